What follows belongs to an exercise in optimizing a design on an open flow for small area; a production flow would make more cautious choices.
At most, simulation tests tie the RTL to the original design; equivalence was not proved.
Runs are listed by start time; runs that overlapped did not see each other's results, and the first one shown may already differ from the original design.
Some runs may be left out. An edit can pass the tests and still lose a function that they never use.
The RTL of runs 3 and 5 was laid out without a check of its function.
Power figures rest on the tool's default switching activity, not on a simulated workload.

===== flow/design.v =====
`default_nettype none
module register_file_ab #(
    parameter int DATA_W   = 32,
    parameter int NUM_REGS = 32
) (
    input  logic              Clk,
    input  logic              Reset,
    input  logic [4:0]        Register_A_Sel,
    input  logic [4:0]        Register_B_Sel,
    input  logic [4:0]        Write_Sel,
    input  logic [DATA_W-1:0] Write_Data,
    input  logic              RF_Load,
    input  logic              RF_Double,
    output logic [DATA_W-1:0] Port_A,
    output logic [DATA_W-1:0] Port_B,
    output logic              RF_Busy,
    output logic              RF_Misaligned
);
    localparam int         c_ADDR_W    = 5;
    localparam logic [0:0] c_ST_IDLE   = 1'b0;
    localparam logic [0:0] c_ST_SECOND = 1'b1;
    logic [0:0]          r_state;
    logic [0:0]          w_state_next;
    logic [c_ADDR_W-1:0] r_second_addr;    
    logic                r_misaligned;
    logic [DATA_W-1:0]   r_regs [1:NUM_REGS-1];
    logic                w_we;
    logic [c_ADDR_W-1:0] w_waddr;
    logic                w_dbl_accept;
    always_ff @(posedge Clk) begin
        if (Reset) begin
            r_state <= c_ST_IDLE;
        end else begin
            r_state <= w_state_next;
        end
    end
    always_comb begin
        w_state_next = r_state;
        case (r_state)
            c_ST_IDLE:   if (RF_Load && RF_Double) w_state_next = c_ST_SECOND;
            c_ST_SECOND: w_state_next = c_ST_IDLE;
            default:     w_state_next = c_ST_IDLE;
        endcase
    end
    always_comb begin
        w_we         = 1'b0;
        w_waddr      = '0;
        w_dbl_accept = 1'b0;
        RF_Busy      = 1'b0;
        case (r_state)
            c_ST_IDLE: begin
                w_we         = RF_Load;
                w_dbl_accept = RF_Load & RF_Double;
                w_waddr      = RF_Double ? {Write_Sel[4:1], 1'b0} : Write_Sel;
            end
            c_ST_SECOND: begin
                RF_Busy = 1'b1;
                w_we    = 1'b1;
                w_waddr = r_second_addr;
            end
            default: ;
        endcase
        if (Reset) begin
            w_we = 1'b0;
        end
    end
    always_ff @(posedge Clk) begin
        if (Reset) begin
            r_second_addr <= '0;
            r_misaligned  <= 1'b0;
        end else if (w_dbl_accept) begin
            r_second_addr <= {Write_Sel[4:1], 1'b1};
            r_misaligned  <= Write_Sel[0];
        end
    end
    assign RF_Misaligned = r_misaligned;
    always_ff @(posedge Clk) begin
        if (Reset) begin
            for (int i = 1; i < NUM_REGS; i++) begin
                r_regs[i] <= '0;
            end
        end else if (w_we && (w_waddr != '0)) begin
            r_regs[w_waddr] <= Write_Data;
        end
    end
    always_comb begin
        Port_A = '0;
        if (Register_A_Sel != '0) begin
            if (w_we && (w_waddr == Register_A_Sel)) begin
                Port_A = Write_Data;
            end else begin
                Port_A = r_regs[Register_A_Sel];
            end
        end
    end
    always_comb begin
        Port_B = '0;
        if (Register_B_Sel != '0) begin
            if (w_we && (w_waddr == Register_B_Sel)) begin
                Port_B = Write_Data;
            end else begin
                Port_B = r_regs[Register_B_Sel];
            end
        end
    end
endmodule
`default_nettype wire

===== flow/run.sh =====
#!/bin/bash
# synth_recipe.tcl (not shown) runs the flow's synth.tcl, then flattens the netlist and writes it again
# the make line also repeats each setting of config.mk as NAME=value (left out here)
make -C /OpenROAD-flow-scripts/flow DESIGN_CONFIG=/design/flow/config.mk WORK_HOME=/design/flow/orfs CLKGATE_MAP_FILE= SYNTH_SCRIPT=/design/flow/synth_recipe.tcl finish

===== flow/constraint.sdc =====
create_clock -name core_clock -period 7.0 [get_ports {Clk}]
set_input_delay 1.4000 -clock core_clock [delete_from_list [all_inputs] [get_ports {Clk}]]
set_output_delay 1.4000 -clock core_clock [all_outputs]
set_load 0.01 [all_outputs]

===== flow/config.mk =====
export PLATFORM = sky130hd
export DESIGN_NAME = register_file_ab
export DESIGN_NICKNAME = register_file_ab
export VERILOG_FILES = /design/flow/design.v
export SDC_FILE = /design/flow/constraint.sdc
export NUM_CORES = 4
export LEC_CHECK = 0
export CAP_MARGIN = 20
export CORE_MARGIN = 2
export CORE_UTILIZATION = 40
export SLEW_MARGIN = 20

==> results of run 1 <==
[power groups by stage]
stage | Combinational (mW) | Clock [mW] | Sequential, mW
final | 1.89 | 5.88 | 7.16
after global routing | 1.96 | 6.15 | 7.18
after CTS | 1.87 | 5.93 | 7.15
after detailed placement | 1.87 | 0 | 7.28
after global placement | 1.86 | 0 | 7.27
after floorplan | 1.10 | 0 | 7.23
[final cells by class]
class	count	area, um2
flip-flops and latches	1031	30890
fillers	12300	75830
inverters	3	13.76
multi-input cells	2457	23690
clock inverters	65	554.3
well taps	1876	2347
repair buffers	316	2848
clock buffers	146	3003
diodes	4	10.01
[per-stage QoR]
stage	worst slack (ns)	power, mW
after floorplan	2.465	8.329
after global placement	0.3543	9.128
after detailed placement	0.6898	9.149
after CTS	0.6674	14.95
after global routing	0.5333	15.30
final	0.5475	14.92
[metal layers]
metal,part of all wire [%],track usage (%),vias up
met2,47,41.82,1911
met5,0.026,0,-
li1,-,-,14875
met3,9.7,4.905,354
met1,41,36.67,18615
met4,3.1,8.690,8
[cells by family after synthesis]
kind of cell | Yosys count
other | 1
multiplexers | 772
AND/OR/NAND/NOR | 1217
flip-flops | 1031
XOR/XNOR | 10
AO/OA/AOI/OAI | 426
buffers and inverters | 412
[placed cells by master (no fill, tap or decap), types with 4 or more instances in the layout]
cell	n
clkbuf_1	29
mux2i_1	70
nor3_1	35
a22o_1	32
or2_2	32
clkdlybuf4s50_1	110
bufinv_16	8
nand2b_2	6
diode_2	4
mux2_2	317
a2111oi_1	8
o22ai_1	127
o31a_1	31
o21ai_1	14
buf_8	4
mux4_2	382
conb_1	32
dfxtp_1	7
a22oi_1	35
nand2_1	9
edfxtp_1	1024
nor2b_1	7
a2111oi_0	8
o21ai_0	48
a21oi_1	68
nor2_1	77
a2111oi_2	16
buf_4	187
or3_1	4
and2_1	992
xnor2_1	8
clkinv_1	26
clkinv_2	22
a211oi_1	34
buf_12	12
clkbuf_16	114
nor2_4	33
[path summary, 6_finish.rpt]
kind                                         to                     startpoint  cells after the start
setup / recovery                     Port_B[30]              Register_B_Sel[4]                      8
hold / removal    r_second_addr[0]$_SDFFE_PP0P_  r_second_addr[0]$_SDFFE_PP0P_                      2
setup reg to reg    r_regs[8][20]$_SDFFCE_PN0P_             r_state$_SDFF_PP0_                      7
hold reg to reg   r_second_addr[0]$_SDFFE_PP0P_  r_second_addr[0]$_SDFFE_PP0P_                      2
[tightest hold or removal path: stages, from the launching register on]
cell,delay [ns]
dfxtp_1,0.34
a21oi_1,0.05
nor2_1,0.07
[state kept, by name, indices dropped and copies added (netlist names)]
name	cells
r_misaligned	1
r_state	1
r_second_addr	5
r_regs	1024
==> impl_results.rst, run 1 <==
.. list-table::
   :header-rows: 1

   * - Metric
     - Value
   * - Die height
     - ~380 um
   * - Starting density of the core
     - 40.23%
   * - Fin. max-slew vios
     - 0
   * - Delay of the slowest critical-path stage
     - around 0.74 ns
   * - Adder and majority gate portion of the synthesized area
     - 0%
   * - Outcome
     - finished clean
   * - Worst setup SP type
     - primary input
   * - Final estimated routing congestion in global placement
     - just under 0.9
   * - Largest net degree at the start of global routing
     - 76
   * - Clock H-tree levels
     - 3
   * - Number of nets still failing antenna checks after routing
     - 0
   * - Share of total power in combinational logic
     - 12.6%
   * - Area share of and/or/nand/nor cells after synthesis
     - between 10% and 20%
   * - Endpoint type of the worst setup path
     - output pin
   * - Cell count after synthesis
     - between 3000 and 4000
   * - Kind of cell with the highest combined delay on the critical path
     - buffers and inverters
   * - Worst-case hold slack
     - just under 0.5 ns
   * - 1st-pass router iterations
     - 6
   * - Cell with the largest stage delay on the worst path
     - o41ai_1
   * - Clk Latency, worst-skew pair
     - about 0.73 ns
   * - Average footprint of a synthesized cell
     - roughly 14 um2
   * - CTS tree
     - done
   * - Share of flip-flops with an asynchronous set or reset after synthesis
     - 0%
   * - Setup slack, reg-to-reg
     - about 2.8 ns
   * - Cell-internal power
     - roughly 11 mW
   * - Overflow after GRT
     - 0
   * - Ys Warns
     - 1
   * - Final setup violation count
     - 0
   * - Arrival time of data at the critical path endpoint
     - about 5 ns
   * - Critical path cell sequence
     - clkdlybuf4s50_1 > nand2b_2 > o22ai_1 > o41ai_1 > and4b_1 > nor3_1 > buf_4 > clkdlybuf4s50_1
   * - Max transition margin
     - between 10% and 20%
   * - Residual DRC count
     - 0
   * - Clock Skews
     - between 0.015 and 0.02 ns
   * - P per Cell Area
     - 235.6 nW/um2
   * - Total clock sinks
     - 1031
   * - Most used standard cells in the synthesized netlist
     - 1024 x edfxtp_1, 992 x and2_1, 382 x mux4_2
   * - Fraction of final layout cells sized beyond drive strength 1
     - between 20% and 30%
   * - Top_reg_cell synth
     - edfxtp_1
   * - Share of the core filled with cells
     - between 40% and 50%
   * - Register clock-pin slew on the reported worst setup and hold paths
     - around 0.060 ns
   * - Area of the core
     - between 100000 and 150000 um2
   * - Count of distinct cell types in the synthesized netlist
     - 52
   * - Routed wire length
     - approximately 190000 um
   * - Switch Pwr
     - 3.778 mW
   * - Highest ir drop seen on vdd
     - around 170 uV
   * - Register share of total power
     - between 40% and 50%
   * - Final worst-path cycle share
     - between 90% and 100%
   * - Cell Area, Placed
     - between 50000 and 60000 um2
   * - Register bit count reported by yosys
     - approximately 1000
   * - Leak
     - around 22 nW
   * - Required time of the critical path
     - 5.60 ns
   * - First-pass GRT wire length
     - between 200000 and 300000 um
   * - Unrepaired setup endpoints after global routing
     - no
   * - Cell taking the most area after synthesis
     - edfxtp_1
   * - Worst path most repeated cell
     - clkdlybuf4s50_1
   * - Worst path bufs/invs
     - 3
   * - Worst min-delay path class
     - flip-flop to flip-flop
   * - Port-buffer cells
     - 116
   * - GRT Overall Usage
     - roughly a quarter
   * - Final min period
     - 6.452 ns
   * - Cts repair resizes
     - 0
   * - Portion of total power attributed to the clock network
     - 39.4%
   * - TNS Setup
     - 0 ns
   * - HPWL after DPL
     - around 120000 um
   * - Number of vias after detailed routing
     - 35763
   * - Total of max-cap violations
     - 0
   * - Sequential area share after synthesis
     - 55.16%
   * - Via density per instance
     - between 6 and 7
   * - Count leader, synth
     - edfxtp_1
   * - Area of the die
     - 143000 um2
   * - Synthesized cell area
     - 56000 um2
   * - Switching power as a share of total power
     - between 20% and 30%
   * - Antenna violations before repair
     - 18
   * - Top Ports
     - approximately 120
   * - Total number of nets in the final design
     - 3973
   * - Yosys top cell area share
     - between 50% and 60%
   * - Drt first-iter violations
     - 4552
   * - Largest cells by area after synthesis
     - edfxtp_1 55%, mux4_2 15%, and2_1 11%
   * - Routed len/inst
     - around 32 um
   * - Dominant combinational cell family by area after synthesis
     - multiplexers
   * - Width of the die
     - 378.2 um
   * - Area added between synthesis and finish
     - 13.14%
   * - Transition time at the pin with the least slew margin
     - around 1.2 ns
   * - Synthesized-area fraction occupied by xor and xnor cells
     - less than 1%
   * - Portion of netlist area occupied by mux cells
     - between 20% and 30%
   * - Count of buffers added by post-CTS timing repair for setup
     - 0
   * - Critical Setup Path Class
     - primary input to output pin
   * - Summed area of non-filler cells in the final layout
     - 63360 um2
   * - Compound-gate portion of the synthesized area
     - about 5.2%
   * - Count of flip-flops with a built-in enable after synthesis
     - between 1000 and 1500
   * - Via count of the first global-routing pass
     - between 30000 and 40000
   * - Number of instances in the placed design
     - 5683
   * - FP Rows
     - ~140
   * - Num CTS Buffers
     - ~110
   * - Number of hold buffers added after cts
     - 0
   * - Maximum frequency from static timing analysis
     - approximately 150 MHz
   * - Final instance count without filler cells
     - around 5900
   * - Number of hold violations in the final report
     - 0
   * - Cell at the root of the clock tree
     - clkbuf_16
   * - Biggest fanout along the worst timing path
     - 18
   * - Clock buffer depth
     - 3
==> run 2: changes to the inputs <==
==> flow/design.v (replaced) <==
`default_nettype none
module register_file_ab #(
    parameter int DATA_W   = 32,
    parameter int NUM_REGS = 32
) (
    input  logic              Clk,
    input  logic              Reset,
    input  logic [4:0]        Register_A_Sel,
    input  logic [4:0]        Register_B_Sel,
    input  logic [4:0]        Write_Sel,
    input  logic [DATA_W-1:0] Write_Data,
    input  logic              RF_Load,
    input  logic              RF_Double,
    output logic [DATA_W-1:0] Port_A,
    output logic [DATA_W-1:0] Port_B,
    output logic              RF_Busy,
    output logic              RF_Misaligned
);
    logic                r_busy;           
    logic [3:0]          r_pair;           
    logic                r_misaligned;
    logic                w_we;             
    logic [4:0]          w_waddr;          
    logic [DATA_W-1:0]   w_wdata;          
    logic [DATA_W-1:0]   r_regs [1:NUM_REGS-1];
    logic [DATA_W-1:0]   w_next [1:NUM_REGS-1];
    always_ff @(posedge Clk) begin
        if (Reset) begin
            r_busy       <= 1'b0;
            r_pair       <= '0;
            r_misaligned <= 1'b0;
        end else begin
            r_busy <= ~r_busy & RF_Load & RF_Double;
            if (~r_busy & RF_Load & RF_Double) begin
                r_pair       <= Write_Sel[4:1];
                r_misaligned <= Write_Sel[0];
            end
        end
    end
    assign RF_Busy       = r_busy;
    assign RF_Misaligned = r_misaligned;
    assign w_we    = ~Reset & (r_busy | RF_Load);
    assign w_waddr = r_busy    ? {r_pair, 1'b1} :
                     RF_Double ? {Write_Sel[4:1], 1'b0} : Write_Sel;
    assign w_wdata = Reset ? '0 : Write_Data;
    logic [7:0] w_lh_n;                    
    logic [3:0] w_ll_n;                    
    for (genvar k = 0; k < 8; k++) begin : g_wpre_h
        assign w_lh_n[k] = ~(Reset | (w_we & (w_waddr[4:2] == 3'(k))));
    end
    for (genvar j = 0; j < 4; j++) begin : g_wpre_l
        assign w_ll_n[j] = ~(Reset | (w_waddr[1:0] == 2'(j)));
    end
    logic w_fwd_a, w_fwd_b;
    assign w_fwd_a = w_we & (w_waddr == Register_A_Sel) & (Register_A_Sel != 5'd0);
    assign w_fwd_b = w_we & (w_waddr == Register_B_Sel) & (Register_B_Sel != 5'd0);
    logic [7:0] w_ah_n, w_bh_n;
    logic [3:0] w_al_n, w_bl_n;
    for (genvar k = 0; k < 8; k++) begin : g_rpre_h
        assign w_ah_n[k] = ~((Register_A_Sel[4:2] == 3'(k)) & ~w_fwd_a);
        assign w_bh_n[k] = ~((Register_B_Sel[4:2] == 3'(k)) & ~w_fwd_b);
    end
    for (genvar j = 0; j < 4; j++) begin : g_rpre_l
        assign w_al_n[j] = ~(Register_A_Sel[1:0] == 2'(j));
        assign w_bl_n[j] = ~(Register_B_Sel[1:0] == 2'(j));
    end
    logic [NUM_REGS-1:0] w_sel_a, w_sel_b;    
    logic [DATA_W-1:0]   w_col   [0:NUM_REGS-1];
    for (genvar i = 1; i < NUM_REGS; i++) begin : g_reg
        logic w_load, w_hold;
        rf_nor2 u_load (.a(w_lh_n[i/4]), .b(w_ll_n[i%4]), .y(w_load));
        rf_inv  u_hold (.a(w_load), .y(w_hold));
        rf_nor2 u_sa   (.a(w_ah_n[i/4]), .b(w_al_n[i%4]), .y(w_sel_a[i]));
        rf_nor2 u_sb   (.a(w_bh_n[i/4]), .b(w_bl_n[i%4]), .y(w_sel_b[i]));
        for (genvar b = 0; b < DATA_W; b++) begin : g_bit
            rf_hold u_nx (.l(w_load), .h(w_hold), .d(w_wdata[b]),
                          .q(r_regs[i][b]), .y(w_next[i][b]));
        end
        always_ff @(posedge Clk) begin
            r_regs[i] <= w_next[i];
        end
        assign w_col[i] = r_regs[i];
    end
    assign w_col[0]   = Write_Data;
    assign w_sel_a[0] = w_fwd_a;
    assign w_sel_b[0] = w_fwd_b;
    for (genvar b = 0; b < DATA_W; b++) begin : g_rbit
        logic [NUM_REGS-1:0] w_d;
        for (genvar i = 0; i < NUM_REGS; i++) begin : g_d
            assign w_d[i] = w_col[i][b];
        end
        rf_read_bit u_a (.s(w_sel_a), .d(w_d), .y(Port_A[b]));
        rf_read_bit u_b (.s(w_sel_b), .d(w_d), .y(Port_B[b]));
    end
endmodule
module rf_read_bit (
    input  wire [31:0] s,
    input  wire [31:0] d,
    output wire        y
);
    wire [11:0] n;
    for (genvar k = 0; k < 10; k++) begin : g_aoi
        rf_aoi222 u (.s(s[3*k +: 3]), .d(d[3*k +: 3]), .y(n[k]));
    end
    rf_nand2 u_n30 (.a(s[30]), .b(d[30]), .y(n[10]));
    rf_nand2 u_n31 (.a(s[31]), .b(d[31]), .y(n[11]));
    assign y = ~&n;
endmodule
module rf_aoi222 (
    input  wire [2:0] s,
    input  wire [2:0] d,
    output wire       y
);
    assign y = ~|(s & d);
endmodule
module rf_nand2 (
    input  wire a,
    input  wire b,
    output wire y
);
    assign y = ~(a & b);
endmodule
module rf_nor2 (
    input  wire a,
    input  wire b,
    output wire y
);
    assign y = ~(a | b);
endmodule
module rf_inv (
    input  wire a,
    output wire y
);
    assign y = ~a;
endmodule
module rf_hold (
    input  wire l,
    input  wire h,
    input  wire d,
    input  wire q,
    output wire y
);
    assign y = (l & d) | (h & q);
endmodule
`default_nettype wire
--- a/flow/config.mk
+++ b/flow/config.mk
@@ -11 +11,2 @@
 export SLEW_MARGIN = 20
+export SYNTH_HIERARCHICAL = 1
==> run 2 against run 1 <==
  * Synthesized area fell by 31%
  * Clock power rose by 2%
  * The layout now fails its checks (setup timing)
  * Sequential power shrank 2.9%
  * Core utilization is 4.7 points higher
  * Combinational power grew 7%
  * Worst hold slack improved by 0.0042 ns
  * Largest power group unchanged
  * Fmax fell by 7.9%
  * Count of clock-buffer cells in the layout up 11
  * Sequential share of layout area shrank 7.0 points
  * Highest routed layer unchanged
  * Final area decreased by 24%
  * Worst setup slack lost 0.55 ns
  * Register-to-register slack worse by 0.09 ns
  * Critical endpoint is now Port_A[30]
==> impl_results.rst, run 2 <==
.. list-table::
   :header-rows: 1

   * - Metric
     - Value
   * - Outcome
     - finished with violations
   * - Causes of the layout check failure
     - setup timing
   * - Total number of nets in the final design
     - 3754 (-5.5%)
   * - GRT Overall Usage
     - 34.46% (+8.1 points)
   * - Port-buffer cells
     - 116 (unchanged)
   * - Number of hold buffers added after cts
     - 0 (unchanged)
   * - Register bit count reported by yosys
     - 998 (-3.2%)
   * - Cell Area, Placed
     - 43630 um2 (-27%)
   * - Register clock-pin slew on the reported worst setup and hold paths
     - 0.06 ns (about the same)
   * - Cell taking the most area after synthesis
     - dfxtp_1
   * - P per Cell Area
     - 313.2 nW/um2 (+33%)
   * - Area of the die
     - 98940 um2 (-31%)
   * - Count of distinct cell types in the synthesized netlist
     - 33 (-37%)
   * - Worst min-delay path class
     - flip-flop to flip-flop
   * - Switching power as a share of total power
     - 28.07% (+2.8 points)
   * - Critical Setup Path Class
     - primary input to output pin
   * - HPWL after DPL
     - 105700 um (-11%)
   * - Top_reg_cell synth
     - dfxtp_1
   * - Unrepaired setup endpoints after global routing
     - yes
   * - Cell at the root of the clock tree
     - clkbuf_16
   * - Yosys top cell area share
     - 51.79% (-3.1 points)
   * - Count of buffers added by post-CTS timing repair for setup
     - 0 (unchanged)
   * - Register share of total power
     - 46.3% (-1.7 points)
   * - Clock H-tree levels
     - 3 (unchanged)
   * - Summed area of non-filler cells in the final layout
     - 47860 um2 (-24%)
   * - Area added between synthesis and finish
     - 24.07%
   * - Switch Pwr
     - 4.208 mW (+11%)
   * - Most used standard cells in the synthesized netlist
     - 998 x dfxtp_1, 992 x a22o_1, 640 x a222oi_1
   * - Final min period
     - 7.003 ns (+0.5502 ns)
   * - Routed wire length
     - 181800 um (-3.7%)
   * - Starting density of the core
     - 40.48% (+0.25 points)
   * - Routed len/inst
     - 35.92 um (+12%)
   * - Worst reg2reg path endpoint
     - r_regs[6][22]$_DFF_P_
   * - First-pass GRT wire length
     - 255100 um (-4.6%)
   * - Total clock sinks
     - 998 (-3.2%)
   * - Number of hold violations in the final report
     - 0 (unchanged)
   * - Leak
     - 18.23 nW (-19%)
   * - Worst path most repeated cell
     - clkdlybuf4s50_1
   * - Worst hold endpoint
     - r_regs[1][1]$_DFF_P_
   * - Final worst slack
     - -0.002673 ns (-0.5502 ns)
   * - Final worst-path cycle share
     - 100.0% (+7.9 points)
   * - Die height
     - 314.6 um (-17%)
   * - Worst-case hold slack
     - 0.4929 ns (+0.004187 ns)
   * - Largest net degree at the start of global routing
     - 37 (-51%)
   * - Overflow after GRT
     - 0 (unchanged)
   * - Required time of the critical path
     - 5.60 ns (about the same)
   * - Synthesized cell area
     - 38580 um2 (-31%)
   * - Antenna violations before repair
     - 3 (-15)
   * - Worst slack, placed
     - -0.06270 ns (-0.7525 ns)
   * - Portion of total power attributed to the clock network
     - 40.2% (+0.8 points)
   * - Largest register by flop count
     - r_regs
   * - Cell-internal power
     - 10.78 mW (-3.3%)
   * - Hold path startpoint
     - r_regs[1][1]$_DFF_P_
   * - Drt first-iter violations
     - 9419 (+110%)
   * - Endpoint type of the worst setup path
     - output pin
   * - Total of max-cap violations
     - 0 (unchanged)
   * - Largest cells by area after synthesis
     - dfxtp_1 52%, a22o_1 23%, a222oi_1 17%
   * - Via density per instance
     - 7.732 (+28%)
   * - Number of filler cells placed in the layout
     - 8475 (-31%)
   * - Count leader, synth
     - dfxtp_1
   * - Area of the core
     - 95290 um2 (-32%)
   * - Transition time at the pin with the least slew margin
     - 1.323 ns (+0.1120 ns)
   * - Num CTS Buffers
     - 105 (-7.1%)
   * - Cell with the largest stage delay on the worst path
     - nor2_2
   * - Commonest cells after routing, fill and taps aside
     - 998 x dfxtp_1, 992 x a22o_1, 640 x a222oi_1
   * - Leading cell type in the layout, fill and taps excluded
     - dfxtp_1
   * - Biggest fanout along the worst timing path
     - 16 (-2)
   * - TNS Setup
     - -0.005393 ns (-0.005393 ns)
   * - 1st-pass router iterations
     - 13 (+7)
   * - Critical path cell sequence
     - clkdlybuf4s50_1 > or2_2 > o311ai_0 > a211o_2 > o2111ai_2 > buf_4 > nor2_2 > a222oi_1 > nand4_1 > or3_1 > clkdlybuf4s50_1
   * - Average footprint of a synthesized cell
     - 11.74 um2 (-19%)
   * - CTS tree
     - done
   * - Share of flip-flops with an asynchronous set or reset after synthesis
     - 0% (unchanged)
   * - Via count of the first global-routing pass
     - 35580 (-0.79%)
   * - FP Rows
     - 113 (-18%)
   * - Fin. max-slew vios
     - 0 (unchanged)
   * - Delay of the slowest critical-path stage
     - 1.02 ns (+0.28 ns)
   * - Clock Skews
     - 0.02629 ns (+0.01127 ns)
   * - Fraction of final layout cells sized beyond drive strength 1
     - 14.08% (-15 points)
   * - Setup slack, reg-to-reg
     - 2.69 ns (-0.09 ns)
   * - Number of vias after detailed routing
     - 39124 (+9.4%)
   * - Number of nets still failing antenna checks after routing
     - 0 (unchanged)
   * - Highest ir drop seen on vdd
     - 210.1 uV (+20%)
   * - Top Ports
     - 117 (unchanged)
   * - Reg2Reg Launch Point
     - r_busy$_SDFF_PP0_
   * - Cell count after synthesis
     - 3285 (-15%)
   * - Share of total power in combinational logic
     - 13.5% (+0.9 points)
   * - Number of instances in the placed design
     - 4840 (-15%)
   * - Worst setup SP type
     - primary input
   * - Final instance count without filler cells
     - 5060 (-14%)
   * - Count of flip-flops with a built-in enable after synthesis
     - 0 (-100%)
   * - Clk Latency, worst-skew pair
     - 0.70 ns (-0.03 ns)
   * - Maximum frequency from static timing analysis
     - 142.8 MHz (-7.9%)
   * - Worst path bufs/invs
     - 3 (unchanged)
   * - Arrival time of data at the critical path endpoint
     - 5.60 ns (+0.55 ns)
   * - Ys Warns
     - 12 (+11)
   * - Count of cells along the worst register-to-register path
     - 8 (+1)
   * - Number of flip-flops in the largest register
     - 992 (-3.1%)
   * - Residual DRC count
     - 0 (unchanged)
   * - Final estimated routing congestion in global placement
     - 0.9613 (+9.5%)
   * - Max transition margin
     - 11.70% (-7.4 points)
   * - Cells on Worst Hold Path
     - 1 (-1)
   * - Kind of cell with the highest combined delay on the critical path
     - simple AND/OR/NAND/NOR gates
   * - Largest regs
     - r_regs x992, r_pair x4
   * - Clock buffer depth
     - 3 (unchanged)
   * - Final setup violation count
     - 3 (+3)
   * - Sequential area share after synthesis
     - 51.79% (-3.4 points)
   * - Width of the die
     - 314.6 um (-17%)
==> run 2: stage by stage <==
step	util [%]	power [mW]
2_1_floorplan	-	7.947
3_3_place_gp	45.76	8.907
3_5_place_dp	45.79	8.938
4_1_cts	49.73	14.88
5_1_grt	50.22	15.38
6_report	50.22	14.99
==> run 2: logic make-up (layout without fill, tap and decap cells) <==
family	after synthesis	after routing	synth area share, %
AOI/OAI and AO/OA	1666	1666	39.76
DFF	998	998	51.79
and+or+nand+nor	553	561	7.388
buffers and inverters	50	549	0.5514
muxes	10	10	0.3276
xor gates and xnor gates	8	8	0.1816
other	0	3	0
==> run 2: modules after synthesis (local to each module, per instance) <==
module / cells / cell area [um2] / flip-flops and latches / times used
rf_hold: 1 / 8.758 / 0 / 992
rf_read_bit: 4 / 25.02 / 0 / 64
register_file_ab: 1145 / 20940 / 998 / 1
rf_aoi222: 1 / 10.01 / 0 / 640
rf_nor2: 1 / 3.754 / 0 / 93
rf_inv: 1 / 3.754 / 0 / 31
rf_nand2: 1 / 3.754 / 0 / 128
==> run 2: area by class of cell <==
type                    instances  area, um2  area share, %
well taps                    1265       1583          3.307
clock buffers                 157       3184          6.653
multi-input cells            2245      19370          40.48
flip-flops and latches        998      19980          41.74
diodes                          3      7.507        0.01569
inverters                      36      135.1         0.2823
clock inverters                39      568.0          1.187
repair buffers                317       3029          6.329
==> run 2: routing by layer <==
layer / track usage, % / part of all wire, % / wire [um]
met3: 9.513 / 15 / 28010
met5: 0.4836 / 0.052 / 94
met4: 17.76 / 6.1 / 11160
met1: 48.64 / 39 / 70520
met2: 47.58 / 40 / 71980
==> run 2: worst reg2reg max path, stage by stage (launching register included) <==
cell and delay [ns]:
dfxtp_1 0.84, mux2_2 0.48, and2_1 0.17, a21oi_1 0.88, nor2_4 0, buf_4 0.35, inv_1 0.97, buf_4 0.42
a22o_1 0.16
==> run 2: how the worst max path moves through the flow <==
| stage | startpoint | cells after the start | slack [ns] | endpoint |
|---|---|---|---|---|
| after floorplan | Register_A_Sel[0] | 9 | 1.48 | Port_A[0] |
| after global placement | RF_Load | 11 | -0.06 | Port_B[22] |
| after detailed placement | RF_Load | 11 | -0.06 | Port_B[5] |
| after CTS | RF_Load | 12 | 0.03 | Port_B[2] |
| after global routing | Register_A_Sel[1] | 11 | -0.03 | Port_A[19] |
| final | Register_A_Sel[0] | 11 | -0.003 | Port_A[30] |
==> run 2: power groups by stage <==
stage	logic [mW]	registers [mW]	clock network [mW]
6_report	2.02	6.95	6.02
3_3_place_gp	1.89	7.02	0
2_1_floorplan	1.06	6.88	0
3_5_place_dp	1.92	7.02	0
5_1_grt	2.08	7.02	6.27
4_1_cts	1.93	6.91	6.04
==> run 2: timing repair <==
| action | CTS | global route |
|---|---|---|
| hold endpoints to repair | 0 | 0 |
| gates cloned | 0 | 8 |
| setup endpoints to repair | 8 | 46 |
| pin swaps | 0 | 15 |
| resized for setup | 2 | 18 |
==> run 3: changes to the inputs <==
==> flow/design.v (replaced) <==
`default_nettype none
module register_file_ab #(
    parameter int DATA_W   = 32,
    parameter int NUM_REGS = 32
) (
    input  logic              Clk,
    input  logic              Reset,
    input  logic [4:0]        Register_A_Sel,
    input  logic [4:0]        Register_B_Sel,
    input  logic [4:0]        Write_Sel,
    input  logic [DATA_W-1:0] Write_Data,
    input  logic              RF_Load,
    input  logic              RF_Double,
    output logic [DATA_W-1:0] Port_A,
    output logic [DATA_W-1:0] Port_B,
    output logic              RF_Busy,
    output logic              RF_Misaligned
);
    logic                r_busy;           
    logic [3:0]          r_pair;           
    logic                r_misaligned;
    logic                w_we;             
    logic [4:0]          w_waddr;          
    logic [DATA_W-1:0]   w_wbus_n;         
    logic [DATA_W-1:0]   r_regs_n [1:NUM_REGS-1];    
    logic [DATA_W-1:0]   w_next_n [1:NUM_REGS-1];
    always_ff @(posedge Clk) begin
        if (Reset) begin
            r_busy       <= 1'b0;
            r_pair       <= '0;
            r_misaligned <= 1'b0;
        end else begin
            r_busy <= ~r_busy & RF_Load & RF_Double;
            if (~r_busy & RF_Load & RF_Double) begin
                r_pair       <= Write_Sel[4:1];
                r_misaligned <= Write_Sel[0];
            end
        end
    end
    assign RF_Busy       = r_busy;
    assign RF_Misaligned = r_misaligned;
    assign w_we    = ~Reset & (r_busy | RF_Load);
    assign w_waddr = r_busy    ? {r_pair, 1'b1} :
                     RF_Double ? {Write_Sel[4:1], 1'b0} : Write_Sel;
    logic w_rst_n;
    assign w_rst_n = ~Reset;
    for (genvar b = 0; b < DATA_W; b++) begin : g_bus
        rf_nand2 u_bus (.a(Write_Data[b]), .b(w_rst_n), .y(w_wbus_n[b]));
    end
    logic [7:0] w_lh;
    logic [3:0] w_ll;
    for (genvar k = 0; k < 8; k++) begin : g_wpre_h
        assign w_lh[k] = Reset | (w_we & (w_waddr[4:2] == 3'(k)));
    end
    for (genvar j = 0; j < 4; j++) begin : g_wpre_l
        assign w_ll[j] = Reset | (w_waddr[1:0] == 2'(j));
    end
    logic w_fwd_a, w_fwd_b;
    assign w_fwd_a = w_we & (w_waddr == Register_A_Sel) & (Register_A_Sel != 5'd0);
    assign w_fwd_b = w_we & (w_waddr == Register_B_Sel) & (Register_B_Sel != 5'd0);
    logic [7:0] w_ah, w_bh;
    logic [3:0] w_al, w_bl;
    for (genvar k = 0; k < 8; k++) begin : g_rpre_h
        assign w_ah[k] = (Register_A_Sel[4:2] == 3'(k)) & ~w_fwd_a;
        assign w_bh[k] = (Register_B_Sel[4:2] == 3'(k)) & ~w_fwd_b;
    end
    for (genvar j = 0; j < 4; j++) begin : g_rpre_l
        assign w_al[j] = (Register_A_Sel[1:0] == 2'(j));
        assign w_bl[j] = (Register_B_Sel[1:0] == 2'(j));
    end
    logic [NUM_REGS-1:0] w_sel_a_n, w_sel_b_n;    
    logic [DATA_W-1:0]   w_col_n [0:NUM_REGS-1];   
    for (genvar i = 1; i < NUM_REGS; i++) begin : g_reg
        logic w_load, w_hold;
        rf_nand2 u_hold (.a(w_lh[i/4]), .b(w_ll[i%4]), .y(w_hold));
        rf_inv   u_load (.a(w_hold), .y(w_load));
        rf_nand2 u_sa   (.a(w_ah[i/4]), .b(w_al[i%4]), .y(w_sel_a_n[i]));
        rf_nand2 u_sb   (.a(w_bh[i/4]), .b(w_bl[i%4]), .y(w_sel_b_n[i]));
        for (genvar b = 0; b < DATA_W; b++) begin : g_bit
            rf_hold u_nx (.l(w_load), .h(w_hold), .d(w_wbus_n[b]),
                          .q(r_regs_n[i][b]), .y(w_next_n[i][b]));
        end
        always_ff @(posedge Clk) begin
            r_regs_n[i] <= w_next_n[i];
        end
        assign w_col_n[i] = r_regs_n[i];
    end
    assign w_col_n[0]   = w_wbus_n;
    assign w_sel_a_n[0] = ~w_fwd_a;
    assign w_sel_b_n[0] = ~w_fwd_b;
    for (genvar b = 0; b < DATA_W; b++) begin : g_rbit
        logic [NUM_REGS-1:0] w_dn;
        for (genvar i = 0; i < NUM_REGS; i++) begin : g_d
            assign w_dn[i] = w_col_n[i][b];
        end
        rf_read_bit u_a (.sn(w_sel_a_n), .dn(w_dn), .y(Port_A[b]));
        rf_read_bit u_b (.sn(w_sel_b_n), .dn(w_dn), .y(Port_B[b]));
    end
endmodule
module rf_read_bit (
    input  wire [31:0] sn,
    input  wire [31:0] dn,
    output wire        y
);
    wire [15:0] p;
    for (genvar k = 0; k < 16; k++) begin : g_oai
        rf_oai22 u (.sn(sn[2*k +: 2]), .dn(dn[2*k +: 2]), .y(p[k]));
    end
    rf_or16 u_or (.p(p), .y(y));
endmodule
module rf_oai22 (
    input  wire [1:0] sn,
    input  wire [1:0] dn,
    output wire       y
);
    assign y = ~((sn[0] | dn[0]) & (sn[1] | dn[1]));
endmodule
module rf_or16 (
    input  wire [15:0] p,
    output wire        y
);
    assign y = |p;
endmodule
module rf_nand2 (
    input  wire a,
    input  wire b,
    output wire y
);
    assign y = ~(a & b);
endmodule
module rf_inv (
    input  wire a,
    output wire y
);
    assign y = ~a;
endmodule
module rf_hold (
    input  wire l,
    input  wire h,
    input  wire d,
    input  wire q,
    output wire y
);
    assign y = (l & d) | (h & q);
endmodule
`default_nettype wire
==> flow/flow/run.sh (new file) <==
#!/bin/bash
# Standard ORFS layout with a leaner clock tree (mid-size clock buffers,
# larger sink clusters, no dummy balancing loads) and minimum-size port
# buffers. Everything else is the standard flow (standard.sh).
set -euo pipefail
CTS="-sink_clustering_enable -repair_clock_nets -dont_use_dummy_load"
CTS="$CTS -buf_list sky130_fd_sc_hd__clkbuf_8 -sink_clustering_size 16 -sink_clustering_max_diameter 50"
bash standard.sh finish \
  "CTS_ARGS=$CTS" \
  "BUFFER_PORTS_ARGS=-buffer_cell sky130_fd_sc_hd__buf_1" \
  > standard.log 2>&1
==> flow/standard.sh (new file) <==
#!/bin/bash
# synth_recipe.tcl (not shown) runs the flow's synth.tcl, then flattens the netlist and writes it again
# the make line also repeats each setting of config.mk as NAME=value (left out here)
make -C /OpenROAD-flow-scripts/flow DESIGN_CONFIG=/design/flow/config.mk WORK_HOME=/design/flow/orfs CLKGATE_MAP_FILE= SYNTH_SCRIPT=/design/flow/synth_recipe.tcl "${@:-finish}"
removed: flow/run.sh
==> run 3 against run 2 <==
  * Still fails the layout checks on setup timing
  * Synthesized area is 0.42% lower
  * Critical path depth stayed put
  * Largest cell class unchanged
  * Synthesized cell count is 9.4% higher
  * Non-clock buffer count is 131 higher
  * Sequential cell count stayed put
  * Total power is 13% lower
  * Fmax is 0.86% lower
  * Worst setup slack worse by 0.061 ns
  * Sequential power is 6.0% higher
  * Register-to-register slack better by 0.05 ns
==> impl_results.rst, run 3 <==
.. list-table::
   :header-rows: 1

   * - Metric
     - Value
   * - Worst min-delay path class
     - flip-flop to flip-flop
   * - Critical path cell sequence
     - buf_1 > or4_1 > nand3_2 > a2111oi_4 > a21oi_1 > nand2_1 > buf_4 > o22ai_1 > nor4_1 > nand4_1 > buf_1
   * - Count leader, synth
     - o22ai_1
   * - Worst slack, placed
     - -0.03429 ns (+0.02841 ns)
   * - Number of nets still failing antenna checks after routing
     - 0 (unchanged)
   * - Switch Pwr
     - 4.108 mW (-2.4%)
   * - 1st-pass router iterations
     - 9 (-4)
   * - Yosys top cell area share
     - 52.01% (+0.22 points)
   * - Summed area of non-filler cells in the final layout
     - 44940 um2 (-6.1%)
   * - Count of buffers added by post-CTS timing repair for setup
     - 0 (unchanged)
   * - Cell taking the most area after synthesis
     - dfxtp_1
   * - Cell at the root of the clock tree
     - clkbuf_8
   * - Endpoint type of the worst setup path
     - output pin
   * - Area added between synthesis and finish
     - 16.99%
   * - Count of distinct cell types in the synthesized netlist
     - 32 (-3.0%)
   * - Leak
     - 17.97 nW (-1.5%)
   * - Register clock-pin slew on the reported worst setup and hold paths
     - 0.06 ns (about the same)
   * - Port-buffer cells
     - 116 (unchanged)
   * - Max transition margin
     - 10.54% (-1.2 points)
   * - Antenna violations before repair
     - 11 (+8)
   * - Top_reg_cell synth
     - dfxtp_1
   * - Via count of the first global-routing pass
     - 36771 (+3.3%)
   * - Drt first-iter violations
     - 6131 (-35%)
   * - Share of total power in combinational logic
     - 18.3% (+4.8 points)
   * - Average footprint of a synthesized cell
     - 10.69 um2 (-9.0%)
   * - Leading cell type in the layout, fill and taps excluded
     - o22ai_1
   * - Residual DRC count
     - 0 (unchanged)
   * - Area of the core
     - 95150 um2 (-0.15%)
   * - FP Rows
     - 113 (unchanged)
   * - Routed len/inst
     - 34.29 um (-4.5%)
   * - Total of max-cap violations
     - 0 (unchanged)
   * - Area of the die
     - 98530 um2 (-0.41%)
   * - GRT Overall Usage
     - 35.89% (+1.4 points)
   * - Routed wire length
     - 185500 um (+2.1%)
   * - Outcome
     - finished with violations
   * - Via density per instance
     - 7.398 (-4.3%)
   * - P per Cell Area
     - 290.7 nW/um2 (-7.2%)
   * - Maximum frequency from static timing analysis
     - 141.6 MHz (-0.86%)
   * - Overflow after GRT
     - 0 (unchanged)
   * - Final worst-path cycle share
     - 100.9% (+0.87 points)
   * - Worst-case hold slack
     - 0.4950 ns (+0.002096 ns)
   * - CTS tree
     - done
   * - Num CTS Buffers
     - 104 (-0.95%)
   * - Required time of the critical path
     - 5.60 ns (about the same)
   * - Final setup violation count
     - 1 (-2)
   * - Largest net degree at the start of global routing
     - 38 (+2.7%)
   * - Switching power as a share of total power
     - 31.45% (+3.4 points)
   * - Synthesized cell area
     - 38420 um2 (-0.42%)
   * - Number of filler cells placed in the layout
     - 8846 (+4.4%)
   * - Number of vias after detailed routing
     - 40022 (+2.3%)
   * - Largest register by flop count
     - r_regs_n
   * - Clk Latency, worst-skew pair
     - 0.80 ns (+0.10 ns)
   * - Largest regs
     - r_regs_n x992, r_pair x4
   * - Worst setup SP type
     - primary input
   * - Number of hold violations in the final report
     - 0 (unchanged)
   * - Final estimated routing congestion in global placement
     - 1.002 (+4.2%)
   * - Fin. max-slew vios
     - 0 (unchanged)
   * - Total clock sinks
     - 998 (unchanged)
   * - Ys Warns
     - 12 (unchanged)
   * - Commonest cells after routing, fill and taps aside
     - 1024 x o22ai_1, 998 x dfxtp_1, 992 x a22o_1
   * - TNS Setup
     - -0.06369 ns (-0.05830 ns)
   * - Portion of total power attributed to the clock network
     - 25.2% (-15 points)
   * - Critical Setup Path Class
     - primary input to output pin
   * - Cts repair resizes
     - 1 (-1)
   * - Total number of nets in the final design
     - 4196 (+12%)
   * - Fraction of final layout cells sized beyond drive strength 1
     - 11.51% (-2.6 points)
   * - Clock buffer depth
     - 3 (unchanged)
   * - Cell Area, Placed
     - 43410 um2 (-0.51%)
   * - First-pass GRT wire length
     - 263100 um (+3.1%)
   * - Cell count after synthesis
     - 3595 (+9.4%)
   * - Worst path bufs/invs
     - 3 (unchanged)
   * - Final min period
     - 7.064 ns (+0.06102 ns)
   * - Arrival time of data at the critical path endpoint
     - 5.66 ns (+0.06 ns)
   * - Top Ports
     - 117 (unchanged)
   * - Largest cells by area after synthesis
     - dfxtp_1 52%, a22o_1 23%, o22ai_1 17%
   * - Clock H-tree levels
     - 3 (unchanged)
   * - Final worst slack
     - -0.06369 ns (-0.06102 ns)
   * - Delay of the slowest critical-path stage
     - 1.07 ns (+0.05 ns)
   * - Most used standard cells in the synthesized netlist
     - 1024 x o22ai_1, 998 x dfxtp_1, 992 x a22o_1
   * - Share of flip-flops with an asynchronous set or reset after synthesis
     - 0% (unchanged)
   * - Clock Skews
     - 0.06836 ns (+0.04207 ns)
   * - Starting density of the core
     - 40.37% (-0.11 points)
   * - Register bit count reported by yosys
     - 998 (unchanged)
   * - Width of the die
     - 313.9 um (-0.21%)
   * - Cell with the largest stage delay on the worst path
     - nor4_1
   * - Share of the core filled with cells
     - 47.23% (-3.0 points)
   * - Highest ir drop seen on vdd
     - 142.9 uV (-32%)
   * - Cell-internal power
     - 8.954 mW (-17%)
   * - Sequential area share after synthesis
     - 52.01% (+0.22 points)
   * - Unrepaired setup endpoints after global routing
     - no
   * - Causes of the layout check failure
     - setup timing
   * - Biggest fanout along the worst timing path
     - 13 (-3)
   * - Count of flip-flops with a built-in enable after synthesis
     - 0 (unchanged)
   * - Register share of total power
     - 56.4% (+10 points)
   * - Die height
     - 313.9 um (-0.21%)
   * - Worst path most repeated cell
     - buf_1
   * - Transition time at the pin with the least slew margin
     - 1.330 ns (+0.006549 ns)
   * - Kind of cell with the highest combined delay on the critical path
     - simple AND/OR/NAND/NOR gates
   * - Number of hold buffers added after cts
     - 0 (unchanged)
   * - Number of flip-flops in the largest register
     - 992 (unchanged)
   * - HPWL after DPL
     - 118400 um (+12%)
==> run 3: modules after synthesis (local to each module, per instance), excerpt <==
module	flip-flops and latches	cell area, um2	copies in the design	cells
rf_nand2	0	3.754	125	1
register_file_ab	998	20730	1	1103
rf_oai22	0	6.256	1024	1
rf_inv	0	3.754	31	1
rf_or16	0	31.28	64	5
rf_hold	0	8.758	992	1
==> run 3: kinds of logic after synthesis <==
family,synth area share (%)
compound gates,39.98
flops,52.01
simple gates,7.051
buf+inv,0.4267
mux,0.4006
xor+xnor,0.1368
==> run 3: path summary, 6_finish.rpt <==
| kind | startpoint | depth (start not counted) | to | slack (ns) |
|---|---|---|---|---|
| worst max-delay path | Register_B_Sel[3] | 11 | Port_B[16] | -0.06 |
| worst min-delay path | r_regs_n[11][6]$_DFF_P_ | 1 | r_regs_n[11][6]$_DFF_P_ | 0.50 |
| worst max register to register | r_busy$_SDFF_PP0_ | 7 | r_regs_n[6][27]$_DFF_P_ | 2.74 |
| worst min register to register | r_regs_n[11][6]$_DFF_P_ | 1 | r_regs_n[11][6]$_DFF_P_ | 0.50 |
==> run 3: cell type report <==
class                           instances  area (um2)  area share, %
Multi-Input combinational cell       2556       18430          41.00
Timing Repair Buffer                  448        3378          7.517
Antenna cell                            2       5.005        0.01114
Tap cell                             1265        1583          3.522
Sequential cell                       998       19980          44.46
Clock buffer                          104        1431          3.185
Inverter                               37       138.9         0.3090
==> run 3: per-layer routing <==
metal	up-vias	GRT usage, %	share of wire, %	wire length, um
met2	3470	50.46	40	74270
met4	16	14.46	4.9	9062
li1	16744	-	-	-
met5	-	0	0.052	96
met1	19107	48.08	39	71880
met3	685	15.32	16	30210
==> run 3: per-stage QoR <==
stage / std cells / power [mW]
detailed placement: 5304 / 9.745
global route: 5409 / 13.49
CTS: 5408 / 12.94
global placement: 5303 / 9.704
floorplan: 3595 / 8.645
finish: 5410 / 13.06
==> run 3: power groups by stage <==
| stage | registers (mW) | clock network, mW | logic (mW) |
|---|---|---|---|
| after floorplan | 7.26 | 0 | 1.38 |
| after global placement | 7.45 | 0 | 2.26 |
| after detailed placement | 7.44 | 0 | 2.30 |
| after CTS | 7.34 | 3.30 | 2.30 |
| after global routing | 7.48 | 3.52 | 2.49 |
| final | 7.37 | 3.29 | 2.40 |
==> run 4: changes to the inputs <==
==> flow/design.v: back to that of run 2 <==
--- a/flow/flow/run.sh
+++ b/flow/flow/run.sh
@@ -6,3 +6,3 @@
 CTS="-sink_clustering_enable -repair_clock_nets -dont_use_dummy_load"
-CTS="$CTS -buf_list sky130_fd_sc_hd__clkbuf_8 -sink_clustering_size 16 -sink_clustering_max_diameter 50"
+CTS="$CTS -buf_list sky130_fd_sc_hd__clkbuf_8 -sink_clustering_size 18 -sink_clustering_max_diameter 50"
 bash standard.sh finish \
==> run 4 against run 3 <==
  * Now clean on timing, DRC and antenna
  * Total power is 8.1% lower
  * Count of clock-buffer cells in the layout is 5 lower
  * Non-clock buffer count is 175 lower
  * Worst setup slack better by 0.26 ns
  * Via count is 4.3% lower
  * Core utilization is 0.98 points lower
  * Clock skew is 0.0064 ns higher
  * Critical path type unchanged
  * Critical endpoint is now Port_B[0]
  * Highest routed layer unchanged
==> impl_results.rst, run 4 <==
.. list-table::
   :header-rows: 1

   * - Metric
     - Value
   * - P per Cell Area
     - 272.5 nW/um2 (-6.2%)
   * - Top_reg_cell synth
     - dfxtp_1
   * - Summed area of non-filler cells in the final layout
     - 44070 um2 (-1.9%)
   * - Via count of the first global-routing pass
     - 34863 (-5.2%)
   * - Worst-case hold slack
     - 0.4965 ns (+0.001477 ns)
   * - Count leader, synth
     - dfxtp_1
   * - Cell taking the most area after synthesis
     - dfxtp_1
   * - Via density per instance
     - 7.797 (+5.4%)
   * - Starting density of the core
     - 40.48% (+0.11 points)
   * - Outcome
     - finished clean
   * - Clock H-tree levels
     - 3 (unchanged)
   * - Maximum frequency from static timing analysis
     - 147.1 MHz (+3.9%)
   * - Share of flip-flops with an asynchronous set or reset after synthesis
     - 0% (unchanged)
   * - Die height
     - 314.6 um (+0.21%)
   * - Fin. max-slew vios
     - 0 (unchanged)
   * - Routed len/inst
     - 35.53 um (+3.6%)
   * - Leak
     - 16.51 nW (-8.1%)
   * - Total of max-cap violations
     - 0 (unchanged)
   * - Largest regs
     - r_regs x992, r_pair x4
   * - Num CTS Buffers
     - 99 (-4.8%)
   * - Clock Skews
     - 0.07479 ns (+0.006424 ns)
   * - Largest register by flop count
     - r_regs
   * - TNS Setup
     - 0 ns (+0.06369 ns)
   * - Yosys top cell area share
     - 51.79% (-0.22 points)
   * - Final worst-path cycle share
     - 97.13% (-3.8 points)
   * - Highest ir drop seen on vdd
     - 191.2 uV (+34%)
   * - Synthesized cell area
     - 38580 um2 (+0.42%)
   * - Total number of nets in the final design
     - 3696 (-12%)
   * - Fraction of final layout cells sized beyond drive strength 1
     - 10.76% (-0.75 points)
   * - Delay of the slowest critical-path stage
     - 0.52 ns (-0.55 ns)
   * - First-pass GRT wire length
     - 249400 um (-5.2%)
   * - Number of filler cells placed in the layout
     - 8919 (+0.83%)
   * - Number of hold violations in the final report
     - 0 (unchanged)
   * - Worst path bufs/invs
     - 4 (+1)
   * - Area of the core
     - 95290 um2 (+0.15%)
   * - CTS tree
     - done
   * - Commonest cells after routing, fill and taps aside
     - 998 x dfxtp_1, 992 x a22o_1, 640 x a222oi_1
   * - Final setup violation count
     - 0 (-1)
   * - Transition time at the pin with the least slew margin
     - 1.247 ns (-0.08284 ns)
   * - Count of distinct cell types in the synthesized netlist
     - 33 (+3.1%)
   * - Routed wire length
     - 174500 um (-5.9%)
   * - Number of flip-flops in the largest register
     - 992 (unchanged)
   * - GRT Overall Usage
     - 33.64% (-2.3 points)
   * - Cell with the largest stage delay on the worst path
     - or3_1
   * - Area added between synthesis and finish
     - 14.25%
   * - Number of nets still failing antenna checks after routing
     - 0 (unchanged)
   * - Count of flip-flops with a built-in enable after synthesis
     - 0 (unchanged)
   * - Register bit count reported by yosys
     - 998 (unchanged)
   * - FP Rows
     - 113 (unchanged)
   * - Endpoint type of the worst setup path
     - output pin
   * - Area taken by multi-input logic gates
     - 19240 um2 (+4.4%)
   * - Top Ports
     - 117 (unchanged)
   * - Biggest fanout along the worst timing path
     - 18 (+5)
   * - Cell at the root of the clock tree
     - clkbuf_8
   * - Total clock sinks
     - 998 (unchanged)
   * - Antenna violations before repair
     - 3 (-8)
   * - Worst min-delay path class
     - flip-flop to flip-flop
   * - Port-buffer cells
     - 116 (unchanged)
   * - Average footprint of a synthesized cell
     - 11.74 um2 (+9.9%)
   * - HPWL after DPL
     - 106200 um (-10%)
   * - Unrepaired setup endpoints after global routing
     - no
   * - Residual DRC count
     - 0 (unchanged)
   * - Required time of the critical path
     - 5.60 ns (about the same)
   * - Most used standard cells in the synthesized netlist
     - 998 x dfxtp_1, 992 x a22o_1, 640 x a222oi_1
   * - Cell Area, Placed
     - 42530 um2 (-2.0%)
   * - Number of vias after detailed routing
     - 38297 (-4.3%)
   * - Cts repair resizes
     - 0 (-1)
   * - Arrival time of data at the critical path endpoint
     - 5.40 ns (-0.26 ns)
   * - Area taken by flip-flops and latches
     - 19980 um2 (unchanged)
   * - 1st-pass router iterations
     - 14 (+5)
   * - Count of buffers added by post-CTS timing repair for setup
     - 0 (unchanged)
   * - Clock buffer depth
     - 3 (unchanged)
   * - Number of hold buffers added after cts
     - 0 (unchanged)
   * - Kind of cell with the highest combined delay on the critical path
     - simple AND/OR/NAND/NOR gates
   * - Drt first-iter violations
     - 9411 (+53%)
   * - Max transition margin
     - 16.69% (+6.1 points)
   * - Sequential area share after synthesis
     - 51.79% (-0.22 points)
   * - Worst setup SP type
     - primary input
   * - Width of the die
     - 314.6 um (+0.21%)
   * - Area of the die
     - 98940 um2 (+0.41%)
   * - Ys Warns
     - 12 (unchanged)
   * - Leading cell type in the layout, fill and taps excluded
     - dfxtp_1
   * - Setup slack, reg-to-reg
     - 2.96 ns (+0.22 ns)
   * - Final worst slack
     - 0.2010 ns (+0.2647 ns)
   * - Final estimated routing congestion in global placement
     - 0.9541 (-4.8%)
   * - Cell count after synthesis
     - 3285 (-8.6%)
   * - Final min period
     - 6.799 ns (-0.2647 ns)
   * - Register clock-pin slew on the reported worst setup and hold paths
     - 0.06 ns (about the same)
   * - Clk Latency, worst-skew pair
     - 0.80 ns (about the same)
   * - Overflow after GRT
     - 0 (unchanged)
   * - Critical Setup Path Class
     - primary input to output pin
   * - Largest net degree at the start of global routing
     - 35 (-7.9%)
   * - Largest cells by area after synthesis
     - dfxtp_1 52%, a22o_1 23%, a222oi_1 17%
   * - Worst slack, placed
     - 0.3876 ns (+0.4219 ns)
   * - Critical path cell sequence
     - buf_1 > nor4_1 > nor4b_1 > o2111ai_2 > o21ai_0 > buf_4 > nor2_4 > buf_4 > a222oi_1 > nand4_1 > or3_1 > buf_1
## run 4: changes by cell type in the layout (fill, tap and decap cells not counted), sizes merged, moves of 5 or more
cell,before,now
clkbuf,104,99
o22ai,1024,0
nor2b,5,36
o2111ai,0,13
nand4,64,192
a21o,6,0
buf,448,273
nand3,11,0
nor2,12,111
nor4,256,1
a222oi,0,640
a2111oi,10,0
or3,0,65
## run 4: kinds of logic (layout without fill, tap and decap cells)
group	after synthesis	count (layout)	share of synthesized area, %
xor gates and xnor gates	8	8	0.1816
and+or+nand+nor	553	553	7.388
muxes	10	10	0.3276
AOI/OAI and AO/OA	1666	1666	39.76
DFF	998	998	51.79
buffers and inverters	50	408	0.5514
other	0	4	0
## run 4: metrics by stage
| step | power [mW] | util, % | instances |
|---|---|---|---|
| after global placement | 8.778 | 44.60 | 4802 |
| final | 12.01 | 46.25 | 4912 |
| after floorplan | 7.947 | - | 3285 |
| after CTS | 11.92 | 46.06 | 4902 |
| after global routing | 12.37 | 46.24 | 4909 |
| after detailed placement | 8.810 | 44.63 | 4803 |
## run 4: path summary, 6_finish.rpt
kind,startpoint,to,depth (start not counted)
min,r_regs[4][22]$_DFF_P_,r_regs[4][22]$_DFF_P_,1
max reg2reg,r_busy$_SDFF_PP0_,r_regs[22][17]$_DFF_P_,8
min reg2reg,r_regs[4][22]$_DFF_P_,r_regs[4][22]$_DFF_P_,1
max,Register_B_Sel[2],Port_B[0],12
## run 4: modules after synthesis (local to each module, per instance)
module / area [um2] / cells inside
rf_inv: 3.754 / 1
rf_aoi222: 10.01 / 1
register_file_ab: 20940 / 1145
rf_nor2: 3.754 / 1
rf_nand2: 3.754 / 1
rf_hold: 8.758 / 1
rf_read_bit: 25.02 / 4
## run 4: final cells by class
| type | count | area share [%] |
|---|---|---|
| antenna | 4 | 0.02271 |
| clock buffer | 99 | 3.092 |
| inverter | 36 | 0.3066 |
| multi-input combinational | 2237 | 43.65 |
| sequential | 998 | 45.33 |
| tap | 1265 | 3.591 |
| timing repair buffer | 273 | 4.011 |
## run 4: power by group
group | leakage, nW | switching, mW | internal [mW]
Combinational | 7.51 | 1.15 | 0.713
Sequential | 8.29 | 0.558 | 6.38
Clock | 0.712 | 1.96 | 1.25
## run 4: per-layer routing
layer	GRT usage, %	wire length [um]
met5	0.1934	13
met2	47.35	70420
met1	47.93	68470
met4	16.35	9810
met3	8.024	25800
==> run 5: changes to the inputs <==
==> flow/design.v (replaced) <==
`default_nettype none
module register_file_ab #(
    parameter int DATA_W   = 32,
    parameter int NUM_REGS = 32
) (
    input  logic              Clk,
    input  logic              Reset,
    input  logic [4:0]        Register_A_Sel,
    input  logic [4:0]        Register_B_Sel,
    input  logic [4:0]        Write_Sel,
    input  logic [DATA_W-1:0] Write_Data,
    input  logic              RF_Load,
    input  logic              RF_Double,
    output logic [DATA_W-1:0] Port_A,
    output logic [DATA_W-1:0] Port_B,
    output logic              RF_Busy,
    output logic              RF_Misaligned
);
    logic                r_busy;           
    logic [3:0]          r_pair;           
    logic                r_misaligned;
    logic                w_we;             
    logic [4:0]          w_waddr;          
    logic [DATA_W-1:0]   r_regs_n [1:NUM_REGS-1];    
    logic [DATA_W-1:0]   w_next_n [1:NUM_REGS-1];
    always_ff @(posedge Clk) begin
        if (Reset) begin
            r_busy       <= 1'b0;
            r_pair       <= '0;
            r_misaligned <= 1'b0;
        end else begin
            r_busy <= ~r_busy & RF_Load & RF_Double;
            if (~r_busy & RF_Load & RF_Double) begin
                r_pair       <= Write_Sel[4:1];
                r_misaligned <= Write_Sel[0];
            end
        end
    end
    assign RF_Busy       = r_busy;
    assign RF_Misaligned = r_misaligned;
    assign w_we    = ~Reset & (r_busy | RF_Load);
    assign w_waddr = r_busy    ? {r_pair, 1'b1} :
                     RF_Double ? {Write_Sel[4:1], 1'b0} : Write_Sel;
    logic w_rst_n;
    assign w_rst_n = ~Reset;
    logic [4:0] w_wa_t, w_wa_c, w_ra_t, w_ra_c, w_rb_t, w_rb_c;
    for (genvar n = 0; n < 5; n++) begin : g_abit
        assign w_wa_t[n] = w_waddr[n];
        assign w_ra_t[n] = Register_A_Sel[n];
        assign w_rb_t[n] = Register_B_Sel[n];
        rf_inv u_wa (.a(w_waddr[n]),        .y(w_wa_c[n]));
        rf_inv u_ra (.a(Register_A_Sel[n]), .y(w_ra_c[n]));
        rf_inv u_rb (.a(Register_B_Sel[n]), .y(w_rb_c[n]));
    end
    logic [7:0] w_wh, w_lh, w_ah, w_bh;
    logic [3:0] w_wl, w_ll, w_al, w_bl;
    for (genvar k = 0; k < 8; k++) begin : g_pre_h
        rf_and4 u_wh (.a(w_we),
                      .b(k[2] ? w_wa_t[4] : w_wa_c[4]),
                      .c(k[1] ? w_wa_t[3] : w_wa_c[3]),
                      .d(k[0] ? w_wa_t[2] : w_wa_c[2]), .y(w_wh[k]));
        rf_or2  u_lh (.a(w_wh[k]), .b(Reset), .y(w_lh[k]));
        rf_and3 u_ah (.a(k[2] ? w_ra_t[4] : w_ra_c[4]),
                      .b(k[1] ? w_ra_t[3] : w_ra_c[3]),
                      .c(k[0] ? w_ra_t[2] : w_ra_c[2]), .y(w_ah[k]));
        rf_and3 u_bh (.a(k[2] ? w_rb_t[4] : w_rb_c[4]),
                      .b(k[1] ? w_rb_t[3] : w_rb_c[3]),
                      .c(k[0] ? w_rb_t[2] : w_rb_c[2]), .y(w_bh[k]));
    end
    for (genvar j = 0; j < 4; j++) begin : g_pre_l
        rf_and2 u_wl (.a(j[1] ? w_wa_t[1] : w_wa_c[1]),
                      .b(j[0] ? w_wa_t[0] : w_wa_c[0]), .y(w_wl[j]));
        rf_or2  u_ll (.a(w_wl[j]), .b(Reset), .y(w_ll[j]));
        rf_and2 u_al (.a(j[1] ? w_ra_t[1] : w_ra_c[1]),
                      .b(j[0] ? w_ra_t[0] : w_ra_c[0]), .y(w_al[j]));
        rf_and2 u_bl (.a(j[1] ? w_rb_t[1] : w_rb_c[1]),
                      .b(j[0] ? w_rb_t[0] : w_rb_c[0]), .y(w_bl[j]));
    end
    logic w_fwd_a, w_fwd_b;
    assign w_fwd_a = w_we & (w_waddr == Register_A_Sel) & (Register_A_Sel != 5'd0);
    assign w_fwd_b = w_we & (w_waddr == Register_B_Sel) & (Register_B_Sel != 5'd0);
    localparam int NH = 2;
    localparam int HW = DATA_W / NH;
    logic [NUM_REGS-1:1] w_sel_a_n [0:NH-1];       
    logic [NUM_REGS-1:1] w_sel_b_n [0:NH-1];
    logic [DATA_W-1:0]   w_col_n   [1:NUM_REGS-1];  
    logic [DATA_W-1:0]   w_bus_n   [0:NH-1];        
    for (genvar c = 0; c < NH; c++) begin : g_bus
        for (genvar b = 0; b < DATA_W; b++) begin : g_b
            rf_nand2 u_bus (.a(Write_Data[b]), .b(w_rst_n), .y(w_bus_n[c][b]));
        end
    end
    for (genvar i = 1; i < NUM_REGS; i++) begin : g_reg
        for (genvar c = 0; c < NH; c++) begin : g_h
            logic w_load, w_hold;
            rf_nand2 u_hold (.a(w_lh[i/4]), .b(w_ll[i%4]), .y(w_hold));
            rf_inv   u_load (.a(w_hold), .y(w_load));
            rf_nand2 u_sa   (.a(w_ah[i/4]), .b(w_al[i%4]), .y(w_sel_a_n[c][i]));
            rf_nand2 u_sb   (.a(w_bh[i/4]), .b(w_bl[i%4]), .y(w_sel_b_n[c][i]));
            for (genvar b = c * HW; b < (c + 1) * HW; b++) begin : g_bit
                rf_hold u_nx (.l(w_load), .h(w_hold), .d(w_bus_n[i * NH / NUM_REGS][b]),
                              .q(r_regs_n[i][b]), .y(w_next_n[i][b]));
            end
        end
        always_ff @(posedge Clk) begin
            r_regs_n[i] <= w_next_n[i];
        end
        assign w_col_n[i] = r_regs_n[i];
    end
    logic [NH-1:0] w_fwd_a_c, w_fwd_b_c;
    for (genvar c = 0; c < NH; c++) begin : g_fwd
        assign w_fwd_a_c[c] = w_fwd_a;
        assign w_fwd_b_c[c] = w_fwd_b;
    end
    for (genvar b = 0; b < DATA_W; b++) begin : g_rbit
        logic [NUM_REGS-1:1] w_dn;
        for (genvar i = 1; i < NUM_REGS; i++) begin : g_d
            assign w_dn[i] = w_col_n[i][b];
        end
        rf_read_bit u_a (.sn(w_sel_a_n[b / HW][NUM_REGS-1:1]), .dn(w_dn),
                         .fwd(w_fwd_a_c[b / HW]), .wn(w_bus_n[0][b]), .y(Port_A[b]));
        rf_read_bit u_b (.sn(w_sel_b_n[b / HW][NUM_REGS-1:1]), .dn(w_dn),
                         .fwd(w_fwd_b_c[b / HW]), .wn(w_bus_n[0][b]), .y(Port_B[b]));
    end
endmodule
module rf_read_bit (
    input  wire [31:1] sn,
    input  wire [31:1] dn,
    input  wire        fwd,
    input  wire        wn,
    output wire        y
);
    wire [15:0] p;
    wire [3:0]  q;
    for (genvar k = 0; k < 15; k++) begin : g_oai
        rf_oai22 u (.sn(sn[2*k+1 +: 2]), .dn(dn[2*k+1 +: 2]), .y(p[k]));
    end
    rf_nor2 u_last (.a(sn[31]), .b(dn[31]), .y(p[15]));
    for (genvar k = 0; k < 4; k++) begin : g_or
        rf_or4 u (.p(p[4*k +: 4]), .y(q[k]));
    end
    rf_or4_fwd u_top (.q(q), .fwd(fwd), .wn(wn), .y(y));
endmodule
module rf_oai22 (
    input  wire [1:0] sn,
    input  wire [1:0] dn,
    output wire       y
);
    assign y = ~((sn[0] | dn[0]) & (sn[1] | dn[1]));
endmodule
module rf_or4 (
    input  wire [3:0] p,
    output wire       y
);
    assign y = |p;
endmodule
module rf_nor2 (
    input  wire a,
    input  wire b,
    output wire y
);
    assign y = ~(a | b);
endmodule
module rf_or4_fwd (
    input  wire [3:0] q,
    input  wire       fwd,
    input  wire       wn,
    output wire       y
);
    assign y = fwd ? ~wn : |q;
endmodule
module rf_nand2 (
    input  wire a,
    input  wire b,
    output wire y
);
    assign y = ~(a & b);
endmodule
module rf_nand3 (
    input  wire a,
    input  wire b,
    input  wire c,
    output wire y
);
    assign y = ~(a & b & c);
endmodule
module rf_and2 (
    input  wire a,
    input  wire b,
    output wire y
);
    assign y = a & b;
endmodule
module rf_and3 (
    input  wire a,
    input  wire b,
    input  wire c,
    output wire y
);
    assign y = a & b & c;
endmodule
module rf_and4 (
    input  wire a,
    input  wire b,
    input  wire c,
    input  wire d,
    output wire y
);
    assign y = a & b & c & d;
endmodule
module rf_or2 (
    input  wire a,
    input  wire b,
    output wire y
);
    assign y = a | b;
endmodule
module rf_inv (
    input  wire a,
    output wire y
);
    assign y = ~a;
endmodule
module rf_hold (
    input  wire l,
    input  wire h,
    input  wire d,
    input  wire q,
    output wire y
);
    assign y = (l & d) | (h & q);
endmodule
`default_nettype wire
--- a/flow/flow/run.sh
+++ b/flow/flow/run.sh
@@ -3,3 +3,4 @@
 # larger sink clusters, no dummy balancing loads) and minimum-size port
-# buffers. Everything else is the standard flow (standard.sh).
+# buffers, gate sizing not tied to the cell footprint, and timing-driven
+# placement that does not keep its trial buffers. Everything else is the standard flow (standard.sh).
 set -euo pipefail
@@ -10,2 +11,3 @@
   "BUFFER_PORTS_ARGS=-buffer_cell sky130_fd_sc_hd__buf_1" \
+  MATCH_CELL_FOOTPRINT=0 GPL_KEEP_OVERFLOW=0 \
   > standard.log 2>&1
--- a/flow/config.mk
+++ b/flow/config.mk
@@ -9,3 +9,3 @@
 export CORE_MARGIN = 2
-export CORE_UTILIZATION = 40
+export CORE_UTILIZATION = 50
 export SLEW_MARGIN = 20
==> run 5 against run 4 <==
  * Final area decreased by 1.8%
  * First-iteration DRC count decreased by 31%
  * Global-route usage is 5.9 points higher
  * Worst setup slack gained 0.20 ns
  * Sequential power grew 6.9%
  * Core utilization rose by 8.6 points
  * Count of clock-buffer cells in the layout is 16 higher
  * Still clean
  * Synthesized cell count increased by 16%
  * Clock power grew 7.5%
  * Worst hold slack improved by 0.00052 ns
==> impl_results.rst, run 5 <==
.. list-table::
   :header-rows: 1

   * - Metric
     - Value
   * - Cell-internal power
     - 9.040 mW (+8.3%)
   * - Antenna violations before repair
     - 6 (+3)
   * - Cell with the largest stage delay on the worst path
     - nor4_1
   * - Area added between synthesis and finish
     - 8.764%
   * - Count of distinct cell types in the synthesized netlist
     - 27 (-18%)
   * - Worst-case hold slack
     - 0.4970 ns (+0.0005160 ns)
   * - Adder and majority gate portion of the synthesized area
     - 0% (unchanged)
   * - Summed area of non-filler cells in the final layout
     - 43260 um2 (-1.8%)
   * - Max transition margin
     - 17.63% (+0.95 points)
   * - Worst min-delay path class
     - flip-flop to flip-flop
   * - Switching power as a share of total power
     - 31.32% (+0.82 points)
   * - Cell Area, Placed
     - 41670 um2 (-2.0%)
   * - Transition time at the pin with the least slew margin
     - 1.236 ns (-0.01122 ns)
   * - Reg2Reg Launch Point
     - r_busy$_SDFF_PP0_
   * - HPWL after DPL
     - 113500 um (+6.9%)
   * - Fraction of final layout cells sized beyond drive strength 1
     - 3.328% (-7.4 points)
   * - Starting density of the core
     - 50.43% (+9.9 points)
   * - Portion of netlist area occupied by mux cells
     - 1.900% (+1.6 points)
   * - P per Cell Area
     - 304.3 nW/um2 (+12%)
   * - Routed wire length
     - 171000 um (-2.0%)
   * - Average footprint of a synthesized cell
     - 10.42 um2 (-11%)
   * - Critical Setup Path Class
     - primary input to output pin
   * - 1st-pass router iterations
     - 9 (-5)
   * - Num CTS Buffers
     - 115 (+16%)
   * - Final estimated routing congestion in global placement
     - 0.9916 (+3.9%)
   * - Area of the die
     - 81820 um2 (-17%)
   * - Width of the die
     - 286.1 um (-9.1%)
   * - Clk Latency, worst-skew pair
     - 0.76 ns (-0.04 ns)
   * - Commonest cells after routing, fill and taps aside
     - 998 x dfxtp_1, 992 x a22o_1, 960 x o22ai_1
   * - Worst reg2reg path endpoint
     - r_regs_n[1][8]$_DFF_P_
   * - Maximum frequency from static timing analysis
     - 151.4 MHz (+3.0%)
   * - Cell taking the most area after synthesis
     - dfxtp_1
   * - Kind of cell with the highest combined delay on the critical path
     - simple AND/OR/NAND/NOR gates
   * - TNS Setup
     - 0 ns (unchanged)
   * - Most Used Layer, Global Route
     - met1
   * - CTS tree
     - done
   * - Number of filler cells placed in the layout
     - 6941 (-22%)
   * - Final instance count without filler cells
     - 5110 (+4.0%)
   * - Clock buffer depth
     - 3 (unchanged)
   * - Ys Warns
     - 15 (+3)
   * - Biggest fanout along the worst timing path
     - 16 (-2)
   * - Residual DRC count
     - 0 (unchanged)
   * - Outcome
     - finished clean
   * - Yosys top cell area share
     - 50.23% (-1.6 points)
   * - Number of flip-flops in the largest register
     - 992 (unchanged)
   * - Met1 Use GR
     - 55.43% (+7.5 points)
   * - Largest register by flop count
     - r_regs_n
   * - Sequential area share after synthesis
     - 50.23% (-1.6 points)
   * - FP Rows
     - 103 (-8.8%)
   * - Port-buffer cells
     - 116 (unchanged)
   * - Worst path bufs/invs
     - 3 (-1)
   * - Critical Path Stages
     - 9 (-3)
   * - Setup slack, reg-to-reg
     - 2.44 ns (-0.52 ns)
   * - Via density per instance
     - 7.800 (about the same)
   * - Via count of the first global-routing pass
     - 36192 (+3.8%)
   * - Synthesized cell area
     - 39780 um2 (+3.1%)
   * - Register share of total power
     - 56.4% (-1.4 points)
   * - Share of total power in combinational logic
     - 17.4% (+1.9 points)
   * - Total number of nets in the final design
     - 4110 (+11%)
   * - Met2 GRT Util
     - 54.92% (+7.6 points)
   * - Required time of the critical path
     - 5.60 ns (about the same)
   * - Share of flip-flops with an asynchronous set or reset after synthesis
     - 0% (unchanged)
   * - Switch Pwr
     - 4.123 mW (+13%)
   * - Count of flip-flops with a built-in enable after synthesis
     - 0 (unchanged)
   * - Count leader, synth
     - dfxtp_1
   * - Final setup violation count
     - 0 (unchanged)
   * - Register clock-pin slew on the reported worst setup and hold paths
     - 0.06 ns (about the same)
   * - Cell at the root of the clock tree
     - clkbuf_8
   * - Number of instances in the placed design
     - 4992 (+3.9%)
   * - Register bit count reported by yosys
     - 998 (unchanged)
   * - Leading cell type in the layout, fill and taps excluded
     - dfxtp_1
   * - Worst path most repeated cell
     - buf_1
   * - Delay of the slowest critical-path stage
     - 0.80 ns (+0.28 ns)
   * - Count of buffers added by post-CTS timing repair for setup
     - 0 (unchanged)
   * - Cell count after synthesis
     - 3818 (+16%)
   * - Final worst-path cycle share
     - 94.33% (-2.8 points)
   * - Unrepaired setup endpoints after global routing
     - no
   * - Critical path startpoint
     - Register_A_Sel[3]
   * - Total clock sinks
     - 998 (unchanged)
   * - Leak
     - 18.26 nW (+11%)
   * - Drt first-iter violations
     - 6517 (-31%)
   * - Clock H-tree levels
     - 3 (unchanged)
   * - Critical path cell sequence
     - buf_1 > inv_1 > and3_1 > nand2_1 > o22ai_1 > or4_1 > nor4_1 > mux2i_1 > buf_1
   * - Cts repair resizes
     - 0 (unchanged)
   * - GRT Overall Usage
     - 39.54% (+5.9 points)
   * - Highest ir drop seen on vdd
     - 175.7 uV (-8.1%)
   * - Die height
     - 286.1 um (-9.1%)
   * - Compound-gate portion of the synthesized area
     - 37.02% (-2.7 points)
   * - Number of hold violations in the final report
     - 0 (unchanged)
   * - Endpoint type of the worst setup path
     - output pin
   * - Synthesized-area fraction occupied by xor and xnor cells
     - 0.1762% (-0.0055 points)
   * - Dominant combinational cell family by area after synthesis
     - compound AO/OA/AOI/OAI gates
   * - Arrival time of data at the critical path endpoint
     - 5.20 ns (-0.20 ns)
   * - Area of the core
     - 78870 um2 (-17%)
   * - Overflow after GRT
     - 0 (unchanged)
   * - Total of max-cap violations
     - 0 (unchanged)
   * - Fin. max-slew vios
     - 0 (unchanged)
   * - First-pass GRT wire length
     - 246800 um (-1.0%)
   * - Largest regs
     - r_regs_n x992, r_pair x4
   * - Final min period
     - 6.603 ns (-0.1961 ns)
   * - Worst setup path endpoint
     - Port_A[1]
   * - Portion of total power attributed to the clock network
     - 26.2% (-0.5 points)
   * - Largest net degree at the start of global routing
     - 34 (-2.9%)
   * - Top Ports
     - 117 (unchanged)
   * - Number of vias after detailed routing
     - 39857 (+4.1%)
   * - Top_reg_cell synth
     - dfxtp_1
   * - Clock Skews
     - 0.05736 ns (-0.01743 ns)
   * - Number of nets still failing antenna checks after routing
     - 0 (unchanged)
   * - Largest cells by area after synthesis
     - dfxtp_1 50%, a22o_1 22%, o22ai_1 15%
   * - Routed len/inst
     - 33.45 um (-5.8%)
   * - Grt met3 use
     - 17.52% (+9.5 points)
   * - Area share of and/or/nand/nor cells after synthesis
     - 9.852% (+2.5 points)
   * - Count of cells along the worst register-to-register path
     - 8 (unchanged)
   * - Worst setup SP type
     - primary input
   * - Most used standard cells in the synthesized netlist
     - 998 x dfxtp_1, 992 x a22o_1, 960 x o22ai_1
   * - Number of hold buffers added after cts
     - 0 (unchanged)
run 5: cell types whose count changed after synthesis, sizes merged, moves of 65 or more:
cell	change
a222oi	-640
nand2	+119
nand4	-192
nor4	+67
o22ai	+960
or3	-65
or4	+256
run 5: cell type report:
| type | instances | area (um2) | share of cell area [%] |
|---|---|---|---|
| antenna | 3 | 7.507 | 0.01735 |
| clock buffer | 115 | 1583 | 3.659 |
| inverter | 83 | 311.5 | 0.7202 |
| multi-input combinational | 2735 | 19490 | 45.05 |
| sequential | 998 | 19980 | 46.18 |
| tap | 1050 | 1314 | 3.037 |
| timing repair buffer | 126 | 579.3 | 1.339 |
run 5: worst min-delay path by stage:
stage	endpoint	cells after the start	slack [ns]	start
finish	r_regs_n[19][27]$_DFF_P_	1	0.50	r_regs_n[19][27]$_DFF_P_
global placement	r_regs_n[19][26]$_DFF_P_	1	0.48	r_regs_n[19][26]$_DFF_P_
detailed placement	r_regs_n[15][18]$_DFF_P_	1	0.48	r_regs_n[15][18]$_DFF_P_
floorplan	r_regs_n[11][0]$_DFF_P_	1	0.46	r_regs_n[11][0]$_DFF_P_
global route	r_regs_n[17][17]$_DFF_P_	1	0.51	r_regs_n[17][17]$_DFF_P_
CTS	r_regs_n[26][30]$_DFF_P_	1	0.50	r_regs_n[26][30]$_DFF_P_
run 5: Yosys stat by module, one instance, submodules excluded, excerpt:
module | area (um2) | times used | cells inside
rf_or4_fwd | 16.27 | 64 | 2
rf_hold | 8.758 | 992 | 1
rf_oai22 | 6.256 | 960 | 1
rf_and3 | 6.256 | 16 | 1
rf_inv | 3.754 | 77 | 1
rf_nand2 | 3.754 | 250 | 1
rf_nor2 | 3.754 | 64 | 1
run 5: layer usage:
metal	vias to the layer above	routed length [um]
li1	16675	-
met1	19463	69510
met2	3180	68180
met3	533	27280
met4	6	5947
met5	-	40
run 5: cell families (layout without fill, tap and decap cells):
group / after synthesis / after routing
flip-flops: 998 / 998
other: 0 / 3
AO/OA/AOI/OAI: 1956 / 1956
multiplexers: 73 / 73
AND/OR/NAND/NOR: 698 / 698
buffers and inverters: 85 / 324
XOR/XNOR: 8 / 8
run 5: worst register-to-register path, stage by stage (launching register included):
cell and delay [ns]:
dfxtp_1 0.58, mux2i_4 0.55, inv_1 0.15, inv_1 0.10, and2_1 0.12, or2_1 0.88, nand2_1 0.89, inv_1 0.95
a22o_1 0.27
run 5: through the flow:
step / setup WS [ns] / power [mW] / utilization, %
global placement: -2.743 / 9.590 / 52.63
CTS: 0.9026 / 13.04 / 54.84
floorplan: 0.6401 / 8.744 / -
finish: 0.3971 / 13.16 / 54.85
global route: 0.5451 / 13.58 / 54.85
detailed placement: 0.9208 / 9.676 / 52.83
run 5: power by group through the flow:
stage               Combinational [mW]  Clock, mW  Sequential, mW
finish                            2.29       3.45            7.42
floorplan                         1.46          0            7.28
global route                      2.38       3.68            7.53
CTS                               2.19       3.47            7.39
detailed placement                2.19          0            7.49
global placement                  2.13          0            7.46
==> run 6: changes to the inputs <==
--- a/flow/design.v
+++ b/flow/design.v
@@ -109,3 +109,3 @@
     end
-    logic [NH-1:0] w_fwd_a_c, w_fwd_b_c;
+    logic [NH-1:0] w_fwd_a_c, w_fwd_b_c, w_fwd_a_n, w_fwd_b_n;
     for (genvar c = 0; c < NH; c++) begin : g_fwd
@@ -113,2 +113,4 @@
         assign w_fwd_b_c[c] = w_fwd_b;
+        assign w_fwd_a_n[c] = ~w_fwd_a;
+        assign w_fwd_b_n[c] = ~w_fwd_b;
     end
@@ -120,5 +122,7 @@
         rf_read_bit u_a (.sn(w_sel_a_n[b / HW][NUM_REGS-1:1]), .dn(w_dn),
-                         .fwd(w_fwd_a_c[b / HW]), .wn(w_bus_n[0][b]), .y(Port_A[b]));
+                         .fwd(w_fwd_a_c[b / HW]), .fwd_n(w_fwd_a_n[b / HW]),
+                         .w(Write_Data[b]), .y(Port_A[b]));
         rf_read_bit u_b (.sn(w_sel_b_n[b / HW][NUM_REGS-1:1]), .dn(w_dn),
-                         .fwd(w_fwd_b_c[b / HW]), .wn(w_bus_n[0][b]), .y(Port_B[b]));
+                         .fwd(w_fwd_b_c[b / HW]), .fwd_n(w_fwd_b_n[b / HW]),
+                         .w(Write_Data[b]), .y(Port_B[b]));
     end
@@ -129,3 +133,4 @@
     input  wire        fwd,
-    input  wire        wn,
+    input  wire        fwd_n,
+    input  wire        w,
     output wire        y
@@ -133,3 +138,3 @@
     wire [15:0] p;
-    wire [3:0]  q;
+    wire        t;
     for (genvar k = 0; k < 15; k++) begin : g_oai
@@ -138,6 +143,4 @@
     rf_nor2 u_last (.a(sn[31]), .b(dn[31]), .y(p[15]));
-    for (genvar k = 0; k < 4; k++) begin : g_or
-        rf_or4 u (.p(p[4*k +: 4]), .y(q[k]));
-    end
-    rf_or4_fwd u_top (.q(q), .fwd(fwd), .wn(wn), .y(y));
+    rf_or16 u_or (.p(p), .y(t));
+    rf_ao22  u_fwd (.a1(t), .a2(fwd_n), .b1(fwd), .b2(w), .y(y));
 endmodule
@@ -150,5 +153,12 @@
 endmodule
-module rf_or4 (
-    input  wire [3:0] p,
-    output wire       y
+module rf_nor2 (
+    input  wire a,
+    input  wire b,
+    output wire y
+);
+    assign y = ~(a | b);
+endmodule
+module rf_or16 (
+    input  wire [15:0] p,
+    output wire        y
 );
@@ -156,16 +166,10 @@
 endmodule
-module rf_nor2 (
-    input  wire a,
-    input  wire b,
-    output wire y
-);
-    assign y = ~(a | b);
-endmodule
-module rf_or4_fwd (
-    input  wire [3:0] q,
-    input  wire       fwd,
-    input  wire       wn,
-    output wire       y
-);
-    assign y = fwd ? ~wn : |q;
+module rf_ao22 (
+    input  wire a1,
+    input  wire a2,
+    input  wire b1,
+    input  wire b2,
+    output wire y
+);
+    assign y = (a1 & a2) | (b1 & b2);
 endmodule
--- a/flow/flow/run.sh
+++ b/flow/flow/run.sh
@@ -7,3 +7,3 @@
 CTS="-sink_clustering_enable -repair_clock_nets -dont_use_dummy_load"
-CTS="$CTS -buf_list sky130_fd_sc_hd__clkbuf_8 -sink_clustering_size 18 -sink_clustering_max_diameter 50"
+CTS="$CTS -buf_list sky130_fd_sc_hd__clkbuf_8 -sink_clustering_size 14 -sink_clustering_max_diameter 70"
 bash standard.sh finish \
==> run 6 against run 5 <==
  * Still clean
  * Final area fell by 1.2%
  * Largest cell class unchanged
  * Cell count shrank 0.63%
  * Fmax shrank 4.0%
  * Sequential cell count unchanged
  * Non-clock buffer count increased by 2
==> impl_results.rst, run 6 <==
.. list-table::
   :header-rows: 1

   * - Metric
     - Value
   * - Yosys top cell area share
     - 50.71% (+0.48 points)
   * - Area of the die
     - 81050 um2 (-0.95%)
   * - Area of the core
     - 77720 um2 (-1.5%)
   * - Cell count after synthesis
     - 3822 (+0.10%)
   * - Count of cells along the worst register-to-register path
     - 8 (unchanged)
   * - Clock H-tree levels
     - 3 (unchanged)
   * - Residual DRC count
     - 0 (unchanged)
   * - Portion of total power attributed to the clock network
     - 22.9% (-3.3 points)
   * - Biggest fanout along the worst timing path
     - 16 (unchanged)
   * - Clk Latency, worst-skew pair
     - 0.73 ns (-0.03 ns)
   * - Cts repair resizes
     - 0 (unchanged)
   * - Ys Warns
     - 15 (unchanged)
   * - CTS tree
     - done
   * - Critical Setup Path Class
     - primary input to output pin
   * - Register clock-pin slew on the reported worst setup and hold paths
     - 0.09 ns (+0.03 ns)
   * - Top_reg_cell synth
     - dfxtp_1
   * - Transition time at the pin with the least slew margin
     - 1.364 ns (+0.1286 ns)
   * - Leading cell type in the layout, fill and taps excluded
     - a22o_1
   * - Most Used Layer, Global Route
     - met1
   * - Number of hold violations in the final report
     - 0 (unchanged)
   * - FP Rows
     - 102 (-0.97%)
   * - Count of buffers added by post-CTS timing repair for setup
     - 0 (unchanged)
   * - Drt first-iter violations
     - 8397 (+29%)
   * - Port-buffer cells
     - 116 (unchanged)
   * - Register bit count reported by yosys
     - 998 (unchanged)
   * - Switch Pwr
     - 4.251 mW (+3.1%)
   * - Count leader, synth
     - a22o_1
   * - TNS Setup
     - 0 ns (unchanged)
   * - Share of the core filled with cells
     - 55.01% (+0.16 points)
   * - Final setup violation count
     - 0 (unchanged)
   * - P per Cell Area
     - 302.0 nW/um2 (-0.74%)
   * - Largest regs
     - r_regs_n x992, r_pair x4
   * - Total of max-cap violations
     - 0 (unchanged)
   * - Highest ir drop seen on vdd
     - 182.6 uV (+4.0%)
   * - Total clock sinks
     - 998 (unchanged)
   * - Arrival time of data at the critical path endpoint
     - 5.48 ns (+0.28 ns)
   * - Worst slack, placed
     - 0.7570 ns (-0.1638 ns)
   * - GRT Overall Usage
     - 46.01% (+6.5 points)
   * - Fraction of final layout cells sized beyond drive strength 1
     - 3.872% (+0.54 points)
   * - Starting density of the core
     - 50.69% (+0.26 points)
   * - Overall power
     - 12.91 mW (-1.9%)
   * - Worst min-delay path class
     - flip-flop to flip-flop
   * - Final instance count without filler cells
     - 5078 (-0.63%)
   * - Met1 Use GR
     - 64.24% (+8.8 points)
   * - Commonest cells after routing, fill and taps aside
     - 1056 x a22o_1, 998 x dfxtp_1, 960 x o22ai_1
   * - First-pass GRT wire length
     - 274600 um (+11%)
   * - Max transition margin
     - 8.219% (-9.4 points)
   * - Final worst-path cycle share
     - 98.29% (+4.0 points)
   * - Summed area of non-filler cells in the final layout
     - 42760 um2 (-1.2%)
   * - Final worst slack
     - 0.1196 ns (-0.2774 ns)
   * - Total number of nets in the final design
     - 4082 (-0.68%)
   * - Cell Area, Placed
     - 41570 um2 (-0.24%)
   * - Via count of the first global-routing pass
     - 36972 (+2.2%)
   * - Area added between synthesis and finish
     - 8.534%
   * - Count of distinct cell types in the synthesized netlist
     - 34 (+26%)
   * - Maximum frequency from static timing analysis
     - 145.3 MHz (-4.0%)
   * - Worst-case hold slack
     - 0.5066 ns (+0.009546 ns)
   * - Fin. max-slew vios
     - 0 (unchanged)
   * - Routed len/inst
     - 38.99 um (+17%)
   * - Number of vias after detailed routing
     - 41903 (+5.1%)
   * - Grt met3 use
     - 25.51% (+8.0 points)
   * - Final min period
     - 6.880 ns (+0.2774 ns)
   * - Largest net degree at the start of global routing
     - 34 (unchanged)
   * - Met2 GRT Util
     - 58.43% (+3.5 points)
   * - Required time of the critical path
     - 5.60 ns (about the same)
   * - Share of total power in combinational logic
     - 18.9% (+1.5 points)
   * - Clock Skews
     - 0.05505 ns (-0.002304 ns)
   * - Number of nets still failing antenna checks after routing
     - 0 (unchanged)
   * - Width of the die
     - 284.7 um (-0.47%)
   * - Average footprint of a synthesized cell
     - 10.31 um2 (-1.1%)
   * - Synthesized cell area
     - 39400 um2 (-0.96%)
   * - Worst setup SP type
     - primary input
   * - Number of instances in the placed design
     - 4987 (-0.10%)
   * - Number of flip-flops in the largest register
     - 992 (unchanged)
   * - Cell at the root of the clock tree
     - clkbuf_8
   * - Routed wire length
     - 198000 um (+16%)
   * - Endpoint type of the worst setup path
     - output pin
   * - Unrepaired setup endpoints after global routing
     - no
   * - Leak
     - 17.08 nW (-6.5%)
   * - 1st-pass router iterations
     - 7 (-2)
   * - Num CTS Buffers
     - 81 (-30%)
   * - Antenna violations before repair
     - 20 (+14)
   * - Top Ports
     - 117 (unchanged)
   * - Overflow after GRT
     - 0 (unchanged)
   * - HPWL after DPL
     - 135100 um (+19%)
   * - Cell taking the most area after synthesis
     - dfxtp_1
   * - Switching power as a share of total power
     - 32.92% (+1.6 points)
   * - Share of flip-flops with an asynchronous set or reset after synthesis
     - 0% (unchanged)
   * - Cells on Worst Hold Path
     - 1 (unchanged)
   * - Clock buffer depth
     - 3 (unchanged)
   * - Outcome
     - finished clean
   * - Count of flip-flops with a built-in enable after synthesis
     - 0 (unchanged)
   * - Sequential area share after synthesis
     - 50.71% (+0.48 points)
   * - Die height
     - 284.7 um (-0.47%)
   * - Largest cells by area after synthesis
     - dfxtp_1 51%, a22o_1 23%, o22ai_1 15%
   * - Cell-internal power
     - 8.663 mW (-4.2%)
   * - Number of hold buffers added after cts
     - 0 (unchanged)
   * - Largest register by flop count
     - r_regs_n
   * - Via density per instance
     - 8.252 (+5.8%)
   * - Final estimated routing congestion in global placement
     - 1.062 (+7.1%)
   * - Most used standard cells in the synthesized netlist
     - 1056 x a22o_1, 998 x dfxtp_1, 960 x o22ai_1
   * - Register share of total power
     - 58.2% (+1.8 points)
-- run 6: cell count changes after synthesis, moves of 2 or more --
| cell | before | now |
|---|---|---|
| mux2i_1 | 69 | 5 |
| or4_1 | 256 | 1 |
| nand4_1 | 0 | 64 |
| nor4_2 | 2 | 0 |
| nor4_1 | 66 | 257 |
| a31oi_1 | 0 | 2 |
| inv_1 | 83 | 81 |
| nor3_2 | 0 | 2 |
| a22o_1 | 992 | 1056 |
-- run 6: power by group through the flow --
stage          logic [mW]  clock network [mW]  registers (mW)
6_report             2.44                2.95            7.52
5_1_grt              2.48                3.12            7.61
4_1_cts              2.29                2.93            7.45
3_5_place_dp         2.28                   0            7.56
3_3_place_gp         2.20                   0            7.53
2_1_floorplan        1.49                   0            7.28
-- run 6: worst max-delay path, cell delays in order --
cell and delay [ns]:
buf_1 0.23, inv_1 0.10, and2_1 0.58, nand2_1 0.93, o22ai_1 0.15, nor4_1 1.07
nand4_1 0.52, a22o_1 0.37, buf_1 0.12
-- run 6: per-layer routing --
metal,share of wire [%],vias to the layer above
li1,-,16715
met1,39,20219
met2,37,4236
met3,20,713
met4,4.5,20
met5,0.092,-
-- run 6: path summary, 6_finish.rpt --
check,start,end,slack [ns]
worst min-delay path,r_regs_n[25][6]$_DFF_P_,r_regs_n[25][6]$_DFF_P_,0.51
worst max-delay path,Register_A_Sel[1],Port_A[27],0.12
worst min register to register,r_regs_n[25][6]$_DFF_P_,r_regs_n[25][6]$_DFF_P_,0.51
worst max register to register,r_busy$_SDFF_PP0_,r_regs_n[20][15]$_DFF_P_,1.90
-- run 6: Yosys stat by module, one instance, submodules excluded, excerpt --
module	flops+latches	copies in the design	cells inside
rf_nand2	0	250	1
rf_nor2	0	64	1
rf_or2	0	12	1
rf_inv	0	77	1
rf_and4	0	8	1
rf_oai22	0	960	1
-- run 6: cells by family (layout without fill, tap and decap cells) --
logic type / Yosys count / after routing / synth area share, %
flip-flops: 998 / 998 / 50.71
multiplexers: 9 / 9 / 0.3144
other: 0 / 9 / 0
XOR/XNOR: 7 / 7 / 0.1556
buffers and inverters: 84 / 291 / 0.8194
AND/OR/NAND/NOR: 703 / 703 / 9.191
AO/OA/AOI/OAI: 2021 / 2021 / 38.80
-- run 6: cell type report --
cell class / count / area [um2]
Antenna cell: 9 / 22.52
Clock buffer: 81 / 1115
Fill cell: 6863 / 34960
Inverter: 82 / 307.8
Multi-Input combinational cell: 2740 / 19410
Sequential cell: 998 / 19980
Tap cell: 1040 / 1301
Timing Repair Buffer: 128 / 624.3
==> run 7: changes to the inputs <==
--- a/flow/design.v
+++ b/flow/design.v
@@ -28,3 +28,2 @@
             r_busy       <= 1'b0;
-            r_pair       <= '0;
             r_misaligned <= 1'b0;
@@ -33,5 +32,9 @@
             if (~r_busy & RF_Load & RF_Double) begin
-                r_pair       <= Write_Sel[4:1];
                 r_misaligned <= Write_Sel[0];
             end
+        end
+    end
+    always_ff @(posedge Clk) begin
+        if (~r_busy & RF_Load & RF_Double) begin
+            r_pair <= Write_Sel[4:1];
         end
--- a/flow/config.mk
+++ b/flow/config.mk
@@ -9,3 +9,4 @@
 export CORE_MARGIN = 2
-export CORE_UTILIZATION = 50
+export CORE_UTILIZATION = 55
+export SETUP_SLACK_MARGIN = 0.25
 export SLEW_MARGIN = 20
==> run 7 against run 6 <==
  * Count of clock-buffer cells in the layout unchanged
  * Via count increased by 0.12%
  * First-iteration DRC count increased by 3.7%
  * Global-route usage increased by 3.7 points
  * Combinational power about the same
  * Largest cell class unchanged
==> impl_results.rst, run 7 <==
.. list-table::
   :header-rows: 1

   * - Metric
     - Value
   * - Critical path startpoint
     - Register_A_Sel[1]
   * - Top_reg_cell synth
     - dfxtp_1
   * - Fraction of final layout cells sized beyond drive strength 1
     - 4.177% (+0.31 points)
   * - Count of buffers added by post-CTS timing repair for setup
     - 0 (unchanged)
   * - FP Rows
     - 98 (-3.9%)
   * - Area added between synthesis and finish
     - 8.353%
   * - Number of nets still failing antenna checks after routing
     - 0 (unchanged)
   * - Num CTS Buffers
     - 81 (unchanged)
   * - Number of hold buffers added after cts
     - 0 (unchanged)
   * - Register bit count reported by yosys
     - 998 (unchanged)
   * - Most used standard cells in the synthesized netlist
     - 1056 x a22o_1, 994 x dfxtp_1, 960 x o22ai_1
   * - Drt first-iter violations
     - 8704 (+3.7%)
   * - Setup slack, reg-to-reg
     - 2.51 ns (+0.61 ns)
   * - Die height
     - 271.4 um (-4.7%)
   * - Number of vias after detailed routing
     - 41952 (+0.12%)
   * - Routed wire length
     - 192200 um (-2.9%)
   * - Top Ports
     - 117 (unchanged)
   * - Final setup violation count
     - 0 (unchanged)
   * - Leak
     - 17.04 nW (-0.20%)
   * - Residual DRC count
     - 0 (unchanged)
   * - Fin. max-slew vios
     - 0 (unchanged)
   * - Clock buffer depth
     - 3 (unchanged)
   * - Total number of nets in the final design
     - 4075 (-0.17%)
   * - Yosys top cell area share
     - 50.59% (-0.13 points)
   * - Clock H-tree levels
     - 3 (unchanged)
   * - Share of flip-flops with an asynchronous set or reset after synthesis
     - 0% (unchanged)
   * - Antenna violations before repair
     - 11 (-45%)
   * - Commonest cells after routing, fill and taps aside
     - 1056 x a22o_1, 994 x dfxtp_1, 960 x o22ai_1
   * - 1st-pass router iterations
     - 19 (+12)
   * - Cell count after synthesis
     - 3813 (-0.24%)
   * - Register clock-pin slew on the reported worst setup and hold paths
     - 0.08 ns (about the same)
   * - Count of flip-flops with a built-in enable after synthesis
     - 4 (+4)
   * - Overall power
     - 12.86 mW (-0.39%)
   * - Number of flip-flops in the largest register
     - 992 (unchanged)
   * - Endpoint type of the worst setup path
     - output pin
   * - Count of cells along the worst register-to-register path
     - 8 (unchanged)
   * - Arrival time of data at the critical path endpoint
     - 5.44 ns (-0.04 ns)
   * - Starting density of the core
     - 55.31% (+4.6 points)
   * - Area of the core
     - 71120 um2 (-8.5%)
   * - Critical Setup Path Class
     - primary input to output pin
   * - Via density per instance
     - 8.431 (+2.2%)
   * - Final estimated routing congestion in global placement
     - 1.162 (+9.4%)
   * - Transition time at the pin with the least slew margin
     - 1.330 ns (-0.03426 ns)
   * - Cell taking the most area after synthesis
     - dfxtp_1
   * - Final instance count without filler cells
     - 4976 (-2.0%)
   * - Reg2Reg Launch Point
     - r_busy$_SDFF_PP0_
   * - Unrepaired setup endpoints after global routing
     - no
   * - Outcome
     - finished clean
   * - Highest ir drop seen on vdd
     - 184.1 uV (+0.80%)
   * - Area of the die
     - 73670 um2 (-9.1%)
   * - Clock Skews
     - 0.04633 ns (-0.008719 ns)
   * - First-pass GRT wire length
     - 272300 um (-0.83%)
   * - Count leader, synth
     - a22o_1
   * - Number of hold violations in the final report
     - 0 (unchanged)
   * - Max transition margin
     - 10.52% (+2.3 points)
   * - CTS tree
     - done
   * - Final worst-path cycle share
     - 97.73% (-0.56 points)
   * - Biggest fanout along the worst timing path
     - 16 (unchanged)
   * - Average footprint of a synthesized cell
     - 10.32 um2 (about the same)
   * - Largest regs
     - r_regs_n x992, r_pair x4
   * - Largest register by flop count
     - r_regs_n
   * - Clk Latency, worst-skew pair
     - 0.75 ns (+0.02 ns)
   * - Ys Warns
     - 15 (unchanged)
   * - P per Cell Area
     - 301.8 nW/um2 (about the same)
   * - Synthesized cell area
     - 39340 um2 (-0.15%)
   * - Overflow after GRT
     - 0 (unchanged)
   * - Worst setup path endpoint
     - Port_A[18]
   * - Number of instances in the placed design
     - 4890 (-1.9%)
   * - Worst setup SP type
     - primary input
   * - Count of distinct cell types in the synthesized netlist
     - 28 (-18%)
   * - Worst reg2reg path endpoint
     - r_regs_n[16][16]$_DFF_P_
   * - GRT Overall Usage
     - 49.76% (+3.7 points)
   * - Width of the die
     - 271.4 um (-4.7%)
   * - Cts repair resizes
     - 0 (unchanged)
   * - Leading cell type in the layout, fill and taps excluded
     - a22o_1
   * - Maximum frequency from static timing analysis
     - 146.2 MHz (+0.57%)
   * - Total clock sinks
     - 998 (unchanged)
   * - HPWL after DPL
     - 127900 um (-5.3%)
   * - Largest net degree at the start of global routing
     - 35 (+2.9%)
   * - Port-buffer cells
     - 116 (unchanged)
   * - Sequential area share after synthesis
     - 50.89% (+0.18 points)
   * - Total of max-cap violations
     - 0 (unchanged)
   * - Final min period
     - 6.841 ns (-0.03917 ns)
   * - Via count of the first global-routing pass
     - 38610 (+4.4%)
   * - Required time of the critical path
     - 5.60 ns (about the same)
   * - Largest cells by area after synthesis
     - dfxtp_1 51%, a22o_1 24%, o22ai_1 15%
   * - Routed len/inst
     - 38.63 um (-0.91%)
   * - Worst min-delay path class
     - flip-flop to flip-flop
   * - Cell at the root of the clock tree
     - clkbuf_8
## run 7: changes by cell type in the layout (fill, tap and decap cells not counted), sizes merged, moves of 2 or more
cell    previous run  this run
mux2i              8         4
xnor2              3         0
dfxtp            998       994
nor2              72        66
xor2               4         7
nor3               3         5
nor4             257       259
a31oi              2         0
edfxtp             0         4
diode              9         4
## run 7: logic make-up (layout without fill, tap and decap cells)
family / after synthesis / after routing / share of synthesized area [%]
muxes: 5 / 5 / 0.1400
xor gates and xnor gates: 7 / 7 / 0.1559
other: 0 / 4 / 0
buffers and inverters: 83 / 292 / 0.8111
DFF: 998 / 998 / 50.89
and+or+nand+nor: 699 / 699 / 9.142
AOI/OAI and AO/OA: 2021 / 2021 / 38.86
## run 7: worst min-delay path by stage
stage,startpoint,to,cells after the start
after floorplan,r_regs_n[11][0]$_DFF_P_,r_regs_n[11][0]$_DFF_P_,1
after global placement,r_regs_n[9][31]$_DFF_P_,r_regs_n[9][31]$_DFF_P_,1
after detailed placement,r_regs_n[19][5]$_DFF_P_,r_regs_n[19][5]$_DFF_P_,1
after CTS,r_regs_n[20][8]$_DFF_P_,r_regs_n[20][8]$_DFF_P_,1
after global routing,r_regs_n[17][15]$_DFF_P_,r_regs_n[17][15]$_DFF_P_,1
final,r_regs_n[16][22]$_DFF_P_,r_regs_n[16][22]$_DFF_P_,1
## run 7: critical path, cell delays in order
cell and delay, ns:
buf_1 0.26, inv_1 0.10, and2_1 0.61, nand2_1 0.88
o22ai_1 0.17, nor4_1 1.13, nand4_1 0.39, a22o_1 0.35
buf_1 0.12
## run 7: per-layer routing
| layer | global-route usage [%] | share of wire [%] | wire [um] | up-vias |
|---|---|---|---|---|
| li1 | - | - | - | 16657 |
| met1 | 59.04 | 33 | 63610 | 19720 |
| met2 | 74.51 | 42 | 80340 | 4351 |
| met3 | 16.32 | 15 | 28230 | 1212 |
| met4 | 38.56 | 10 | 19930 | 12 |
| met5 | 0 | 0.063 | 121 | - |
## run 7: per-stage QoR
stage	util, %	TNS [ns]	hold WS [ns]	cell area (um2)	setup slack, ns
floorplan	-	0	0.4630	39340	0.6100
global placement	57.59	-144.75	0.4749	40950	-2.804
detailed placement	58.14	0	0.4781	41350	0.6975
CTS	59.70	0	0.5055	42460	0.6939
global route	59.92	0	0.5183	42620	0.3755
finish	59.93	0	0.5038	42620	0.1588
## run 7: area by class of cell
cell class | count | area, um2
Clock buffer | 81 | 1115
Inverter | 82 | 309.0
Sequential cell | 998 | 20020
Timing Repair Buffer | 129 | 591.8
Tap cell | 950 | 1189
Fill cell | 6018 | 28500
Multi-Input combinational cell | 2732 | 19390
Antenna cell | 4 | 10.01
## run 7: modules after synthesis (local to each module, per instance), a selection
module,flip-flops and latches,area (um2),times used
rf_and4,0,8.758,8
register_file_ab,998,20290,1
rf_or16,0,31.28,64
rf_ao22,0,8.758,64
rf_or2,0,6.256,12
rf_and2,0,6.256,12
rf_inv,0,3.754,77
rf_nand2,0,3.754,250
rf_and3,0,6.256,16
rf_hold,0,8.758,992
rf_oai22,0,6.256,960
rf_nor2,0,3.754,64
## run 7: report_power, final
part	switching, mW	internal [mW]
sequential	0.857	6.64
clock	1.89	1.04
combinational	1.44	1.00
==> run 8: changes to the inputs <==
--- a/flow/design.v
+++ b/flow/design.v
@@ -112,3 +112,3 @@
     end
-    logic [NH-1:0] w_fwd_a_c, w_fwd_b_c, w_fwd_a_n, w_fwd_b_n;
+    logic [NH-1:0] w_fwd_a_c, w_fwd_b_c;
     for (genvar c = 0; c < NH; c++) begin : g_fwd
@@ -116,4 +116,2 @@
         assign w_fwd_b_c[c] = w_fwd_b;
-        assign w_fwd_a_n[c] = ~w_fwd_a;
-        assign w_fwd_b_n[c] = ~w_fwd_b;
     end
@@ -125,7 +123,5 @@
         rf_read_bit u_a (.sn(w_sel_a_n[b / HW][NUM_REGS-1:1]), .dn(w_dn),
-                         .fwd(w_fwd_a_c[b / HW]), .fwd_n(w_fwd_a_n[b / HW]),
-                         .w(Write_Data[b]), .y(Port_A[b]));
+                         .fwd(w_fwd_a_c[b / HW]), .wn(w_bus_n[0][b]), .y(Port_A[b]));
         rf_read_bit u_b (.sn(w_sel_b_n[b / HW][NUM_REGS-1:1]), .dn(w_dn),
-                         .fwd(w_fwd_b_c[b / HW]), .fwd_n(w_fwd_b_n[b / HW]),
-                         .w(Write_Data[b]), .y(Port_B[b]));
+                         .fwd(w_fwd_b_c[b / HW]), .wn(w_bus_n[0][b]), .y(Port_B[b]));
     end
@@ -136,4 +132,3 @@
     input  wire        fwd,
-    input  wire        fwd_n,
-    input  wire        w,
+    input  wire        wn,
     output wire        y
@@ -141,3 +136,3 @@
     wire [15:0] p;
-    wire        t;
+    wire [3:0]  q;
     for (genvar k = 0; k < 15; k++) begin : g_oai
@@ -146,4 +141,6 @@
     rf_nor2 u_last (.a(sn[31]), .b(dn[31]), .y(p[15]));
-    rf_or16 u_or (.p(p), .y(t));
-    rf_ao22  u_fwd (.a1(t), .a2(fwd_n), .b1(fwd), .b2(w), .y(y));
+    for (genvar k = 0; k < 4; k++) begin : g_or
+        rf_or4 u (.p(p[4*k +: 4]), .y(q[k]));
+    end
+    rf_or4_fwd u_top (.q(q), .fwd(fwd), .wn(wn), .y(y));
 endmodule
@@ -156,2 +153,8 @@
 endmodule
+module rf_or4 (
+    input  wire [3:0] p,
+    output wire       y
+);
+    assign y = |p;
+endmodule
 module rf_nor2 (
@@ -163,16 +166,9 @@
 endmodule
-module rf_or16 (
-    input  wire [15:0] p,
-    output wire        y
-);
-    assign y = |p;
-endmodule
-module rf_ao22 (
-    input  wire a1,
-    input  wire a2,
-    input  wire b1,
-    input  wire b2,
-    output wire y
-);
-    assign y = (a1 & a2) | (b1 & b2);
+module rf_or4_fwd (
+    input  wire [3:0] q,
+    input  wire       fwd,
+    input  wire       wn,
+    output wire       y
+);
+    assign y = fwd ? ~wn : |q;
 endmodule
--- a/flow/config.mk
+++ b/flow/config.mk
@@ -10,3 +10,2 @@
 export CORE_UTILIZATION = 55
-export SETUP_SLACK_MARGIN = 0.25
 export SLEW_MARGIN = 20
==> run 8 against run 7 <==
  * Critical path depth is the same
  * Critical endpoint is now Port_A[20]
  * Highest routed layer is now met4
  * Worst hold slack lost 0.0040 ns
  * Synthesized area grew 1.0%
  * Synthesized cell count shrank 0.10%
  * Non-clock buffer count shrank 4
  * Largest power group unchanged
==> impl_results.rst, run 8 <==
.. list-table::
   :header-rows: 1

   * - Metric
     - Value
   * - Outcome
     - finished clean
   * - Cell at the root of the clock tree
     - clkbuf_8
   * - Most Used Layer, Global Route
     - met2
   * - Reg2Reg Launch Point
     - r_busy$_SDFF_PP0_
   * - Worst reg2reg path endpoint
     - r_regs_n[13][7]$_DFF_P_
   * - Cell with the largest stage delay on the worst path
     - nor4_1
   * - Width of the die
     - 272.8 um (+0.50%)
   * - Clock H-tree levels
     - 3 (unchanged)
   * - Num CTS Buffers
     - 82 (+1.2%)
   * - Area added between synthesis and finish
     - 7.216%
   * - Grt met3 use
     - 10.59% (-5.7 points)
   * - Routed wire length
     - 176600 um (-8.1%)
   * - Via count of the first global-routing pass
     - 37769 (-2.2%)
   * - Arrival time of data at the critical path endpoint
     - 5.24 ns (-0.20 ns)
   * - Ys Warns
     - 15 (unchanged)
   * - Critical path cell sequence
     - buf_1 > inv_1 > and2_1 > nand2_1 > o22ai_1 > or4_1 > nor4_1 > mux2i_1 > buf_1
   * - Sequential area share after synthesis
     - 50.38% (-0.52 points)
   * - Setup slack, reg-to-reg
     - 2.44 ns (-0.07 ns)
   * - Switch Pwr
     - 4.089 mW (-2.4%)
   * - Top_reg_cell synth
     - dfxtp_1
   * - Clock buffer depth
     - 3 (unchanged)
   * - Worst slack, placed
     - 0.7984 ns (+0.1009 ns)
   * - Delay of the slowest critical-path stage
     - 1.01 ns (-0.12 ns)
   * - Cell-internal power
     - 8.657 mW (-0.22%)
   * - Final min period
     - 6.644 ns (-0.1973 ns)
   * - Leak
     - 17.96 nW (+5.4%)
   * - Cell taking the most area after synthesis
     - dfxtp_1
   * - HPWL after DPL
     - 113400 um (-11%)
   * - Area share of and/or/nand/nor cells after synthesis
     - 9.842% (+0.70 points)
   * - Count of distinct cell types in the synthesized netlist
     - 26 (-7.1%)
   * - Number of hold violations in the final report
     - 0 (unchanged)
   * - Final setup violation count
     - 0 (unchanged)
   * - 1st-pass router iterations
     - 18 (-1)
   * - Critical Setup Path Class
     - primary input to output pin
   * - Share of flip-flops with an asynchronous set or reset after synthesis
     - 0% (unchanged)
   * - Biggest fanout along the worst timing path
     - 16 (unchanged)
   * - Register share of total power
     - 58.4% (about the same)
   * - Number of flip-flops in the largest register
     - 992 (unchanged)
   * - Portion of netlist area occupied by mux cells
     - 1.782% (+1.6 points)
   * - Largest register by flop count
     - r_regs_n
   * - Transition time at the pin with the least slew margin
     - 1.165 ns (-0.1651 ns)
   * - Register clock-pin slew on the reported worst setup and hold paths
     - 0.06 ns (-0.02 ns)
   * - Compound-gate portion of the synthesized area
     - 37.02% (-1.8 points)
   * - Leading cell type in the layout, fill and taps excluded
     - dfxtp_1
   * - Cell Area, Placed
     - 41480 um2 (+0.31%)
   * - Most used standard cells in the synthesized netlist
     - 994 x dfxtp_1, 992 x a22o_1, 960 x o22ai_1
   * - Endpoint type of the worst setup path
     - output pin
   * - Cell count after synthesis
     - 3809 (-0.10%)
   * - Share of total power in combinational logic
     - 18.4% (-0.6 points)
   * - Largest net degree at the start of global routing
     - 34 (-2.9%)
   * - Final worst slack
     - 0.3561 ns (+0.1973 ns)
   * - Dominant combinational cell family by area after synthesis
     - compound AO/OA/AOI/OAI gates
   * - Total clock sinks
     - 998 (unchanged)
   * - TNS Setup
     - 0 ns (unchanged)
   * - FP Rows
     - 98 (unchanged)
   * - Count of buffers added by post-CTS timing repair for setup
     - 0 (unchanged)
   * - Met1 Use GR
     - 59.55% (+0.51 points)
   * - Final instance count without filler cells
     - 4966 (-0.20%)
   * - Switching power as a share of total power
     - 32.08% (-0.48 points)
   * - Hold path startpoint
     - r_regs_n[15][12]$_DFF_P_
   * - Worst hold endpoint
     - r_regs_n[15][12]$_DFF_P_
   * - Drt first-iter violations
     - 6715 (-23%)
   * - Synthesized cell area
     - 39740 um2 (+1.0%)
   * - GRT Overall Usage
     - 45.36% (-4.4 points)
   * - Synthesized-area fraction occupied by xor and xnor cells
     - 0.1763% (+0.020 points)
   * - Required time of the critical path
     - 5.60 ns (about the same)
   * - Number of vias after detailed routing
     - 40934 (-2.4%)
   * - Routed len/inst
     - 35.57 um (-7.9%)
   * - Worst path most repeated cell
     - buf_1
   * - Kind of cell with the highest combined delay on the critical path
     - simple AND/OR/NAND/NOR gates
   * - P per Cell Area
     - 299.2 nW/um2 (-0.89%)
   * - Via density per instance
     - 8.243 (-2.2%)
   * - Count leader, synth
     - dfxtp_1
   * - Number of nets still failing antenna checks after routing
     - 0 (unchanged)
   * - Portion of total power attributed to the clock network
     - 23.1% (+0.3 points)
   * - Largest cells by area after synthesis
     - dfxtp_1 50%, a22o_1 22%, o22ai_1 15%
   * - Count of cells along the worst register-to-register path
     - 8 (unchanged)
   * - Clk Latency, worst-skew pair
     - 0.76 ns (about the same)
   * - First-pass GRT wire length
     - 255100 um (-6.3%)
   * - Die height
     - 272.8 um (+0.50%)
   * - Total number of nets in the final design
     - 4068 (-0.17%)
   * - Area of the core
     - 71490 um2 (+0.52%)
   * - Fin. max-slew vios
     - 0 (unchanged)
   * - Number of instances in the placed design
     - 4883 (-0.14%)
   * - Highest ir drop seen on vdd
     - 216.6 uV (+18%)
   * - Top Ports
     - 117 (unchanged)
   * - Maximum frequency from static timing analysis
     - 150.5 MHz (+3.0%)
   * - Antenna violations before repair
     - 3 (-8)
   * - Port-buffer cells
     - 116 (unchanged)
   * - Average footprint of a synthesized cell
     - 10.43 um2 (+1.1%)
   * - Worst setup SP type
     - primary input
   * - Number of hold buffers added after cts
     - 0 (unchanged)
   * - Final estimated routing congestion in global placement
     - 1.123 (-3.4%)
   * - Cts repair resizes
     - 0 (unchanged)
   * - Clock Skews
     - 0.07402 ns (+0.02768 ns)
   * - Met2 GRT Util
     - 66.00% (-8.5 points)
   * - Residual DRC count
     - 0 (unchanged)
   * - Worst path bufs/invs
     - 3 (unchanged)
   * - Starting density of the core
     - 55.59% (+0.28 points)
   * - CTS tree
     - done
   * - Largest regs
     - r_regs_n x992, r_pair x4
   * - Total of max-cap violations
     - 0 (unchanged)
   * - Commonest cells after routing, fill and taps aside
     - 994 x dfxtp_1, 992 x a22o_1, 960 x o22ai_1
   * - Final worst-path cycle share
     - 94.91% (-2.8 points)
   * - Worst min-delay path class
     - flip-flop to flip-flop
   * - Yosys top cell area share
     - 50.07% (-0.51 points)
   * - Overflow after GRT
     - 0 (unchanged)
   * - Max transition margin
     - 22.16% (+12 points)
   * - Fraction of final layout cells sized beyond drive strength 1
     - 2.466% (-1.7 points)
   * - Unrepaired setup endpoints after global routing
     - no
   * - Summed area of non-filler cells in the final layout
     - 42610 um2 (about the same)
   * - Cells on Worst Hold Path
     - 1 (unchanged)
   * - Count of flip-flops with a built-in enable after synthesis
     - 4 (unchanged)
   * - Adder and majority gate portion of the synthesized area
     - 0% (unchanged)
   * - Register bit count reported by yosys
     - 998 (unchanged)
   * - Area of the die
     - 74420 um2 (+1.0%)
[run 8: through the flow]
| step | hold WS, ns | power [mW] | util, % |
|---|---|---|---|
| 2_1_floorplan | 0.4630 | 8.766 | - |
| 3_3_place_gp | 0.4751 | 9.621 | 57.85 |
| 3_5_place_dp | 0.4786 | 9.727 | 58.02 |
| 4_1_cts | 0.5026 | 12.55 | 59.60 |
| 5_1_grt | 0.5165 | 13.08 | 59.60 |
| 6_report | 0.4998 | 12.75 | 59.60 |
[run 8: worst reg2reg max path, cell delays in order, from the launching register on]
cell     delay (ns)
dfxtp_1        0.58
mux2i_2        0.39
inv_1          0.12
inv_1          0.09
and2_1         0.12
or2_1          0.77
nand2_1        1.02
inv_1          1.14
a22o_1         0.28
[run 8: cell type report]
cell class / instances / area [um2]
fillers: 6054 / 28880
flip-flops and latches: 998 / 20020
multi-input cells: 2728 / 19420
well taps: 950 / 1189
clock buffers: 82 / 1129
repair buffers: 125 / 541.8
inverters: 82 / 307.8
diodes: 1 / 2.502
[run 8: power groups by stage]
stage	sequential, mW	clock, mW	combinational, mW
after floorplan	7.30	0	1.47
after global placement	7.47	0	2.15
after detailed placement	7.52	0	2.21
after CTS	7.40	2.93	2.22
after global routing	7.55	3.12	2.41
final	7.45	2.95	2.35
[run 8: logic make-up after synthesis]
group | Yosys count
buf+inv | 83
xor+xnor | 8
simple gates | 696
mux | 69
flops | 998
compound gates | 1955
[run 8: per-module statistics from Yosys, one instance, submodules excluded, a selection]
module / cells / area (um2)
register_file_ab: 1034 / 20290
rf_and2: 1 / 6.256
rf_and3: 1 / 6.256
rf_and4: 1 / 8.758
rf_hold: 1 / 8.758
rf_inv: 1 / 3.754
rf_nand2: 1 / 3.754
rf_nor2: 1 / 3.754
rf_oai22: 1 / 6.256
rf_or2: 1 / 6.256
rf_or4: 1 / 7.507
rf_or4_fwd: 2 / 16.27
[run 8: worst max-delay path by stage]
stage | from | to | slack (ns) | cells after the start
after CTS | Register_A_Sel[1] | Port_A[16] | 0.79 | 9
after global routing | Register_B_Sel[1] | Port_B[20] | 0.38 | 9
after floorplan | Write_Sel[2] | Port_B[0] | 0.65 | 5
final | Register_A_Sel[1] | Port_A[20] | 0.36 | 9
after detailed placement | Register_A_Sel[1] | Port_A[16] | 0.80 | 9
after global placement | Reset | Port_A[6] | -2.02 | 6
[run 8: routing by layer]
metal  part of all wire, %  wire length, um
met5                     0                0
met1                    36            63240
met3                    14            24680
met4                   8.7            15310
met2                    42            73420
==> run 9: changes to the inputs <==
--- a/flow/config.mk
+++ b/flow/config.mk
@@ -9,3 +9,3 @@
 export CORE_MARGIN = 2
-export CORE_UTILIZATION = 55
+export CORE_UTILIZATION = 60
 export SLEW_MARGIN = 20
==> run 9 against run 8 <==
  * Sequential cell count unchanged
  * First-iteration DRC count up 16%
  * Fmax rose by 0.26%
  * Worst hold slack gained 0.0036 ns
  * Still clean
  * Synthesized area is the same
  * Critical endpoint is now Port_B[6]
  * Worst setup slack better by 0.017 ns
  * Critical path type unchanged
  * Largest cell class unchanged
  * Routed wire length shrank 6.9%
  * Final area shrank 0.20%
  * Critical path depth did not move
  * Sequential power about the same
  * Clock power is 1% lower
==> impl_results.rst, run 9 <==
.. list-table::
   :header-rows: 1

   * - Metric
     - Value
   * - Count of distinct cell types in the synthesized netlist
     - 26 (unchanged)
   * - Final worst slack
     - 0.3733 ns (+0.01729 ns)
   * - Reg2Reg Launch Point
     - r_busy$_SDFF_PP0_
   * - Largest net degree at the start of global routing
     - 34 (unchanged)
   * - Largest cells by area after synthesis
     - dfxtp_1 50%, a22o_1 22%, o22ai_1 15%
   * - Number of flip-flops in the largest register
     - 992 (unchanged)
   * - CTS tree
     - done
   * - Area of the core
     - 65630 um2 (-8.2%)
   * - Sequential area share after synthesis
     - 50.38% (unchanged)
   * - Area taken by multi-input logic gates
     - 19420 um2 (unchanged)
   * - Antenna violations before repair
     - 11 (+8)
   * - Final worst-path cycle share
     - 94.67% (-0.25 points)
   * - Wire length on met2
     - 66210 um (-9.8%)
   * - Count of flip-flops with a built-in enable after synthesis
     - 4 (unchanged)
   * - Fin. max-slew vios
     - 0 (unchanged)
   * - Critical path startpoint
     - Register_B_Sel[2]
   * - Clock buffer depth
     - 3 (unchanged)
   * - First-pass GRT wire length
     - 239300 um (-6.2%)
   * - Hold path startpoint
     - r_regs_n[10][21]$_DFF_P_
   * - Cell at the root of the clock tree
     - clkbuf_8
   * - GRT Overall Usage
     - 45.84% (+0.49 points)
   * - Top_reg_cell synth
     - dfxtp_1
   * - Area added between synthesis and finish
     - 6.999%
   * - P per Cell Area
     - 297.3 nW/um2 (-0.61%)
   * - Number of hold buffers added after cts
     - 0 (unchanged)
   * - Drt first-iter violations
     - 7767 (+16%)
   * - Ys Warns
     - 15 (unchanged)
   * - Required time of the critical path
     - 5.60 ns (about the same)
   * - Critical Setup Path Class
     - primary input to output pin
   * - Number of nets still failing antenna checks after routing
     - 0 (unchanged)
   * - Top Ports
     - 117 (unchanged)
   * - Most used standard cells in the synthesized netlist
     - 994 x dfxtp_1, 992 x a22o_1, 960 x o22ai_1
   * - Transition time at the pin with the least slew margin
     - 1.162 ns (-0.002714 ns)
   * - Register bit count reported by yosys
     - 998 (unchanged)
   * - Unrepaired setup endpoints after global routing
     - no
   * - Cell count after synthesis
     - 3809 (unchanged)
   * - Count of buffers added by post-CTS timing repair for setup
     - 0 (unchanged)
   * - Routed wire length
     - 164400 um (-6.9%)
   * - Final setup violation count
     - 0 (unchanged)
   * - Number of hold violations in the final report
     - 0 (unchanged)
   * - Area of the die
     - 68310 um2 (-8.2%)
   * - Clk Latency, worst-skew pair
     - 0.74 ns (-0.02 ns)
   * - Leading cell type in the layout, fill and taps excluded
     - dfxtp_1
   * - Starting density of the core
     - 60.55% (+5.0 points)
   * - Count of cells along the worst register-to-register path
     - 8 (unchanged)
   * - Number of vias after detailed routing
     - 40529 (-0.99%)
   * - Worst min-delay path class
     - flip-flop to flip-flop
   * - Total of max-cap violations
     - 0 (unchanged)
   * - Via count of the first global-routing pass
     - 36998 (-2.0%)
   * - Share of flip-flops with an asynchronous set or reset after synthesis
     - 0% (unchanged)
   * - Maximum frequency from static timing analysis
     - 150.9 MHz (+0.26%)
   * - Average footprint of a synthesized cell
     - 10.43 um2 (unchanged)
   * - Width of the die
     - 261.4 um (-4.2%)
   * - Clock H-tree levels
     - 3 (unchanged)
   * - Area taken by flip-flops and latches
     - 20020 um2 (unchanged)
   * - Worst setup SP type
     - primary input
   * - Final estimated routing congestion in global placement
     - 1.171 (+4.2%)
   * - Max layer used
     - met5
   * - Via density per instance
     - 8.292 (+0.59%)
   * - Number of filler cells placed in the layout
     - 5229 (-14%)
   * - Residual DRC count
     - 0 (unchanged)
   * - Cell taking the most area after synthesis
     - dfxtp_1
   * - Outcome
     - finished clean
   * - Cells on Worst Hold Path
     - 1 (unchanged)
   * - Max transition margin
     - 22.53% (+0.37 points)
   * - Largest register by flop count
     - r_regs_n
   * - Worst-case hold slack
     - 0.5035 ns (+0.003648 ns)
   * - HPWL after DPL
     - 107500 um (-5.1%)
   * - Final min period
     - 6.627 ns (-0.01729 ns)
   * - FP Rows
     - 94 (-4.1%)
   * - Routed len/inst
     - 33.64 um (-5.4%)
   * - Count leader, synth
     - dfxtp_1
   * - Synthesized cell area
     - 39740 um2 (unchanged)
   * - Cell Area, Placed
     - 41380 um2 (-0.23%)
   * - Routed met1 length
     - 61920 um (-2.1%)
   * - Summed area of non-filler cells in the final layout
     - 42520 um2 (-0.20%)
   * - Leak
     - 17.96 nW (about the same)
   * - Clock Skews
     - 0.05638 ns (-0.01764 ns)
   * - Die height
     - 261.4 um (-4.2%)
   * - Num CTS Buffers
     - 81 (-1.2%)
   * - Fraction of final layout cells sized beyond drive strength 1
     - 2.441% (-0.024 points)
   * - Commonest cells after routing, fill and taps aside
     - 994 x dfxtp_1, 992 x a22o_1, 960 x o22ai_1
   * - 1st-pass router iterations
     - 9 (-9)
   * - Biggest fanout along the worst timing path
     - 16 (unchanged)
   * - Overflow after GRT
     - 0 (unchanged)
   * - Met3 layer wire length in the routed design
     - 28530 um (+16%)
   * - Cts repair resizes
     - 0 (unchanged)
   * - Yosys top cell area share
     - 50.07% (unchanged)
   * - TNS Setup
     - 0 ns (unchanged)
   * - Largest regs
     - r_regs_n x992, r_pair x4
   * - Worst slack, placed
     - 0.8301 ns (+0.03164 ns)
   * - Highest ir drop seen on vdd
     - 232.0 uV (+7.1%)
   * - Total number of nets in the final design
     - 4067 (-0.025%)
   * - Total clock sinks
     - 998 (unchanged)
   * - Endpoint type of the worst setup path
     - output pin
   * - Arrival time of data at the critical path endpoint
     - 5.23 ns (about the same)
   * - Port-buffer cells
     - 116 (unchanged)
   * - Register clock-pin slew on the reported worst setup and hold paths
     - 0.08 ns (+0.02 ns)
==> run 9: cell counts after synthesis <==
No cell type changed its count.
==> run 9: worst max-delay path: stages <==
cell	delay, ns
buf_1	0.39
inv_1	0.15
and3_1	0.38
nand2_1	0.70
o22ai_1	0.14
or4_1	0.74
nor4_1	0.95
mux2i_1	0.17
buf_1	0.18
==> run 9: worst paths after layout <==
kind	to	slack [ns]
min reg2reg	r_regs_n[10][21]$_DFF_P_	0.50
min	r_regs_n[10][21]$_DFF_P_	0.50
max reg2reg	r_regs_n[21][29]$_DFF_P_	2.77
max	Port_B[6]	0.37
==> run 9: final cells by class <==
type	count	area share [%]
flip-flops and latches	998	47.08
well taps	864	2.542
diodes	10	0.05885
multi-input cells	2728	45.67
inverters	82	0.7239
clock buffers	81	2.622
repair buffers	125	1.304
==> run 9: where the power goes <==
part	leakage [nW]	total, mW	internal, mW	switching (mW)
combinational	8.95	2.29	0.970	1.32
clock	0.582	2.91	1.04	1.88
sequential	8.42	7.44	6.64	0.802
total	18.0	12.6	8.64	4.00
==> run 9: per-module statistics from Yosys, one instance, submodules excluded, a selection <==
module	flops+latches	area, um2
register_file_ab	998	20290
rf_and4	0	8.758
rf_and3	0	6.256
rf_inv	0	3.754
rf_nor2	0	3.754
rf_hold	0	8.758
==> run 9: logic make-up (layout without fill, tap and decap cells) <==
| family | count (synthesis) | in the layout | synth area share (%) |
|---|---|---|---|
| mux | 69 | 69 | 1.782 |
| flops | 998 | 998 | 50.38 |
| buf+inv | 83 | 288 | 0.8029 |
| other cells | 0 | 10 | 0 |
| simple gates | 696 | 696 | 9.842 |
| xor+xnor | 8 | 8 | 0.1763 |
| compound gates | 1955 | 1955 | 37.02 |
==> run 9: stage by stage <==
step / util, % / instances / power, mW
floorplan: - / 3809 / 8.766
global placement: 62.85 / 4788 / 9.551
detailed placement: 63.05 / 4797 / 9.669
CTS: 64.75 / 4878 / 12.45
global route: 64.76 / 4880 / 12.98
finish: 64.79 / 4888 / 12.64
==> run 9: metal layers <==
metal	GRT usage [%]	vias up
li1	-	16576
met1	62.38	19200
met2	65.01	3911
met3	20.19	832
met4	14.77	10
met5	0	-
==> run 10: changes to the inputs <==
--- a/flow/flow/run.sh
+++ b/flow/flow/run.sh
@@ -7,3 +7,3 @@
 CTS="-sink_clustering_enable -repair_clock_nets -dont_use_dummy_load"
-CTS="$CTS -buf_list sky130_fd_sc_hd__clkbuf_8 -sink_clustering_size 14 -sink_clustering_max_diameter 70"
+CTS="$CTS -buf_list sky130_fd_sc_hd__clkbuf_8 -sink_clustering_size 16 -sink_clustering_max_diameter 80"
 bash standard.sh finish \
--- a/flow/config.mk
+++ b/flow/config.mk
@@ -9,3 +9,3 @@
 export CORE_MARGIN = 2
-export CORE_UTILIZATION = 60
+export CORE_UTILIZATION = 55
 export SLEW_MARGIN = 20
==> run 10 against run 9 <==
  * Routed wire length up 6.9%
  * Via count up 0.28%
  * Largest cell class unchanged
  * Still clean on timing, DRC and antenna
  * Sequential share of layout area up 0.054 points
  * Non-clock buffer count unchanged
  * Critical path depth unchanged
  * Sequential cell count unchanged
  * Die area up 8.9%
  * Highest routed layer is now met4
  * Count of clock-buffer cells in the layout down 9
  * Combinational power up 3%
  * Core utilization down 5.4 points
  * Critical path type unchanged
  * Worst hold slack better by 0.0020 ns
==> impl_results.rst, run 10 <==
.. list-table::
   :header-rows: 1

   * - Metric
     - Value
   * - Area share of and/or/nand/nor cells after synthesis
     - 9.842% (unchanged)
   * - FP Rows
     - 98 (+4.3%)
   * - Clk Latency, worst-skew pair
     - 0.72 ns (-0.02 ns)
   * - Cts repair resizes
     - 0 (unchanged)
   * - Switching power as a share of total power
     - 32.02% (+0.38 points)
   * - Register clock-pin slew on the reported worst setup and hold paths
     - 0.09 ns (about the same)
   * - Worst setup SP type
     - primary input
   * - Largest net degree at the start of global routing
     - 34 (unchanged)
   * - Worst min-delay path class
     - flip-flop to flip-flop
   * - Max transition margin
     - 17.07% (-5.5 points)
   * - Cells on Worst Hold Path
     - 1 (unchanged)
   * - Sequential area share after synthesis
     - 50.38% (unchanged)
   * - Number of nets still failing antenna checks after routing
     - 0 (unchanged)
   * - Biggest fanout along the worst timing path
     - 16 (unchanged)
   * - Reg2Reg Launch Point
     - r_busy$_SDFF_PP0_
   * - Routed wire length
     - 175700 um (+6.9%)
   * - Clock Skews
     - 0.05625 ns (-0.0001347 ns)
   * - Register bit count reported by yosys
     - 998 (unchanged)
   * - Total number of nets in the final design
     - 4058 (-0.22%)
   * - Final min period
     - 6.701 ns (+0.07438 ns)
   * - Synthesized-area fraction occupied by xor and xnor cells
     - 0.1763% (unchanged)
   * - Maximum frequency from static timing analysis
     - 149.2 MHz (-1.1%)
   * - Drt first-iter violations
     - 6889 (-11%)
   * - Via density per instance
     - 8.199 (-1.1%)
   * - Cell-internal power
     - 8.536 mW (-1.2%)
   * - Top_reg_cell synth
     - dfxtp_1
   * - Final worst-path cycle share
     - 95.73% (+1.1 points)
   * - Total of max-cap violations
     - 0 (unchanged)
   * - 1st-pass router iterations
     - 12 (+3)
   * - Average footprint of a synthesized cell
     - 10.43 um2 (unchanged)
   * - Worst hold endpoint
     - r_regs_n[9][24]$_DFF_P_
   * - Worst-case hold slack
     - 0.5054 ns (+0.001956 ns)
   * - Count of cells along the worst register-to-register path
     - 8 (unchanged)
   * - Overflow after GRT
     - 0 (unchanged)
   * - Port-buffer cells
     - 116 (unchanged)
   * - Residual DRC count
     - 0 (unchanged)
   * - Via count of the first global-routing pass
     - 37830 (+2.2%)
   * - Count of distinct cell types in the synthesized netlist
     - 26 (unchanged)
   * - Count of flip-flops with a built-in enable after synthesis
     - 4 (unchanged)
   * - Synthesized cell area
     - 39740 um2 (unchanged)
   * - Critical Setup Path Class
     - primary input to output pin
   * - Outcome
     - finished clean
   * - Transition time at the pin with the least slew margin
     - 1.244 ns (+0.08179 ns)
   * - Commonest cells after routing, fill and taps aside
     - 994 x dfxtp_1, 992 x a22o_1, 960 x o22ai_1
   * - Unrepaired setup endpoints after global routing
     - no
   * - Number of vias after detailed routing
     - 40641 (+0.28%)
   * - Die height
     - 272.8 um (+4.4%)
   * - Largest cells by area after synthesis
     - dfxtp_1 50%, a22o_1 22%, o22ai_1 15%
   * - Count leader, synth
     - dfxtp_1
   * - Fraction of final layout cells sized beyond drive strength 1
     - 2.222% (-0.22 points)
   * - Largest register by flop count
     - r_regs_n
   * - Setup slack, reg-to-reg
     - 2.46 ns (-0.31 ns)
   * - Ys Warns
     - 15 (unchanged)
   * - Clock buffer depth
     - 3 (unchanged)
   * - Leading cell type in the layout, fill and taps excluded
     - dfxtp_1
   * - Width of the die
     - 272.8 um (+4.4%)
   * - Final setup violation count
     - 0 (unchanged)
   * - Cell count after synthesis
     - 3809 (unchanged)
   * - Number of hold violations in the final report
     - 0 (unchanged)
   * - Switch Pwr
     - 4.021 mW (+0.52%)
   * - Number of flip-flops in the largest register
     - 992 (unchanged)
   * - CTS tree
     - done
   * - Arrival time of data at the critical path endpoint
     - 5.30 ns (+0.07 ns)
   * - Clock H-tree levels
     - 3 (unchanged)
   * - Cell at the root of the clock tree
     - clkbuf_8
   * - P per Cell Area
     - 295.6 nW/um2 (-0.57%)
   * - Largest regs
     - r_regs_n x992, r_pair x4
   * - Endpoint type of the worst setup path
     - output pin
   * - Count of buffers added by post-CTS timing repair for setup
     - 0 (unchanged)
   * - Routed len/inst
     - 35.45 um (+5.4%)
   * - Fin. max-slew vios
     - 0 (unchanged)
   * - Yosys top cell area share
     - 50.07% (unchanged)
   * - Total clock sinks
     - 998 (unchanged)
   * - Number of filler cells placed in the layout
     - 6087 (+16%)
   * - Cell taking the most area after synthesis
     - dfxtp_1
   * - Compound-gate portion of the synthesized area
     - 37.02% (unchanged)
   * - Area of the die
     - 74420 um2 (+8.9%)
   * - Hold path startpoint
     - r_regs_n[9][24]$_DFF_P_
   * - Dominant combinational cell family by area after synthesis
     - compound AO/OA/AOI/OAI gates
   * - Final estimated routing congestion in global placement
     - 1.123 (-4.1%)
   * - Antenna violations before repair
     - 3 (-8)
   * - Share of total power in combinational logic
     - 18.7% (+0.6 points)
   * - Share of flip-flops with an asynchronous set or reset after synthesis
     - 0% (unchanged)
   * - Area of the core
     - 71490 um2 (+8.9%)
   * - Number of hold buffers added after cts
     - 0 (unchanged)
   * - Portion of total power attributed to the clock network
     - 22.0% (-1.0 points)
   * - Starting density of the core
     - 55.59% (-5.0 points)
   * - Most used standard cells in the synthesized netlist
     - 994 x dfxtp_1, 992 x a22o_1, 960 x o22ai_1
   * - Top Ports
     - 117 (unchanged)
   * - Leak
     - 17.89 nW (-0.38%)
   * - Portion of netlist area occupied by mux cells
     - 1.782% (unchanged)
   * - TNS Setup
     - 0 ns (unchanged)
   * - Required time of the critical path
     - 5.60 ns (about the same)
   * - First-pass GRT wire length
     - 254600 um (+6.4%)
   * - Register share of total power
     - 59.3% (+0.5 points)
   * - Highest ir drop seen on vdd
     - 208.0 uV (-10%)
   * - Adder and majority gate portion of the synthesized area
     - 0% (unchanged)
   * - Area added between synthesis and finish
     - 6.876%
   * - GRT Overall Usage
     - 45.30% (-0.55 points)
   * - Num CTS Buffers
     - 72 (-11%)
   * - Worst reg2reg path endpoint
     - r_regs_n[13][0]$_DFF_P_
   * - HPWL after DPL
     - 113400 um (+5.4%)
[run 10: cell counts after synthesis]
No cell type changed its count.
[run 10: per-module statistics from Yosys, one instance, submodules excluded, excerpt]
module,flip-flops and latches,cells
rf_oai22,0,1
rf_nand2,0,1
rf_and2,0,1
rf_or4_fwd,0,2
rf_and4,0,1
register_file_ab,998,1034
rf_hold,0,1
rf_or2,0,1
rf_nor2,0,1
rf_and3,0,1
rf_or4,0,1
rf_inv,0,1
[run 10: layout make-up]
type / count / area (um2) / area share, %
tap: 950 / 1189 / 2.799
inverter: 82 / 307.8 / 0.7247
sequential: 998 / 20020 / 47.14
antenna: 2 / 5.005 / 0.01178
clock buffer: 72 / 991.0 / 2.333
multi-input combinational: 2728 / 19420 / 45.72
timing repair buffer: 125 / 541.8 / 1.276
[run 10: metrics by stage]
step | area, um2 | setup slack [ns] | instances | util (%) | power, mW
4_1_cts | 42470 | 0.7884 | 4955 | 59.41 | 12.38
3_3_place_gp | 41350 | -2.024 | 4874 | 57.85 | 9.621
2_1_floorplan | 39740 | 0.6520 | 3809 | - | 8.766
6_report | 42470 | 0.2990 | 4957 | 59.41 | 12.56
5_1_grt | 42470 | 0.3754 | 4956 | 59.41 | 12.91
3_5_place_dp | 41480 | 0.7984 | 4883 | 58.02 | 9.727
[run 10: kinds of logic after synthesis]
kind of cell / after synthesis
compound gates: 1955
xor+xnor: 8
buf+inv: 83
flops: 998
mux: 69
simple gates: 696
[run 10: critical path, stage by stage]
cell     delay (ns)
buf_1          0.20
inv_1          0.07
and2_1         0.56
nand2_1        0.84
o22ai_1        0.13
or4_1          0.73
nor4_1         0.99
mux2i_1        0.18
buf_1          0.19
[run 10: metal layers]
metal | up-vias | global-route usage [%] | share of wire [%]
li1 | 16555 | - | -
met2 | 3901 | 66.04 | 41
met1 | 19325 | 59.48 | 36
met5 | - | 0 | 0
met3 | 860 | 11.03 | 14
met4 | 0 | 30.48 | 8.7
[run 10: how the worst max path moves through the flow]
stage	start	to	slack, ns
global placement	Reset	Port_A[6]	-2.02
global route	Register_B_Sel[1]	Port_B[20]	0.38
CTS	Register_A_Sel[1]	Port_A[16]	0.79
finish	Register_A_Sel[0]	Port_A[20]	0.30
floorplan	Write_Sel[2]	Port_B[0]	0.65
detailed placement	Register_A_Sel[1]	Port_A[16]	0.80
[run 10: power by group through the flow]
stage	combinational (mW)	sequential (mW)	clock (mW)
floorplan	1.47	7.30	0
global placement	2.15	7.47	0
detailed placement	2.21	7.52	0
CTS	2.22	7.40	2.76
global route	2.41	7.55	2.95
finish	2.35	7.45	2.76

[separate check: timing with driven ports]
Ports are ideal in the flow. The routed layouts listed here were re-timed in OpenROAD.
Step 1 assumes that a clkbuf_16 drives the clock port and a buf_2 every other input.
Step 2 adds t to the input delays and takes it off the output delays; t is the mean of the earliest and latest rising clock arrival at the registers after step 1. Input paths then give back, and output paths get back, about the clock's delay inside the block.
a / b / c = ideal ports / drivers / drivers and shift; a / b = the first two.
run	t, ns	setup WS [ns]	worst hold slack (ns)	latest minus earliest clock arrival (ns)	slew at the worst register clock pin (ns)
run 1	0.796	0.548 / 0.412 / 0.412	0.489 / 0.489 / 0.489	0.025 / 0.025	0.07 / 0.07
run 2	0.752	-0.003 / -0.033 / -0.033	0.493 / 0.493 / 0.493	0.029 / 0.030	0.07 / 0.07
run 3	0.823	-0.064 / -0.140 / -0.140	0.495 / 0.495 / 0.495	0.103 / 0.103	0.10 / 0.10
run 4	0.831	0.201 / 0.174 / 0.174	0.497 / 0.497 / 0.497	0.095 / 0.096	0.11 / 0.11
run 5	0.817	0.397 / 0.269 / 0.269	0.497 / 0.497 / 0.497	0.103 / 0.103	0.11 / 0.11
run 6	0.781	0.120 / 0.021 / 0.021	0.507 / 0.507 / 0.507	0.071 / 0.071	0.12 / 0.12
run 7	0.798	0.159 / 0.131 / 0.131	0.504 / 0.504 / 0.504	0.051 / 0.051	0.10 / 0.10
run 8	0.789	0.356 / 0.324 / 0.324	0.500 / 0.500 / 0.500	0.081 / 0.081	0.11 / 0.11
run 9	0.792	0.373 / 0.350 / 0.350	0.503 / 0.503 / 0.503	0.076 / 0.076	0.10 / 0.10
run 10	0.756	0.299 / 0.271 / 0.271	0.505 / 0.505 / 0.505	0.062 / 0.061	0.11 / 0.11
The setup slack of run 1, which loses most, moves by -0.136 ns with the drivers and by -0.136 ns with both steps.
